This is an optimization exercise on Yosys and OpenROAD, whose aim is a short achievable clock period and few clock cycles, not a production implementation.
Function was checked by simulation only, so behaviour that the tests miss may differ from the original.
Order is by start time. A run may have started before the one above it ended, and the first run may already hold edits.
The series may have gaps, and a smaller design here may also do less where the tests do not look.
Power is estimated from default activity; no workload was simulated.

===== flow/run.sh =====
#!/bin/bash
# synth_recipe.tcl (not shown) runs the flow's synth.tcl, then flattens the netlist and writes it again
# the make line also repeats each setting of config.mk as NAME=value (left out here)
make -C /OpenROAD-flow-scripts/flow DESIGN_CONFIG=/design/flow/config.mk WORK_HOME=/design/flow/orfs CLKGATE_MAP_FILE= SYNTH_SCRIPT=/design/flow/synth_recipe.tcl finish

===== flow/config.mk =====
export PLATFORM = sky130hd
export DESIGN_NAME = cache
export DESIGN_NICKNAME = cache
export VERILOG_FILES = /design/flow/design.v
export SDC_FILE = /design/flow/constraint.sdc
export NUM_CORES = 4
export LEC_CHECK = 0
export CAP_MARGIN = 20
export CORE_MARGIN = 2
export CORE_UTILIZATION = 22
export PLACE_DENSITY = 0.4
export SLEW_MARGIN = 20

===== flow/constraint.sdc =====
create_clock -name core_clock -period 8.0 [get_ports {clk_i}]
set_input_delay 1.6000 -clock core_clock [delete_from_list [all_inputs] [get_ports {clk_i}]]
set_output_delay 1.6000 -clock core_clock [all_outputs]
set_load 0.01 [all_outputs]

===== flow/design.v =====
`timescale 1ns/1ps
package cache_pkg;
  typedef logic [16-1:0] addr_t;
  typedef logic [32-1:0] word_t;
  typedef logic [4-1:0] mask_t;
  typedef logic [$clog2(2)-1:0] way_t;
  typedef struct packed {
    logic                        valid;
    logic [(16 - ($clog2(16)) - ($clog2(4) + $clog2(4)))-1:0] tag;
  } tag_info_t;
  typedef logic [2*((16 - ($clog2(16)) - ($clog2(4) + $clog2(4)))+1)-1:0] tag_row_t;
  typedef logic [2*32-1:0] data_row_t;
  typedef struct packed {
    logic  store;
    addr_t addr;
    word_t data;
    mask_t mask;
  } cache_req_t;
  typedef enum logic [2:0] {
    MISS_IDLE,
    MISS_EVICT_REQ,
    MISS_EVICT_DATA,
    MISS_FILL_REQ,
    MISS_FILL_DATA,
    MISS_INSTALL,
    MISS_DONE
  } miss_state_e;
endpackage
`timescale 1ns/1ps
module cache (
  input  logic             clk_i,
  input  logic             reset_i,
  input  logic             v_i,
  input  logic             store_i,
  input  cache_pkg::addr_t addr_i,
  input  cache_pkg::word_t data_i,
  input  cache_pkg::mask_t mask_i,
  output logic             yumi_o,
  output cache_pkg::word_t data_o,
  output logic             v_o,
  input  logic             yumi_i,
  output logic             dma_pkt_v_o,
  output logic             dma_pkt_write_o,
  output cache_pkg::addr_t dma_pkt_addr_o,
  input  logic             dma_pkt_yumi_i,
  input  cache_pkg::word_t dma_data_i,
  input  logic             dma_data_v_i,
  output logic             dma_data_ready_o,
  output cache_pkg::word_t dma_data_o,
  output logic             dma_data_v_o,
  input  logic             dma_data_yumi_i
);
  localparam int QD = 8;    
  localparam int QW = 3;
  logic        s1_v, s1_st;
  logic [13:0] s1_a;
  logic [31:0] s1_d;
  logic [3:0]  s1_m;
  logic        sk_v, sk_st;
  logic [13:0] sk_a;
  logic [31:0] sk_d;
  logic [3:0]  sk_m;
  logic        yumi_r;
  logic        s1_go;
  wire acc     = v_i & yumi_r;
  wire s1_free = ~s1_v | s1_go;
  always_ff @(posedge clk_i) begin
    if (reset_i) begin
      s1_v   <= 1'b0;
      sk_v   <= 1'b0;
      yumi_r <= 1'b1;
    end else if (s1_free) begin
      s1_v   <= sk_v | acc;
      sk_v   <= 1'b0;
      yumi_r <= 1'b1;
    end else begin
      sk_v   <= sk_v | acc;
      yumi_r <= ~(sk_v | acc);
    end
  end
  always_ff @(posedge clk_i) begin
    if (s1_free) begin
      if (sk_v) begin
        s1_st <= sk_st;
        s1_a  <= sk_a;
        s1_d  <= sk_d;
        s1_m  <= sk_m;
      end else begin
        s1_st <= store_i;
        s1_a  <= addr_i[15:2];
        s1_d  <= data_i;
        s1_m  <= mask_i;
      end
    end
    if (!sk_v) begin
      sk_st <= store_i;
      sk_a  <= addr_i[15:2];
      sk_d  <= data_i;
      sk_m  <= mask_i;
    end
  end
  assign yumi_o = yumi_r;
  logic [31:0]   valid_q;
  logic [31:0]   dirty_q;
  logic [15:0]   lru_q;
  logic [255:0]  tag_q;
  logic [4095:0] dmem;
  wire [7:0] s1_tag = s1_a[13:6];
  wire [3:0] s1_set = s1_a[5:2];
  wire [1:0] s1_wd  = s1_a[1:0];
  wire [7:0] t0 = tag_q[{s1_set, 1'b0}*8 +: 8];
  wire [7:0] t1 = tag_q[{s1_set, 1'b1}*8 +: 8];
  wire       v0 = valid_q[{s1_set, 1'b0}];
  wire       v1 = valid_q[{s1_set, 1'b1}];
  wire       h0 = v0 & (t0 == s1_tag);
  wire       h1 = v1 & (t1 == s1_tag);
  wire       hit  = h0 | h1;
  wire       hway = ~h0;
  wire       vict = ~v0 ? 1'b0 : (~v1 ? 1'b1 : lru_q[s1_set]);
  wire       vdirty = vict ? (v1 & dirty_q[{s1_set, 1'b1}]) : (v0 & dirty_q[{s1_set, 1'b0}]);
  wire [7:0] vtag = vict ? t1 : t0;
  wire       uway = hit ? hway : vict;
  wire [31:0] rd0 = dmem[{s1_set, 1'b0, s1_wd}*32 +: 32];
  wire [31:0] rd1 = dmem[{s1_set, 1'b1, s1_wd}*32 +: 32];
  wire [31:0] rdata = hway ? rd1 : rd0;
  logic [1:0]  sl_v;
  logic [3:0]  sl_set  [2];
  logic        sl_way  [2];
  logic [7:0]  sl_ntag [2];
  logic        sl_st   [2];
  logic        sl_ld   [2];
  logic [1:0]  sl_wd   [2];
  logic [31:0] sl_sd   [2];
  logic [3:0]  sl_sm   [2];
  logic [QW-1:0] sl_ridx [2];
  logic [3:0]  sl_pres [2];
  logic        al_ptr;
  logic pend_stall;
  always_comb begin
    pend_stall = 1'b0;
    for (int i = 0; i < 2; i++) begin
      if (sl_v[i] && sl_set[i] == s1_set && sl_way[i] == hway && !sl_pres[i][s1_wd]) begin
        pend_stall = 1'b1;
      end
    end
  end
  logic [31:0]   q_data [QD];
  logic [QD-1:0] q_rdy;
  logic [QW-1:0] q_wp, q_rp;
  logic [QW:0]   q_cnt;
  logic          out_v_r;
  logic [31:0]   out_d_r;
  wire q_full  = (q_cnt == QD[QW:0]);
  wire hit_go  = s1_v & hit & ~pend_stall & ~q_full;
  wire miss_go = s1_v & ~hit & ~sl_v[al_ptr] & ~q_full;
  assign s1_go = hit_go | miss_go;
  always_ff @(posedge clk_i) begin
    if (reset_i) begin
      valid_q <= '0;
      dirty_q <= '0;
      lru_q   <= '0;
    end else if (s1_go) begin
      lru_q[s1_set] <= ~uway;
      if (s1_st) begin
        dirty_q[{s1_set, uway}] <= 1'b1;
      end else if (!hit) begin
        dirty_q[{s1_set, uway}] <= 1'b0;
      end
      if (!hit) begin
        valid_q[{s1_set, uway}] <= 1'b1;
      end
    end
  end
  always_ff @(posedge clk_i) begin
    if (miss_go) begin
      tag_q[{s1_set, vict}*8 +: 8] <= s1_tag;
    end
  end
  logic        pkt_v_r, pkt_w_r;
  logic [15:0] pkt_a_r;
  logic        dv_r, rdy_r;
  logic [31:0] dd_r;
  logic [1:0]  cnt_r;
  logic        en_ptr, en_idle, nx_v;
  logic [7:0]  en_ntag;
  logic        fw_v;
  logic [31:0] fw_d;
  logic [3:0]  fw_set;
  logic        fw_way;
  logic [1:0]  fw_wd;
  logic        fw_slot;
  logic [3:0]  fw_sm;
  logic [31:0] fw_sd;
  logic        fw_resp;
  logic [QW-1:0] fw_ridx;
  wire [3:0] en_set = sl_set[en_ptr];
  wire       en_way = sl_way[en_ptr];
  wire pkt_take = pkt_v_r & dma_pkt_yumi_i;
  wire wb_move  = dv_r & dma_data_yumi_i;
  wire wb_last  = wb_move & (cnt_r == 2'd3);
  wire fl_move  = rdy_r & dma_data_v_i;
  wire fin      = fl_move & (cnt_r == 2'd3);
  wire start_s1 = miss_go & (en_idle | (fin & ~nx_v));
  wire start_nx = fin & nx_v;
  wire [1:0] wb_word = pkt_v_r ? 2'd0 : cnt_r + 2'd1;
  always_ff @(posedge clk_i) begin
    if (reset_i) begin
      pkt_v_r <= 1'b0;
      dv_r    <= 1'b0;
      rdy_r   <= 1'b0;
      en_idle <= 1'b1;
      nx_v    <= 1'b0;
      al_ptr  <= 1'b0;
    end else begin
      if (miss_go) begin
        al_ptr <= ~al_ptr;
      end
      if (miss_go && !start_s1) begin
        nx_v <= 1'b1;
      end else if (start_nx) begin
        nx_v <= 1'b0;
      end
      if (start_s1 || start_nx) begin
        pkt_v_r <= 1'b1;
        en_idle <= 1'b0;
      end else if (wb_last) begin
        pkt_v_r <= 1'b1;
      end else if (pkt_take) begin
        pkt_v_r <= 1'b0;
      end else if (fin) begin
        en_idle <= 1'b1;
      end
      if (pkt_take) begin
        dv_r  <= pkt_w_r;
        rdy_r <= ~pkt_w_r;
      end else begin
        if (wb_last) dv_r <= 1'b0;
        if (fin) rdy_r <= 1'b0;
      end
    end
  end
  always_ff @(posedge clk_i) begin
    if (start_s1) begin
      en_ptr  <= al_ptr;
      pkt_w_r <= vdirty;
      pkt_a_r <= {vdirty ? vtag : s1_tag, s1_set, 4'b0};
      en_ntag <= s1_tag;
    end else if (start_nx) begin
      en_ptr  <= ~en_ptr;
      pkt_w_r <= nx_wb;
      pkt_a_r <= {nx_wb ? nx_otag : sl_ntag[~en_ptr], sl_set[~en_ptr], 4'b0};
      en_ntag <= sl_ntag[~en_ptr];
    end else if (wb_last) begin
      pkt_w_r <= 1'b0;
      pkt_a_r <= {en_ntag, en_set, 4'b0};
    end
    if (pkt_take || wb_move) begin
      cnt_r <= pkt_take ? 2'd0 : cnt_r + 2'd1;
    end else if (fl_move) begin
      cnt_r <= cnt_r + 2'd1;
    end
    if (pkt_take || wb_move) begin
      dd_r <= dmem[{en_set, en_way, wb_word}*32 +: 32];
    end
  end
  logic       nx_wb;
  logic [7:0] nx_otag;
  always_ff @(posedge clk_i) begin
    if (miss_go) begin
      nx_wb   <= vdirty;
      nx_otag <= vtag;
    end
  end
  always_ff @(posedge clk_i) begin
    if (reset_i) begin
      sl_v <= '0;
    end else begin
      if (miss_go) begin
        sl_v[al_ptr] <= 1'b1;
      end
      if (fw_v && fw_wd == 2'd3) begin
        sl_v[fw_slot] <= 1'b0;
      end
    end
  end
  always_ff @(posedge clk_i) begin
    if (miss_go) begin
      sl_set[al_ptr]  <= s1_set;
      sl_way[al_ptr]  <= vict;
      sl_ntag[al_ptr] <= s1_tag;
      sl_st[al_ptr]   <= s1_st;
      sl_ld[al_ptr]   <= ~s1_st;
      sl_wd[al_ptr]   <= s1_wd;
      sl_sd[al_ptr]   <= s1_d;
      sl_sm[al_ptr]   <= s1_m;
      sl_ridx[al_ptr] <= q_wp;
      sl_pres[al_ptr] <= '0;
    end
    if (fw_v) begin
      sl_pres[fw_slot][fw_wd] <= 1'b1;
    end
  end
  always_ff @(posedge clk_i) begin
    if (reset_i) begin
      fw_v <= 1'b0;
    end else begin
      fw_v <= fl_move;
    end
    fw_d    <= dma_data_i;
    fw_set  <= en_set;
    fw_way  <= en_way;
    fw_wd   <= cnt_r;
    fw_slot <= en_ptr;
    fw_sm   <= (sl_st[en_ptr] && sl_wd[en_ptr] == cnt_r) ? sl_sm[en_ptr] : 4'b0;
    fw_sd   <= sl_sd[en_ptr];
    fw_resp <= sl_ld[en_ptr] && sl_wd[en_ptr] == cnt_r;
    fw_ridx <= sl_ridx[en_ptr];
  end
  logic [31:0] fw_word;
  always_comb begin
    for (int b = 0; b < 4; b++) begin
      fw_word[8*b +: 8] = fw_sm[b] ? fw_sd[8*b +: 8] : fw_d[8*b +: 8];
    end
  end
  wire [6:0] st_idx = {s1_set, hway, s1_wd};
  wire [6:0] fw_idx = {fw_set, fw_way, fw_wd};
  wire       st_we  = hit_go & s1_st;
  for (genvar gi = 0; gi < 128; gi++) begin : g_dw
    always_ff @(posedge clk_i) begin
      if (fw_v && fw_idx == gi) begin
        dmem[gi*32 +: 32] <= fw_word;
      end else if (st_we && st_idx == gi) begin
        for (int b = 0; b < 4; b++) begin
          if (s1_m[b]) begin
            dmem[gi*32 + 8*b +: 8] <= s1_d[8*b +: 8];
          end
        end
      end
    end
  end
  wire head_ok = (q_cnt != '0) & q_rdy[q_rp];
  wire out_free = ~out_v_r | yumi_i;
  wire pop = out_free & head_ok;
  always_ff @(posedge clk_i) begin
    if (reset_i) begin
      q_wp    <= '0;
      q_rp    <= '0;
      q_cnt   <= '0;
      out_v_r <= 1'b0;
    end else begin
      if (s1_go) q_wp <= q_wp + 1'b1;
      if (pop) q_rp <= q_rp + 1'b1;
      q_cnt <= q_cnt + {{QW{1'b0}}, s1_go} - {{QW{1'b0}}, pop};
      if (out_free) out_v_r <= head_ok;
    end
  end
  always_ff @(posedge clk_i) begin
    if (out_free) begin
      out_d_r <= q_data[q_rp];
    end
    if (s1_go) begin
      q_data[q_wp] <= s1_st ? 32'b0 : rdata;
      q_rdy[q_wp]  <= s1_st | hit;
    end
    if (fw_v && fw_resp) begin
      q_data[fw_ridx] <= fw_d;
      q_rdy[fw_ridx]  <= 1'b1;
    end
  end
  assign v_o              = out_v_r;
  assign data_o           = out_d_r;
  assign dma_pkt_v_o      = pkt_v_r;
  assign dma_pkt_write_o  = pkt_w_r;
  assign dma_pkt_addr_o   = pkt_a_r;
  assign dma_data_v_o     = dv_r;
  assign dma_data_o       = dd_r;
  assign dma_data_ready_o = rdy_r;
endmodule

==> results of run 1 <==
==> power by group through the flow <==
stage	Clock, uW	Sequential, uW	Combinational (uW)
2_1_floorplan	0	31800	12600
6_report	28800	31500	24400
4_1_cts	29200	31500	23800
5_1_grt	30100	31600	25400
3_3_place_gp	0	32100	23600
3_5_place_dp	0	32100	23700
==> worst paths after layout <==
kind,slack (ns),depth (start not counted),start,to
max reg2reg,0.37,15,s1_a[2],q_data[2][30]
max,0.37,15,s1_a[2],q_data[2][30]
min,0.45,2,valid_q[29],valid_q[29]
min reg2reg,0.45,2,valid_q[29],valid_q[29]
==> metal layers <==
metal | global-route usage, % | vias to the layer above | part of all wire (%)
li1 | - | 99600 | -
met1 | 27.5 | 118000 | 40
met2 | 32.8 | 13300 | 45
met3 | 5.14 | 2288 | 9.9
met4 | 10.7 | 28 | 5.6
met5 | 0 | - | 0.013
==> stage by stage <==
stage          power [uW]  util (%)  setup slack (ns)  std cells
2_1_floorplan       44300         -              1.28      27100
3_3_place_gp        55600      24.0             0.511      42500
3_5_place_dp        55800      24.0             0.585      42500
4_1_cts             84500      25.5             0.555      43600
5_1_grt             87000      25.6             0.329      43900
6_report            84700      25.6             0.374      44000
==> worst max-delay path: stages, from the launching register on <==
cell	delay, ns
edfxtp_1	0.98
buf_4	0.28
mux2_2	0.34
a221oi_1	0.56
a22oi_1	0.26
xnor2_1	0.20
o2111a_1	0.28
nand4b_1	0.93
buf_12	0.58
buf_4	0.37
mux2i_1	0.21
a211oi_1	0.93
a21boi_0	0.34
o21ai_4	0.34
buf_4	0.44
mux2_2	0.24
==> state kept, by name (all words and copies together), names as in the netlist, 14 cells and up, named ones only <==
signal and cells:
dmem 4096, q_data 256, tag_q 256, sl_sd 64, dd_r 32, fw_d 32
fw_sd 32, out_d_r 32, s1_d 32, sk_d 32, valid_q 32, lru_q 16
sl_ntag 16, s1_a 14, sk_a 14
==> cell families (layout without fill, tap and decap cells) <==
| group | count (synthesis) | count (layout) | share of synthesized area [%] |
|---|---|---|---|
| compound gates | 7861 | 7861 | 16.6 |
| xor+xnor | 41 | 41 | 0.127 |
| fa+ha+maj | 24 | 24 | 0.109 |
| buf+inv | 3442 | 2790 | 4.71 |
| flops | 5119 | 5119 | 53.6 |
| mux | 1916 | 1916 | 12.4 |
| other cells | 1 | 381 | 0.00133 |
| simple gates | 8726 | 8726 | 12.5 |
==> placed cells by master, fill, tap and decap left out, types with 48 or more instances in the layout <==
cell type / instances
buf_4: 1247
o21ai_1: 107
clkbuf_16: 651
nand2_2: 51
mux4_2: 1219
a211oi_1: 255
nand2_4: 106
o21ai_0: 4555
a311oi_1: 303
nor3_1: 115
buf_12: 163
o221ai_1: 1009
or3_1: 48
nand3_1: 1110
mux2i_1: 177
mux2_2: 467
o22ai_1: 82
a21oi_1: 818
dfxtp_1: 238
clkbuf_1: 158
clkinv_1: 119
and3_1: 75
clkdlybuf4s50_1: 170
o211ai_1: 52
clkinv_2: 110
nor2_1: 429
nand2_1: 6569
diode_2: 377
inv_1: 56
edfxtp_1: 4876
a31oi_1: 350
==> layout make-up <==
cell class | count | share of cell area, %
Antenna cell | 377 | 0.287
Clock buffer | 834 | 5.25
Tap cell | 17100 | 6.53
Multi-Input combinational cell | 18600 | 36.6
Sequential cell | 5119 | 46.1
Inverter | 69 | 0.0945
Clock inverter | 304 | 0.755
Timing Repair Buffer | 1583 | 4.38
==> impl_metrics.py, run 1 <==
metrics = {
    "outcome": {
        "status": "no timing/DRC/antenna violations",
    },
    "setup_path": {
        "cp-end-kind": "flop",
        "start_kind": "flop",
        "critPathKind": "reg -> reg",
        "crit_required_ns": 9.04,
        "crit_fanout": 37,
        "arrival_ns": 8.66,
    },
    "timing": {
        "min_period_ns": 7.63,
        "finalSetupViolCount": 0,
        "slew_headroom_pct": 10.4,
        "hold_ws_ns": 0.450,
        "finalCritPeriodShare_pct": 95.3,
        "drv_slew": 0,
        "fmax_mhz": 131,
        "hold_viol_final": 0,
        "tightest_slew_ns": 1.34,
        "tns_ns": 0,
        "rsz0062_at_grt": "no",
        "clock_skew_ns": 0.144,
    },
    "route": {
        "drt_wl_total_mm": 1430,
        "vias_per_cell": 5.31,
        "drt_iter0_markers": 33200,
        "drc": 0,
        "firstDrtPassIters": 7,
        "postRouteAntennaNets": 0,
        "num_vias": 234000,
        "wl_per_cell_um": 32.5,
    },
    "logic_synthesis": {
        "ys_ff_latch": 5119,
        "synth_async_sr_flop_share_pct": 0,
        "synth_cell_type_count": 90,
        "synth.most_common_cell": "nand2_1",
        "synthCells": 27100,
        "synth_commonest_cells": "nand2_1 (6726), edfxtp_1 (4876), o21ai_0 (4657)",
        "yosysSeqAreaShare_pct": 53.6,
        "synthDominantCellAreaShare_pct": 51.9,
        "syn_area_mm2": 0.282,
        "yosysWarnings": 1,
        "synth_edf_count": 4876,
        "synthTopCellsByArea": "edfxtp_1 (52%), mux4_2 (9.7%), nand2_1 (8.9%), o21ai_0 (8.3%), clkbuf_1 (3.6%)",
        "synth_area_leader_cell": "edfxtp_1",
        "synthFlopType": "edfxtp_1",
        "avgSynthCellArea_um2": 10.4,
    },
    "global_route": {
        "grt_pass1_wl_mm": 1920,
        "grt-ovfl-total": 0,
        "grt_pass1_vias": 217000,
        "grt.total_usage_pct": 21.2,
        "antenna_found_initial": 151,
        "grt_max_degree": 147,
    },
    "pwr": {
        "max-vdd-ir-drop_v": 0.000205,
        "p_int_uw": 54100,
        "p_sw_share_pct": 36.2,
        "p_switching_uw": 30600,
        "leakage_uw": 0.114,
        "p_per_area_mw_per_mm2": 258,
        "pwr-share-seq_pct": 37.2,
        "combPwrFrac_pct": 28.8,
        "p_clk_share_pct": 34.0,
    },
    "clock_network": {
        "h-tree-depth": 6,
        "path_clk_slew_ns": 0.06,
        "clock_path_buffers": 5,
        "cts_buffers": 632,
        "root_buffer": "clkbuf_16",
        "ctsResizeCount": 0,
        "cts.sinks": 5119,
        "cts_hold_buf": 0,
        "cts_tree": "built",
        "clk_latency_ns": 1.21,
        "cts_setup_buffers": 0,
    },
    "place": {
        "io_buffers": 171,
        "place_area_mm2": 0.307,
        "place_congestion": 0.882,
        "post-dp-hpwl_mm": 927,
    },
    "run": {
        "maxCapViolations": 0,
    },
    "floorplan": {
        "core_area_mm2": 1.28,
        "dieArea_mm2": 1.29,
        "io_pins": 178,
        "rows": 416,
        "fp.dieW_mm": 1.14,
        "die_y_mm": 1.14,
        "initial_core_util_pct": 22.0,
    },
    "final_layout": {
        "num-fill-cells": 135000,
        "drive_gt1_share_pct": 16.5,
        "fin_nets": 26100,
        "multi_input_area_mm2": 0.120,
        "area_growth_pct": 16.2,
        "regArea_mm2": 0.151,
        "finalInstanceArea_mm2": 0.328,
    },
    "hold_path": {
        "hp-class": "reg -> reg",
    },
}
Testbench counts, summed over its fixed seeds: cycles 18,462.
==> run 2: changes to the inputs <==
==> flow/design.v (replaced) <==
`timescale 1ns/1ps
package cache_pkg;
  typedef logic [16-1:0] addr_t;
  typedef logic [32-1:0] word_t;
  typedef logic [4-1:0] mask_t;
  typedef logic [$clog2(2)-1:0] way_t;
  typedef struct packed {
    logic                        valid;
    logic [(16 - ($clog2(16)) - ($clog2(4) + $clog2(4)))-1:0] tag;
  } tag_info_t;
  typedef logic [2*((16 - ($clog2(16)) - ($clog2(4) + $clog2(4)))+1)-1:0] tag_row_t;
  typedef logic [2*32-1:0] data_row_t;
  typedef struct packed {
    logic  store;
    addr_t addr;
    word_t data;
    mask_t mask;
  } cache_req_t;
  typedef enum logic [2:0] {
    MISS_IDLE,
    MISS_EVICT_REQ,
    MISS_EVICT_DATA,
    MISS_FILL_REQ,
    MISS_FILL_DATA,
    MISS_INSTALL,
    MISS_DONE
  } miss_state_e;
endpackage
`timescale 1ns/1ps
module cache (
  input  logic             clk_i,
  input  logic             reset_i,
  input  logic             v_i,
  input  logic             store_i,
  input  cache_pkg::addr_t addr_i,
  input  cache_pkg::word_t data_i,
  input  cache_pkg::mask_t mask_i,
  output logic             yumi_o,
  output cache_pkg::word_t data_o,
  output logic             v_o,
  input  logic             yumi_i,
  output logic             dma_pkt_v_o,
  output logic             dma_pkt_write_o,
  output cache_pkg::addr_t dma_pkt_addr_o,
  input  logic             dma_pkt_yumi_i,
  input  cache_pkg::word_t dma_data_i,
  input  logic             dma_data_v_i,
  output logic             dma_data_ready_o,
  output cache_pkg::word_t dma_data_o,
  output logic             dma_data_v_o,
  input  logic             dma_data_yumi_i
);
  localparam int QD = 8;    
  localparam int QW = 3;
  localparam int RW = 1 + 14 + 32 + 4;    
  localparam int EW = RW + 16 + 64;       
  logic          iq_v0, iq_v1;
  logic [EW-1:0] iq_e0, iq_e1;
  logic          yumi_r;
  logic          s1_v;
  logic          s1_go;
  logic [15:0] in_ohs;
  logic [63:0] in_ohw;
  always_comb begin
    for (int i = 0; i < 16; i++) begin
      in_ohs[i] = (addr_i[7:4] == i);
    end
    for (int i = 0; i < 64; i++) begin
      in_ohw[i] = (addr_i[7:2] == i);
    end
  end
  wire [EW-1:0] in_req  = {store_i, addr_i[15:2], data_i, mask_i, in_ohs, in_ohw};
  wire          push    = v_i & yumi_r;
  wire          s1_free = ~s1_v | s1_go;
  wire          pop     = s1_free & iq_v0;
  always_ff @(posedge clk_i) begin
    if (reset_i) begin
      iq_v0  <= 1'b0;
      iq_v1  <= 1'b0;
      yumi_r <= 1'b1;
    end else if (pop) begin
      iq_v0  <= iq_v1 | push;
      iq_v1  <= iq_v1 & push;
      yumi_r <= ~(iq_v1 & push);
    end else if (!iq_v0) begin
      iq_v0  <= push;
      yumi_r <= 1'b1;
    end else begin
      iq_v1  <= iq_v1 | push;
      yumi_r <= ~(iq_v1 | push);
    end
  end
  always_ff @(posedge clk_i) begin
    if (pop) begin
      iq_e0 <= iq_v1 ? iq_e1 : in_req;
    end else if (!iq_v0) begin
      iq_e0 <= in_req;
    end
    if (pop || !iq_v1) begin
      iq_e1 <= in_req;
    end
  end
  assign yumi_o = yumi_r;
  logic [31:0]   valid_q;
  logic [31:0]   dirty_q;
  logic [15:0]   lru_q;
  logic [255:0]  tag_q;
  logic [4095:0] dmem;
  logic        s1_st;
  logic [13:0] s1_a;
  logic [31:0] s1_d;
  logic [3:0]  s1_m;
  logic        s1_h0, s1_h1;
  logic        s1_v0, s1_v1;
  logic        s1_d0, s1_d1;
  logic        s1_lru;
  logic [7:0]  s1_t0, s1_t1;
  logic [31:0] s1_rd0, s1_rd1;
  logic [15:0] s1_ohs;
  logic [63:0] s1_ohw;
  wire [7:0] s1_tag = s1_a[13:6];
  wire [3:0] s1_set = s1_a[5:2];
  wire [1:0] s1_wd  = s1_a[1:0];
  wire       hit    = s1_h0 | s1_h1;
  wire       hway   = ~s1_h0;
  wire       vict   = ~s1_v0 ? 1'b0 : (~s1_v1 ? 1'b1 : s1_lru);
  wire       vdirty = vict ? (s1_v1 & s1_d1) : (s1_v0 & s1_d0);
  wire [7:0] vtag   = vict ? s1_t1 : s1_t0;
  wire       uway   = hit ? hway : vict;
  wire [31:0] rdata = hway ? s1_rd1 : s1_rd0;
  logic hit_go, miss_go, st_we;
  logic        fw_v;
  logic [31:0] fw_d;
  logic [3:0]  fw_set;
  logic        fw_way;
  logic [1:0]  fw_wd;
  logic        fw_slot;
  logic [3:0]  fw_sm;
  logic [31:0] fw_sd;
  logic        fw_resp;
  logic [QW-1:0] fw_ridx;
  logic [127:0] fw_oh;
  logic [31:0] fw_word;
  always_comb begin
    for (int b = 0; b < 4; b++) begin
      fw_word[8*b +: 8] = fw_sm[b] ? fw_sd[8*b +: 8] : fw_d[8*b +: 8];
    end
  end
  wire        c_st  = iq_e0[EW-1];
  wire [13:0] c_a   = iq_e0[EW-2 -: 14];
  wire [15:0] c_ohs = iq_e0[64 +: 16];
  wire [63:0] c_ohw = iq_e0[0 +: 64];
  wire [7:0]  c_tag = c_a[13:6];
  wire [3:0]  c_set = c_a[5:2];
  wire [1:0]  c_wd  = c_a[1:0];
  wire        c_byp = s1_go & (c_set == s1_set);
  wire        c_new = c_byp & ~hit;       
  wire        c_eq  = (c_tag == s1_tag);
  logic        c_v [2];
  logic        c_d [2];
  logic        c_h [2];
  logic [7:0]  c_t [2];
  logic [31:0] c_rd [2];
  logic        a_v [2];
  logic        a_d [2];
  logic [7:0]  a_t [2];
  logic [31:0] a_rd [2];
  logic        a_lru;
  always_comb begin
    a_lru = 1'b0;
    for (int s = 0; s < 16; s++) begin
      a_lru = a_lru | (c_ohs[s] & lru_q[s]);
    end
    for (int w = 0; w < 2; w++) begin
      a_v[w]  = 1'b0;
      a_d[w]  = 1'b0;
      a_t[w]  = '0;
      a_rd[w] = '0;
      for (int s = 0; s < 16; s++) begin
        a_v[w] = a_v[w] | (c_ohs[s] & valid_q[2*s + w]);
        a_d[w] = a_d[w] | (c_ohs[s] & dirty_q[2*s + w]);
        a_t[w] = a_t[w] | ({8{c_ohs[s]}} & tag_q[(2*s + w)*8 +: 8]);
        for (int k = 0; k < 4; k++) begin
          a_rd[w] = a_rd[w] | ({32{c_ohw[4*s + k]}} & dmem[(8*s + 4*w + k)*32 +: 32]);
        end
      end
    end
  end
  always_comb begin
    for (int w = 0; w < 2; w++) begin
      if (c_new && uway == w[0]) begin
        c_v[w] = 1'b1;
        c_t[w] = s1_tag;
        c_h[w] = c_eq;
      end else begin
        c_v[w] = a_v[w];
        c_t[w] = a_t[w];
        c_h[w] = a_v[w] & (a_t[w] == c_tag);
      end
      if (c_byp && uway == w[0] && (s1_st || !hit)) begin
        c_d[w] = s1_st;
      end else begin
        c_d[w] = a_d[w];
      end
      c_rd[w] = a_rd[w];
      if (fw_v && fw_set == c_set && fw_way == w[0] && fw_wd == c_wd) begin
        c_rd[w] = fw_word;
      end else if (st_we && s1_set == c_set && hway == w[0] && s1_wd == c_wd) begin
        for (int b = 0; b < 4; b++) begin
          if (s1_m[b]) c_rd[w][8*b +: 8] = s1_d[8*b +: 8];
        end
      end
    end
  end
  wire c_lru = c_byp ? ~uway : a_lru;
  always_ff @(posedge clk_i) begin
    if (reset_i) begin
      s1_v <= 1'b0;
    end else if (s1_free) begin
      s1_v <= iq_v0;
    end
  end
  always_ff @(posedge clk_i) begin
    if (s1_free) begin
      {s1_st, s1_a, s1_d, s1_m, s1_ohs, s1_ohw} <= iq_e0;
      s1_h0  <= c_h[0];
      s1_h1  <= c_h[1];
      s1_v0  <= c_v[0];
      s1_v1  <= c_v[1];
      s1_d0  <= c_d[0];
      s1_d1  <= c_d[1];
      s1_t0  <= c_t[0];
      s1_t1  <= c_t[1];
      s1_lru <= c_lru;
      s1_rd0 <= c_rd[0];
      s1_rd1 <= c_rd[1];
    end else begin
      if (fw_v && fw_set == s1_set && fw_way == 1'b0 && fw_wd == s1_wd) s1_rd0 <= fw_word;
      if (fw_v && fw_set == s1_set && fw_way == 1'b1 && fw_wd == s1_wd) s1_rd1 <= fw_word;
    end
  end
  logic [1:0]  sl_v;
  logic [3:0]  sl_set  [2];
  logic        sl_way  [2];
  logic [7:0]  sl_ntag [2];
  logic        sl_st   [2];
  logic        sl_ld   [2];
  logic [1:0]  sl_wd   [2];
  logic [31:0] sl_sd   [2];
  logic [3:0]  sl_sm   [2];
  logic [QW-1:0] sl_ridx [2];
  logic [3:0]  sl_pres [2];
  logic        al_ptr;
  logic s1_b0, s1_b1, s1_p0, s1_p1;
  wire  pend_stall = hway ? s1_p1 : s1_p0;
  wire  vict_busy  = vict ? s1_b1 : s1_b0;
  logic       sn_v   [2];
  logic [3:0] sn_set [2];
  logic       sn_way [2];
  logic [3:0] sn_pres [2];
  always_comb begin
    for (int i = 0; i < 2; i++) begin
      if (miss_go && al_ptr == i[0]) begin
        sn_v[i]    = 1'b1;
        sn_set[i]  = s1_set;
        sn_way[i]  = vict;
        sn_pres[i] = '0;
      end else begin
        sn_v[i]    = sl_v[i] & ~(fw_v && fw_slot == i[0] && fw_wd == 2'd3);
        sn_set[i]  = sl_set[i];
        sn_way[i]  = sl_way[i];
        sn_pres[i] = sl_pres[i];
        if (fw_v && fw_slot == i[0]) sn_pres[i][fw_wd] = 1'b1;
      end
    end
  end
  logic sb_c [2], sp_c [2], sb_s [2], sp_s [2];
  always_comb begin
    for (int w = 0; w < 2; w++) begin
      sb_c[w] = 1'b0;
      sp_c[w] = 1'b0;
      sb_s[w] = 1'b0;
      sp_s[w] = 1'b0;
      for (int i = 0; i < 2; i++) begin
        if (sn_v[i] && sn_way[i] == w[0] && sn_set[i] == c_set) begin
          sb_c[w] = 1'b1;
          if (!sn_pres[i][c_wd]) sp_c[w] = 1'b1;
        end
        if (sn_v[i] && sn_way[i] == w[0] && sn_set[i] == s1_set) begin
          sb_s[w] = 1'b1;
          if (!sn_pres[i][s1_wd]) sp_s[w] = 1'b1;
        end
      end
    end
  end
  always_ff @(posedge clk_i) begin
    if (s1_free) begin
      s1_b0 <= sb_c[0];
      s1_b1 <= sb_c[1];
      s1_p0 <= sp_c[0];
      s1_p1 <= sp_c[1];
    end else begin
      s1_b0 <= sb_s[0];
      s1_b1 <= sb_s[1];
      s1_p0 <= sp_s[0];
      s1_p1 <= sp_s[1];
    end
  end
  logic [31:0]   q_data [QD];
  logic [QD-1:0] q_rdy;
  logic [QW-1:0] q_wp, q_rp;
  logic [QW:0]   q_cnt;
  logic          out_v_r;
  logic [31:0]   out_d_r;
  logic q_full;
  assign hit_go  = s1_v & hit & ~pend_stall & ~q_full;
  assign miss_go = s1_v & ~hit & ~sl_v[al_ptr] & ~vict_busy & ~q_full;
  assign s1_go   = hit_go | miss_go;
  assign st_we   = hit_go & s1_st;
  always_ff @(posedge clk_i) begin
    if (reset_i) begin
      valid_q <= '0;
      dirty_q <= '0;
      lru_q   <= '0;
    end else begin
      for (int e = 0; e < 16; e++) begin
        if (s1_go && s1_ohs[e]) begin
          lru_q[e] <= ~uway;
        end
      end
      for (int e = 0; e < 32; e++) begin
        if (s1_go && s1_ohs[e/2] && uway == e[0]) begin
          if (s1_st) begin
            dirty_q[e] <= 1'b1;
          end else if (!hit) begin
            dirty_q[e] <= 1'b0;
          end
        end
        if (miss_go && s1_ohs[e/2] && vict == e[0]) begin
          valid_q[e] <= 1'b1;
        end
      end
    end
  end
  always_ff @(posedge clk_i) begin
    for (int e = 0; e < 32; e++) begin
      if (miss_go && s1_ohs[e/2] && vict == e[0]) begin
        tag_q[e*8 +: 8] <= s1_tag;
      end
    end
  end
  logic        pkt_v_r, pkt_w_r;
  logic [15:0] pkt_a_r;
  logic        dv_r, rdy_r;
  logic [31:0] dd_r, dd_n;
  logic [127:0] sl_wb [2];
  logic [1:0]  cnt_r;
  logic        en_ptr, en_idle, nx_v;
  logic [7:0]  en_ntag;
  logic [3:0]  en_set;
  logic        en_way;
  logic        nx_wb;
  logic [7:0]  nx_otag;
  wire pkt_take = pkt_v_r & dma_pkt_yumi_i;
  wire wb_move  = dv_r & dma_data_yumi_i;
  wire wb_last  = wb_move & (cnt_r == 2'd3);
  wire fl_move  = rdy_r & dma_data_v_i;
  wire fin      = fl_move & (cnt_r == 2'd3);
  wire start_s1 = miss_go & (en_idle | (fin & ~nx_v));
  wire start_nx = fin & nx_v;
  logic [127:0] v_line;
  always_comb begin
    v_line = '0;
    for (int s = 0; s < 16; s++) begin
      v_line = v_line | ({128{s1_ohs[s]}} & (vict ? dmem[(2*s + 1)*128 +: 128] : dmem[(2*s)*128 +: 128]));
    end
  end
  wire [127:0] en_wb = sl_wb[en_ptr];
  always_ff @(posedge clk_i) begin
    if (reset_i) begin
      pkt_v_r <= 1'b0;
      dv_r    <= 1'b0;
      rdy_r   <= 1'b0;
      en_idle <= 1'b1;
      nx_v    <= 1'b0;
      al_ptr  <= 1'b0;
    end else begin
      if (miss_go) begin
        al_ptr <= ~al_ptr;
      end
      if (miss_go && !start_s1) begin
        nx_v <= 1'b1;
      end else if (start_nx) begin
        nx_v <= 1'b0;
      end
      if (start_s1 || start_nx) begin
        pkt_v_r <= 1'b1;
        en_idle <= 1'b0;
      end else if (wb_last) begin
        pkt_v_r <= 1'b1;
      end else if (pkt_take) begin
        pkt_v_r <= 1'b0;
      end else if (fin) begin
        en_idle <= 1'b1;
      end
      if (pkt_take) begin
        dv_r  <= pkt_w_r;
        rdy_r <= ~pkt_w_r;
      end else begin
        if (wb_last) dv_r <= 1'b0;
        if (fin) rdy_r <= 1'b0;
      end
    end
  end
  always_ff @(posedge clk_i) begin
    if (start_s1) begin
      en_ptr  <= al_ptr;
      en_set  <= s1_set;
      en_way  <= vict;
      pkt_w_r <= vdirty;
      pkt_a_r <= {vdirty ? vtag : s1_tag, s1_set, 4'b0};
      en_ntag <= s1_tag;
    end else if (start_nx) begin
      en_ptr  <= ~en_ptr;
      en_set  <= sl_set[~en_ptr];
      en_way  <= sl_way[~en_ptr];
      pkt_w_r <= nx_wb;
      pkt_a_r <= {nx_wb ? nx_otag : sl_ntag[~en_ptr], sl_set[~en_ptr], 4'b0};
      en_ntag <= sl_ntag[~en_ptr];
    end else if (wb_last) begin
      pkt_w_r <= 1'b0;
      pkt_a_r <= {en_ntag, en_set, 4'b0};
    end
    if (pkt_take) begin
      cnt_r <= 2'd0;
    end else if (wb_move || fl_move) begin
      cnt_r <= cnt_r + 2'd1;
    end
    if (pkt_take || wb_move) begin
      dd_r <= dd_n;
    end
    if (start_s1) begin
      dd_n <= v_line[31:0];
    end else if (start_nx) begin
      dd_n <= sl_wb[~en_ptr][31:0];
    end else if (pkt_take) begin
      dd_n <= en_wb[63:32];
    end else if (wb_move) begin
      dd_n <= en_wb[(cnt_r + 2'd2)*32 +: 32];
    end
  end
  always_ff @(posedge clk_i) begin
    if (miss_go) begin
      nx_wb   <= vdirty;
      nx_otag <= vtag;
    end
  end
  always_ff @(posedge clk_i) begin
    if (reset_i) begin
      sl_v <= '0;
    end else begin
      if (miss_go) begin
        sl_v[al_ptr] <= 1'b1;
      end
      if (fw_v && fw_wd == 2'd3) begin
        sl_v[fw_slot] <= 1'b0;
      end
    end
  end
  always_ff @(posedge clk_i) begin
    if (miss_go) begin
      sl_set[al_ptr]  <= s1_set;
      sl_way[al_ptr]  <= vict;
      sl_ntag[al_ptr] <= s1_tag;
      sl_st[al_ptr]   <= s1_st;
      sl_ld[al_ptr]   <= ~s1_st;
      sl_wd[al_ptr]   <= s1_wd;
      sl_sd[al_ptr]   <= s1_d;
      sl_sm[al_ptr]   <= s1_m;
      sl_ridx[al_ptr] <= q_wp;
      sl_pres[al_ptr] <= '0;
      sl_wb[al_ptr]   <= v_line;
    end
    if (fw_v) begin
      sl_pres[fw_slot][fw_wd] <= 1'b1;
    end
  end
  always_ff @(posedge clk_i) begin
    if (reset_i) begin
      fw_v  <= 1'b0;
      fw_oh <= '0;
    end else begin
      fw_v <= fl_move;
      for (int i = 0; i < 128; i++) begin
        fw_oh[i] <= ({en_set, en_way, cnt_r} == i) & fl_move;
      end
    end
    fw_d    <= dma_data_i;
    fw_set  <= en_set;
    fw_way  <= en_way;
    fw_wd   <= cnt_r;
    fw_slot <= en_ptr;
    fw_sm   <= (sl_st[en_ptr] && sl_wd[en_ptr] == cnt_r) ? sl_sm[en_ptr] : 4'b0;
    fw_sd   <= sl_sd[en_ptr];
    fw_resp <= sl_ld[en_ptr] && sl_wd[en_ptr] == cnt_r;
    fw_ridx <= sl_ridx[en_ptr];
  end
  for (genvar gi = 0; gi < 128; gi++) begin : g_dw
    always_ff @(posedge clk_i) begin
      if (fw_oh[gi]) begin
        dmem[gi*32 +: 32] <= fw_word;
      end else if (st_we && s1_ohw[(gi/8)*4 + gi%4] && hway == gi[2]) begin
        for (int b = 0; b < 4; b++) begin
          if (s1_m[b]) begin
            dmem[gi*32 + 8*b +: 8] <= s1_d[8*b +: 8];
          end
        end
      end
    end
  end
  wire head_ok  = (q_cnt != '0) & q_rdy[q_rp];
  wire out_free = ~out_v_r | yumi_i;
  wire pop_r    = out_free & head_ok;
  always_ff @(posedge clk_i) begin
    if (reset_i) begin
      q_wp    <= '0;
      q_rp    <= '0;
      q_cnt   <= '0;
      q_full  <= 1'b0;
      out_v_r <= 1'b0;
    end else begin
      if (s1_go) q_wp <= q_wp + 1'b1;
      if (pop_r) q_rp <= q_rp + 1'b1;
      q_cnt <= q_cnt + {{QW{1'b0}}, s1_go} - {{QW{1'b0}}, pop_r};
      q_full <= (q_cnt + {{QW{1'b0}}, s1_go} - {{QW{1'b0}}, pop_r}) == QD[QW:0];
      if (out_free) out_v_r <= head_ok;
    end
  end
  always_ff @(posedge clk_i) begin
    if (out_free) begin
      out_d_r <= q_data[q_rp];
    end
    if (s1_go) begin
      q_data[q_wp] <= s1_st ? 32'b0 : rdata;
      q_rdy[q_wp]  <= s1_st | hit;
    end
    if (fw_v && fw_resp) begin
      q_data[fw_ridx] <= fw_d;
      q_rdy[fw_ridx]  <= 1'b1;
    end
  end
  assign v_o              = out_v_r;
  assign data_o           = out_d_r;
  assign dma_pkt_v_o      = pkt_v_r;
  assign dma_pkt_write_o  = pkt_w_r;
  assign dma_pkt_addr_o   = pkt_a_r;
  assign dma_data_v_o     = dv_r;
  assign dma_data_o       = dd_r;
  assign dma_data_ready_o = rdy_r;
endmodule
--- a/flow/config.mk
+++ b/flow/config.mk
@@ -5,8 +5,10 @@
 export SDC_FILE = /design/flow/constraint.sdc
 export NUM_CORES = 4
 export LEC_CHECK = 0
+export ABC_CLOCK_PERIOD_IN_PS = 2500
 export CAP_MARGIN = 20
 export CORE_MARGIN = 2
-export CORE_UTILIZATION = 22
-export PLACE_DENSITY = 0.4
+export CORE_UTILIZATION = 60
+export PLACE_DENSITY = 0.75
+export SETUP_SLACK_MARGIN = 4.7
 export SLEW_MARGIN = 20
==> run 2 against run 1 <==
Effect of this change:
- the run now fails in global routing (5_1_grt)
- synthesized cell count rose by 3.5%
- area after synthesis grew 4.8%
==> impl_metrics.py, run 2 <==
metrics = {
    "logic_synthesis": {
        "yosysSeqAreaShare_pct": 59.0,
        "synthFlopType": "edfxtp_1",
        "synth_async_sr_flop_share_pct": 0,
        "synth_area_leader_cell": "edfxtp_1",
        "avgSynthCellArea_um2": 10.5,
        "synthCells": 28100,
        "syn_area_mm2": 0.296,
        "synth_cell_type_count": 78,
        "synth.most_common_cell": "edfxtp_1",
        "synthTopCellsByArea": "edfxtp_1 (57%), a21oi_1 (7.1%), nor2_1 (5.7%), mux2i_1 (4.2%), nand2_1 (3.7%)",
        "synth_commonest_cells": "edfxtp_1 (5596), nor2_1 (4486), a21oi_1 (4185)",
        "yosysWarnings": 18,
        "synthDominantCellAreaShare_pct": 56.8,
        "synth_edf_count": 5596,
        "ys_ff_latch": 5924,
    },
    "global_route": {
        "grt-ovfl-total": 196,
        "grt_pass1_wl_mm": 2690,
        "grt_max_degree": 133,
        "grt.total_usage_pct": 81.0,
        "grt_pass1_vias": 282000,
    },
    "place": {
        "io_buffers": 171,
        "place_congestion": 1.25,
        "pre_cts_slack_ns": 3.11,
        "post-dp-hpwl_mm": 1300,
    },
    "outcome": {
        "haltStage": "global routing (5_1_grt)",
        "status": "did not finish",
        "error": "[ERROR GRT-0116] Global routing finished with congestion. Check the congestion regions in the DRC Viewer.",
    },
    "clock_network": {
        "clock_path_buffers": 4,
        "h-tree-depth": 6,
        "cts.sinks": 5924,
        "root_buffer": "clkbuf_16",
        "cts_buffers": 630,
    },
    "floorplan": {
        "rows": 257,
        "fp.dieW_um": 706,
        "io_pins": 178,
        "die_y_um": 706,
        "initial_core_util_pct": 60.3,
    },
}
run 2: changes by cell type after synthesis, sizes merged, moves of 899 or more:
cell,delta
mux2i,+1017
a21oi,+3352
nor2,+4020
o21ai,-4319
a221oi,+899
nand2,-3785
a22oi,+1305
mux4,-1119
o221ai,-1009
run 2: kinds of logic after synthesis:
group	count (synthesis)	share of synthesized area (%)
compound gates	8526	18.3
simple gates	8422	11.4
flops	5924	59.0
buf+inv	3411	4.50
mux	1711	6.49
xor+xnor	67	0.198
fa+ha+maj	19	0.0828
other cells	1	0.00127
run 2: through the flow:
step | hold slack, ns | total power, uW | area, um^2 | instances | utilization, %
after detailed placement | 0.407 | 53400 | 302000 | 32200 | 61.5
after floorplan | 0.343 | 45900 | 296000 | 28100 | -
after CTS | 0.359 | 84300 | 329000 | 33600 | 67.0
after global placement | 0.401 | 53000 | 302000 | 32200 | 61.5
run 2: what timing repair did:
action,in CTS
hold buffers,0
pin swaps,66
setup endpoints to repair,5583
gates resized for setup,1194
gates cloned,69
setup buffers,166
run 2: how the worst max path moves through the flow:
stage                                to  slack (ns)  depth (start not counted)
after CTS                     s1_rd0[5]        4.50                          9
after detailed placement       iq_e0[1]        3.11                         10
after global placement         iq_e0[2]        3.17                         10
after floorplan           sl_pres[0][0]        3.48                          6
run 2: routing by layer:
layer | overflow | global-route usage [%]
met2 | 63 | 91.3
met3 | 32 | 71.2
met1 | 12 | 83.1
met4 | 87 | 76.1
met5 | 2 | 53.1
run 2: power groups by stage:
stage,combinational (uW),clock [uW],sequential (uW)
3_5_place_dp,16500,0,37000
4_1_cts,17800,30300,36300
3_3_place_gp,16000,0,36900
2_1_floorplan,9570,0,36400
Testbench counts for the RTL of run 2, summed over its fixed seeds: cycles 18,493.
==> run 3: changes to the inputs <==
--- a/flow/design.v
+++ b/flow/design.v
@@ -53,23 +53,19 @@
   localparam int QD = 8;    
   localparam int QW = 3;
   localparam int RW = 1 + 14 + 32 + 4;    
-  localparam int EW = RW + 16 + 64;       
+  localparam int EW = RW + 16;            
   logic          iq_v0, iq_v1;
   logic [EW-1:0] iq_e0, iq_e1;
   logic          yumi_r;
   logic          s1_v;
   logic          s1_go;
   logic [15:0] in_ohs;
-  logic [63:0] in_ohw;
   always_comb begin
     for (int i = 0; i < 16; i++) begin
       in_ohs[i] = (addr_i[7:4] == i);
     end
-    for (int i = 0; i < 64; i++) begin
-      in_ohw[i] = (addr_i[7:2] == i);
-    end
   end
-  wire [EW-1:0] in_req  = {store_i, addr_i[15:2], data_i, mask_i, in_ohs, in_ohw};
+  wire [EW-1:0] in_req  = {store_i, addr_i[15:2], data_i, mask_i, in_ohs};
   wire          push    = v_i & yumi_r;
   wire          s1_free = ~s1_v | s1_go;
   wire          pop     = s1_free & iq_v0;
@@ -115,9 +111,8 @@
   logic        s1_d0, s1_d1;
   logic        s1_lru;
   logic [7:0]  s1_t0, s1_t1;
-  logic [31:0] s1_rd0, s1_rd1;
+  logic [127:0] s1_l0, s1_l1;    
   logic [15:0] s1_ohs;
-  logic [63:0] s1_ohw;
   wire [7:0] s1_tag = s1_a[13:6];
   wire [3:0] s1_set = s1_a[5:2];
   wire [1:0] s1_wd  = s1_a[1:0];
@@ -127,7 +122,8 @@
   wire       vdirty = vict ? (s1_v1 & s1_d1) : (s1_v0 & s1_d0);
   wire [7:0] vtag   = vict ? s1_t1 : s1_t0;
   wire       uway   = hit ? hway : vict;
-  wire [31:0] rdata = hway ? s1_rd1 : s1_rd0;
+  wire [127:0] hline = hway ? s1_l1 : s1_l0;
+  wire [31:0]  rdata = hline[s1_wd*32 +: 32];
   logic hit_go, miss_go, st_we;
   logic        fw_v;
   logic [31:0] fw_d;
@@ -148,23 +144,22 @@
   end
   wire        c_st  = iq_e0[EW-1];
   wire [13:0] c_a   = iq_e0[EW-2 -: 14];
-  wire [15:0] c_ohs = iq_e0[64 +: 16];
-  wire [63:0] c_ohw = iq_e0[0 +: 64];
+  wire [15:0] c_ohs = iq_e0[0 +: 16];
   wire [7:0]  c_tag = c_a[13:6];
   wire [3:0]  c_set = c_a[5:2];
   wire [1:0]  c_wd  = c_a[1:0];
-  wire        c_byp = s1_go & (c_set == s1_set);
+  wire        c_byp = s1_v & (c_set == s1_set);
   wire        c_new = c_byp & ~hit;       
   wire        c_eq  = (c_tag == s1_tag);
   logic        c_v [2];
   logic        c_d [2];
   logic        c_h [2];
   logic [7:0]  c_t [2];
-  logic [31:0] c_rd [2];
+  logic [127:0] c_ln [2];
   logic        a_v [2];
   logic        a_d [2];
   logic [7:0]  a_t [2];
-  logic [31:0] a_rd [2];
+  logic [127:0] a_ln [2];
   logic        a_lru;
   always_comb begin
     a_lru = 1'b0;
@@ -175,14 +170,12 @@
       a_v[w]  = 1'b0;
       a_d[w]  = 1'b0;
       a_t[w]  = '0;
-      a_rd[w] = '0;
+      a_ln[w] = '0;
       for (int s = 0; s < 16; s++) begin
         a_v[w] = a_v[w] | (c_ohs[s] & valid_q[2*s + w]);
         a_d[w] = a_d[w] | (c_ohs[s] & dirty_q[2*s + w]);
         a_t[w] = a_t[w] | ({8{c_ohs[s]}} & tag_q[(2*s + w)*8 +: 8]);
-        for (int k = 0; k < 4; k++) begin
-          a_rd[w] = a_rd[w] | ({32{c_ohw[4*s + k]}} & dmem[(8*s + 4*w + k)*32 +: 32]);
-        end
+        a_ln[w] = a_ln[w] | ({128{c_ohs[s]}} & dmem[(2*s + w)*128 +: 128]);
       end
     end
   end
@@ -202,12 +195,14 @@
       end else begin
         c_d[w] = a_d[w];
       end
-      c_rd[w] = a_rd[w];
-      if (fw_v && fw_set == c_set && fw_way == w[0] && fw_wd == c_wd) begin
-        c_rd[w] = fw_word;
-      end else if (st_we && s1_set == c_set && hway == w[0] && s1_wd == c_wd) begin
-        for (int b = 0; b < 4; b++) begin
-          if (s1_m[b]) c_rd[w][8*b +: 8] = s1_d[8*b +: 8];
+      c_ln[w] = a_ln[w];
+      for (int k = 0; k < 4; k++) begin
+        if (fw_v && fw_set == c_set && fw_way == w[0] && fw_wd == k) begin
+          c_ln[w][32*k +: 32] = fw_word;
+        end else if (s1_v && s1_st && hit && s1_set == c_set && hway == w[0] && s1_wd == k) begin
+          for (int b = 0; b < 4; b++) begin
+            if (s1_m[b]) c_ln[w][32*k + 8*b +: 8] = s1_d[8*b +: 8];
+          end
         end
       end
     end
@@ -222,7 +217,7 @@
   end
   always_ff @(posedge clk_i) begin
     if (s1_free) begin
-      {s1_st, s1_a, s1_d, s1_m, s1_ohs, s1_ohw} <= iq_e0;
+      {s1_st, s1_a, s1_d, s1_m, s1_ohs} <= iq_e0;
       s1_h0  <= c_h[0];
       s1_h1  <= c_h[1];
       s1_v0  <= c_v[0];
@@ -232,11 +227,13 @@
       s1_t0  <= c_t[0];
       s1_t1  <= c_t[1];
       s1_lru <= c_lru;
-      s1_rd0 <= c_rd[0];
-      s1_rd1 <= c_rd[1];
+      s1_l0  <= c_ln[0];
+      s1_l1  <= c_ln[1];
     end else begin
-      if (fw_v && fw_set == s1_set && fw_way == 1'b0 && fw_wd == s1_wd) s1_rd0 <= fw_word;
-      if (fw_v && fw_set == s1_set && fw_way == 1'b1 && fw_wd == s1_wd) s1_rd1 <= fw_word;
+      for (int k = 0; k < 4; k++) begin
+        if (fw_v && fw_set == s1_set && fw_way == 1'b0 && fw_wd == k) s1_l0[32*k +: 32] <= fw_word;
+        if (fw_v && fw_set == s1_set && fw_way == 1'b1 && fw_wd == k) s1_l1[32*k +: 32] <= fw_word;
+      end
     end
   end
   logic [1:0]  sl_v;
@@ -250,6 +247,9 @@
   logic [3:0]  sl_sm   [2];
   logic [QW-1:0] sl_ridx [2];
   logic [3:0]  sl_pres [2];
+  logic [7:0]  sl_otag [2];
+  logic        sl_wbf  [2];
+  logic [127:0] sl_wb  [2];
   logic        al_ptr;
   logic s1_b0, s1_b1, s1_p0, s1_p1;
   wire  pend_stall = hway ? s1_p1 : s1_p0;
@@ -260,7 +260,7 @@
   logic [3:0] sn_pres [2];
   always_comb begin
     for (int i = 0; i < 2; i++) begin
-      if (miss_go && al_ptr == i[0]) begin
+      if (s1_v && !hit && al_ptr == i[0]) begin
         sn_v[i]    = 1'b1;
         sn_set[i]  = s1_set;
         sn_way[i]  = vict;
@@ -274,6 +274,15 @@
       end
     end
   end
+  logic       ss_v    [2];
+  logic [3:0] ss_pres [2];
+  always_comb begin
+    for (int i = 0; i < 2; i++) begin
+      ss_v[i]    = sl_v[i] & ~(fw_v && fw_slot == i[0] && fw_wd == 2'd3);
+      ss_pres[i] = sl_pres[i];
+      if (fw_v && fw_slot == i[0]) ss_pres[i][fw_wd] = 1'b1;
+    end
+  end
   logic sb_c [2], sp_c [2], sb_s [2], sp_s [2];
   always_comb begin
     for (int w = 0; w < 2; w++) begin
@@ -286,9 +295,9 @@
           sb_c[w] = 1'b1;
           if (!sn_pres[i][c_wd]) sp_c[w] = 1'b1;
         end
-        if (sn_v[i] && sn_way[i] == w[0] && sn_set[i] == s1_set) begin
+        if (ss_v[i] && sl_way[i] == w[0] && sl_set[i] == s1_set) begin
           sb_s[w] = 1'b1;
-          if (!sn_pres[i][s1_wd]) sp_s[w] = 1'b1;
+          if (!ss_pres[i][s1_wd]) sp_s[w] = 1'b1;
         end
       end
     end
@@ -352,15 +361,9 @@
   logic        pkt_v_r, pkt_w_r;
   logic [15:0] pkt_a_r;
   logic        dv_r, rdy_r;
-  logic [31:0] dd_r, dd_n;
-  logic [127:0] sl_wb [2];
+  logic [31:0] dd_r;
   logic [1:0]  cnt_r;
-  logic        en_ptr, en_idle, nx_v;
-  logic [7:0]  en_ntag;
-  logic [3:0]  en_set;
-  logic        en_way;
-  logic        nx_wb;
-  logic [7:0]  nx_otag;
+  logic        en_ptr, en_idle, nx_v, wbph;
   wire pkt_take = pkt_v_r & dma_pkt_yumi_i;
   wire wb_move  = dv_r & dma_data_yumi_i;
   wire wb_last  = wb_move & (cnt_r == 2'd3);
@@ -368,14 +371,15 @@
   wire fin      = fl_move & (cnt_r == 2'd3);
   wire start_s1 = miss_go & (en_idle | (fin & ~nx_v));
   wire start_nx = fin & nx_v;
-  logic [127:0] v_line;
-  always_comb begin
-    v_line = '0;
-    for (int s = 0; s < 16; s++) begin
-      v_line = v_line | ({128{s1_ohs[s]}} & (vict ? dmem[(2*s + 1)*128 +: 128] : dmem[(2*s)*128 +: 128]));
-    end
-  end
-  wire [127:0] en_wb = sl_wb[en_ptr];
+  wire [3:0]   en_set = sl_set[en_ptr];
+  wire         en_way = sl_way[en_ptr];
+  wire [127:0] en_wb  = sl_wb[en_ptr];
+  wire [127:0] v_line = vict ? s1_l1 : s1_l0;
+  wire       en_n    = start_s1 ? al_ptr : (start_nx ? ~en_ptr : en_ptr);
+  wire       wbph_n  = start_s1 ? vdirty
+                     : (start_nx ? sl_wbf[~en_ptr] : (wb_last ? 1'b0 : wbph));
+  wire       pkt_v_n = start_s1 | start_nx | wb_last | (pkt_v_r & ~pkt_take);
+  wire [1:0] cnt_n   = pkt_take ? 2'd0 : ((wb_move || fl_move) ? cnt_r + 2'd1 : cnt_r);
   always_ff @(posedge clk_i) begin
     if (reset_i) begin
       pkt_v_r <= 1'b0;
@@ -393,13 +397,9 @@
       end else if (start_nx) begin
         nx_v <= 1'b0;
       end
+      pkt_v_r <= pkt_v_n;
       if (start_s1 || start_nx) begin
-        pkt_v_r <= 1'b1;
         en_idle <= 1'b0;
-      end else if (wb_last) begin
-        pkt_v_r <= 1'b1;
-      end else if (pkt_take) begin
-        pkt_v_r <= 1'b0;
       end else if (fin) begin
         en_idle <= 1'b1;
       end
@@ -413,47 +413,16 @@
     end
   end
   always_ff @(posedge clk_i) begin
+    en_ptr  <= en_n;
+    wbph    <= wbph_n;
+    cnt_r   <= cnt_n;
+    pkt_w_r <= wbph_n & pkt_v_n;
     if (start_s1) begin
-      en_ptr  <= al_ptr;
-      en_set  <= s1_set;
-      en_way  <= vict;
-      pkt_w_r <= vdirty;
       pkt_a_r <= {vdirty ? vtag : s1_tag, s1_set, 4'b0};
-      en_ntag <= s1_tag;
-    end else if (start_nx) begin
-      en_ptr  <= ~en_ptr;
-      en_set  <= sl_set[~en_ptr];
-      en_way  <= sl_way[~en_ptr];
-      pkt_w_r <= nx_wb;
-      pkt_a_r <= {nx_wb ? nx_otag : sl_ntag[~en_ptr], sl_set[~en_ptr], 4'b0};
-      en_ntag <= sl_ntag[~en_ptr];
-    end else if (wb_last) begin
-      pkt_w_r <= 1'b0;
-      pkt_a_r <= {en_ntag, en_set, 4'b0};
-    end
-    if (pkt_take) begin
-      cnt_r <= 2'd0;
-    end else if (wb_move || fl_move) begin
-      cnt_r <= cnt_r + 2'd1;
-    end
-    if (pkt_take || wb_move) begin
-      dd_r <= dd_n;
-    end
-    if (start_s1) begin
-      dd_n <= v_line[31:0];
-    end else if (start_nx) begin
-      dd_n <= sl_wb[~en_ptr][31:0];
-    end else if (pkt_take) begin
-      dd_n <= en_wb[63:32];
-    end else if (wb_move) begin
-      dd_n <= en_wb[(cnt_r + 2'd2)*32 +: 32];
-    end
-  end
-  always_ff @(posedge clk_i) begin
-    if (miss_go) begin
-      nx_wb   <= vdirty;
-      nx_otag <= vtag;
+    end else begin
+      pkt_a_r <= {wbph_n ? sl_otag[en_n] : sl_ntag[en_n], sl_set[en_n], 4'b0};
     end
+    dd_r <= en_wb[cnt_n*32 +: 32];
   end
   always_ff @(posedge clk_i) begin
     if (reset_i) begin
@@ -468,21 +437,24 @@
     end
   end
   always_ff @(posedge clk_i) begin
-    if (miss_go) begin
-      sl_set[al_ptr]  <= s1_set;
-      sl_way[al_ptr]  <= vict;
-      sl_ntag[al_ptr] <= s1_tag;
-      sl_st[al_ptr]   <= s1_st;
-      sl_ld[al_ptr]   <= ~s1_st;
-      sl_wd[al_ptr]   <= s1_wd;
-      sl_sd[al_ptr]   <= s1_d;
-      sl_sm[al_ptr]   <= s1_m;
-      sl_ridx[al_ptr] <= q_wp;
-      sl_pres[al_ptr] <= '0;
-      sl_wb[al_ptr]   <= v_line;
-    end
-    if (fw_v) begin
-      sl_pres[fw_slot][fw_wd] <= 1'b1;
+    for (int i = 0; i < 2; i++) begin
+      if (!sl_v[i] && al_ptr == i[0]) begin
+        sl_set[i]  <= s1_set;
+        sl_way[i]  <= vict;
+        sl_ntag[i] <= s1_tag;
+        sl_otag[i] <= vtag;
+        sl_wbf[i]  <= vdirty;
+        sl_st[i]   <= s1_st;
+        sl_ld[i]   <= ~s1_st;
+        sl_wd[i]   <= s1_wd;
+        sl_sd[i]   <= s1_d;
+        sl_sm[i]   <= s1_m;
+        sl_ridx[i] <= q_wp;
+        sl_pres[i] <= '0;
+        sl_wb[i]   <= v_line;
+      end else if (fw_v && fw_slot == i[0]) begin
+        sl_pres[i][fw_wd] <= 1'b1;
+      end
     end
   end
   always_ff @(posedge clk_i) begin
@@ -509,7 +481,7 @@
     always_ff @(posedge clk_i) begin
       if (fw_oh[gi]) begin
         dmem[gi*32 +: 32] <= fw_word;
-      end else if (st_we && s1_ohw[(gi/8)*4 + gi%4] && hway == gi[2]) begin
+      end else if (st_we && s1_ohs[gi/8] && hway == gi[2] && s1_wd == gi%4) begin
         for (int b = 0; b < 4; b++) begin
           if (s1_m[b]) begin
             dmem[gi*32 + 8*b +: 8] <= s1_d[8*b +: 8];
@@ -518,9 +490,43 @@
       end
     end
   end
-  wire head_ok  = (q_cnt != '0) & q_rdy[q_rp];
-  wire out_free = ~out_v_r | yumi_i;
-  wire pop_r    = out_free & head_ok;
+  wire          tk   = out_v_r & yumi_i;
+  wire [QW-1:0] rp1  = q_rp + 1'b1;
+  wire [QW:0]   q_inc  = s1_go ? q_cnt + 1'b1 : q_cnt;
+  wire [QW:0]   q_same = s1_go ? q_cnt : q_cnt - 1'b1;
+  wire [QW:0]   qcnt_n = tk ? q_same : q_inc;
+  wire [31:0] s1_rsp = s1_st ? 32'b0 : rdata;
+  wire        s1_rdy = s1_go & (s1_st | hit);
+  logic qrf_n [QD];
+  always_comb begin
+    for (int e = 0; e < QD; e++) begin
+      qrf_n[e] = q_rdy[e] | (fw_v && fw_resp && fw_ridx == e);
+    end
+  end
+  wire ov0 = (q_cnt != '0) ? qrf_n[q_rp] : s1_rdy;
+  wire ov1 = (q_cnt > 1) ? qrf_n[rp1] : ((q_cnt == 1) & s1_rdy);
+  logic [31:0] qf_n [QD];
+  always_comb begin
+    for (int e = 0; e < QD; e++) begin
+      qf_n[e] = (fw_v && fw_resp && fw_ridx == e) ? fw_d : q_data[e];
+    end
+  end
+  logic [31:0] qd_n [QD];
+  logic        qr_n [QD];
+  always_comb begin
+    for (int e = 0; e < QD; e++) begin
+      qd_n[e] = q_data[e];
+      qr_n[e] = q_rdy[e];
+      if (s1_go && q_wp == e) begin
+        qd_n[e] = s1_st ? 32'b0 : rdata;
+        qr_n[e] = s1_st | hit;
+      end
+      if (fw_v && fw_resp && fw_ridx == e) begin
+        qd_n[e] = fw_d;
+        qr_n[e] = 1'b1;
+      end
+    end
+  end
   always_ff @(posedge clk_i) begin
     if (reset_i) begin
       q_wp    <= '0;
@@ -530,23 +536,18 @@
       out_v_r <= 1'b0;
     end else begin
       if (s1_go) q_wp <= q_wp + 1'b1;
-      if (pop_r) q_rp <= q_rp + 1'b1;
-      q_cnt <= q_cnt + {{QW{1'b0}}, s1_go} - {{QW{1'b0}}, pop_r};
-      q_full <= (q_cnt + {{QW{1'b0}}, s1_go} - {{QW{1'b0}}, pop_r}) == QD[QW:0];
-      if (out_free) out_v_r <= head_ok;
+      if (tk) q_rp <= rp1;
+      q_cnt   <= qcnt_n;
+      q_full  <= tk ? (q_same == QD[QW:0]) : (q_inc == QD[QW:0]);
+      out_v_r <= tk ? ov1 : ov0;
     end
   end
   always_ff @(posedge clk_i) begin
-    if (out_free) begin
-      out_d_r <= q_data[q_rp];
-    end
-    if (s1_go) begin
-      q_data[q_wp] <= s1_st ? 32'b0 : rdata;
-      q_rdy[q_wp]  <= s1_st | hit;
-    end
-    if (fw_v && fw_resp) begin
-      q_data[fw_ridx] <= fw_d;
-      q_rdy[fw_ridx]  <= 1'b1;
+    out_d_r <= tk ? ((q_cnt == 1) ? s1_rsp : qf_n[rp1])
+                  : ((q_cnt == 0) ? s1_rsp : qf_n[q_rp]);
+    for (int e = 0; e < QD; e++) begin
+      q_data[e] <= qd_n[e];
+      q_rdy[e]  <= qr_n[e];
     end
   end
   assign v_o              = out_v_r;
==> flow/flow/run.sh (new file) <==
#!/bin/bash
# The standard layout, with two changes. The port buffers are buf_4 cells
# (buffer_ports -buffer_cell) instead of the delay buffer it picks. And after
# global placement, each
# register that drives an output port is moved next to that port's buffer
# (flow/pull_io.tcl, run through ORFS's POST_GLOBAL_PLACE_TCL hook), so the
# long wire from the core to the pins comes before the register. Detailed
# placement legalizes it; everything else is the standard flow.
set -euo pipefail
here=$(pwd)
bash standard.sh synth > "$here/synth.log" 2>&1
bash standard.sh POST_GLOBAL_PLACE_TCL="$here/flow/pull_io.tcl" \
  BUFFER_PORTS_ARGS="-buffer_cell sky130_fd_sc_hd__buf_4" finish > "$here/layout.log" 2>&1
test -f "$here/out/final.def"
==> flow/flow/pull_io.tcl (new file) <==
# Pull the register that drives each output port next to the port's buffer,
# after global placement, so the long wire sits before the register rather
# than between the register and the port. Detailed placement legalizes later.
set block [ord::get_db_block]
set moved 0
foreach bterm [$block getBTerms] {
  if {[$bterm getIoType] != "OUTPUT"} { continue }
  set net [$bterm getNet]
  if {$net == "NULL"} { continue }
  set buf ""
  foreach iterm [$net getITerms] {
    if {[$iterm isOutputSignal]} { set buf [$iterm getInst] }
  }
  if {$buf == ""} { continue }
  set inet ""
  foreach iterm [$buf getITerms] {
    if {[$iterm isInputSignal] && [$iterm getNet] != "NULL"} { set inet [$iterm getNet] }
  }
  if {$inet == ""} { continue }
  set drv ""
  foreach iterm [$inet getITerms] {
    if {[$iterm isOutputSignal]} { set drv [$iterm getInst] }
  }
  if {$drv == ""} { continue }
  set m [[$drv getMaster] getName]
  if {![string match "*df*" $m]} { continue }
  set loc [$buf getLocation]
  $drv setLocation [lindex $loc 0] [lindex $loc 1]
  incr moved
}
puts "pull_io: moved $moved output registers next to their port buffers"
==> flow/standard.sh (new file) <==
#!/bin/bash
# synth_recipe.tcl (not shown) runs the flow's synth.tcl, then flattens the netlist and writes it again
# the make line also repeats each setting of config.mk as NAME=value (left out here)
make -C /OpenROAD-flow-scripts/flow DESIGN_CONFIG=/design/flow/config.mk WORK_HOME=/design/flow/orfs CLKGATE_MAP_FILE= SYNTH_SCRIPT=/design/flow/synth_recipe.tcl "${@:-finish}"
--- a/flow/config.mk
+++ b/flow/config.mk
@@ -8,7 +8,7 @@
 export ABC_CLOCK_PERIOD_IN_PS = 2500
 export CAP_MARGIN = 20
 export CORE_MARGIN = 2
-export CORE_UTILIZATION = 60
-export PLACE_DENSITY = 0.75
-export SETUP_SLACK_MARGIN = 4.7
+export CORE_UTILIZATION = 40
+export PLACE_DENSITY = 0.55
+export SETUP_SLACK_MARGIN = 4.8
 export SLEW_MARGIN = 20
removed: flow/run.sh
==> run 3 against run 2 <==
Effect of this change:
- now fails the layout checks on antenna violations
- synthesized cell count decreased by 13%
- area after synthesis shrank 8.8%
==> impl_metrics.py, run 3 <==
metrics = {
    "setup_path": {
        "arrival_ns": 4.58,
        "critPathKind": "reg -> reg",
        "crit_required_ns": 9.05,
        "critPathSlowestCell": "mux2i_2",
        "critPathBufInv": 1,
        "critPathTopFamily": "simple AND/OR/NAND/NOR gates",
        "start_kind": "flop",
        "crit_chain": "mux2i_2 > inv_1 > nor2_2 > nand2_1 > nor2_1",
        "crit_fanout": 21,
        "max_stage_delay_ns": 0.84,
        "cp-end-kind": "flop",
    },
    "floorplan": {
        "io_pins": 178,
        "rows": 301,
        "fp.dieW_um": 825,
        "initial_core_util_pct": 40.2,
        "core_area_mm2": 0.672,
        "die_y_um": 825,
        "dieArea_mm2": 0.681,
    },
    "outcome": {
        "failed_checks": "antenna violations",
        "status": "complete, but fails checks",
    },
    "route": {
        "wl_met3_mm": 172,
        "drc": 0,
        "dr.max_layer_used": "met5",
        "drt_iter0_markers": 38100,
        "drt_wl_total_mm": 1160,
        "wl_per_cell_um": 35.6,
        "num_vias": 214000,
        "vias_per_cell": 6.56,
        "drt-met1-wl_mm": 428,
        "postRouteAntennaNets": 1,
        "firstDrtPassIters": 9,
        "met2WireLength_mm": 495,
    },
    "timing": {
        "final.setup.worst_slack_ns": 4.46,
        "tightest_slew_ns": 1.23,
        "fmax_mhz": 283,
        "min_period_ns": 3.54,
        "slew_headroom_pct": 17.6,
        "clock_skew_ns": 0.0559,
        "drv_slew": 0,
        "tns_ns": 0,
        "finalCritPeriodShare_pct": 44.2,
        "hold_ws_ns": 0.423,
        "hold_viol_final": 0,
        "finalSetupViolCount": 0,
        "rsz0062_at_grt": "yes",
    },
    "run": {
        "maxCapViolations": 0,
    },
    "final_layout": {
        "layout_commonest_cell": "edfxtp_1",
        "area_growth_pct": 13.7,
        "num-fill-cells": 60700,
        "fin_nets": 23300,
        "drive_gt1_share_pct": 13.1,
        "largest_register_ffs": 4096,
        "mostFrequentLayoutCells": "edfxtp_1 (5474), nor2_1 (4574), a21oi_1 (4354)",
        "top_register": "dmem",
    },
    "clock_network": {
        "clk_latency_ns": 1.16,
        "cts_buffers": 632,
        "h-tree-depth": 6,
        "clock_path_buffers": 4,
        "cts_tree": "built",
        "path_clk_slew_ns": 0.06,
        "cts.sinks": 5888,
        "cts_hold_buf": 0,
        "root_buffer": "clkbuf_16",
    },
    "logic_synthesis": {
        "synthCells": 24400,
        "synth_edf_count": 5474,
        "synth.most_common_cell": "edfxtp_1",
        "synth_async_sr_flop_share_pct": 0,
        "yosysSeqAreaShare_pct": 64.0,
        "synthAdderAreaFrac_pct": 0.101,
        "yosysWarnings": 38,
        "synth_area_leader_cell": "edfxtp_1",
        "avgSynthCellArea_um2": 11.1,
        "synthTopCellsByArea": "edfxtp_1 (61%), a21oi_1 (8.1%), nor2_1 (6.4%), clkbuf_1 (3.8%), dfxtp_1 (3.1%)",
        "synthXorXnorAreaFrac_pct": 0.185,
        "synth_commonest_cells": "edfxtp_1 (5474), nor2_1 (4593), a21oi_1 (4358)",
        "synthFlopType": "edfxtp_1",
        "synth_comb_area_leader": "compound AO/OA/AOI/OAI gates",
        "yosys.area_share.simple_pct": 10.0,
        "syn_area_mm2": 0.270,
        "synth_compound_area_share_pct": 19.2,
        "synthDominantCellAreaShare_pct": 60.9,
        "synth_cell_type_count": 88,
        "synthMuxAreaShare_pct": 2.30,
        "ys_ff_latch": 5888,
    },
    "global_route": {
        "grt_max_degree": 137,
        "antenna_found_initial": 68,
        "grt_pass1_wl_mm": 1580,
        "grt-ovfl-total": 0,
        "grt.total_usage_pct": 32.6,
        "grt_pass1_vias": 193000,
    },
    "place": {
        "io_buffers": 171,
        "pre_cts_slack_ns": 3.27,
        "post-dp-hpwl_mm": 705,
    },
    "pwr": {
        "max-vdd-ir-drop_v": 0.000237,
        "leakage_uw": 0.102,
        "power_uw": 88800,
        "p_per_area_mw_per_mm2": 289,
    },
    "hold_path": {
        "hp-class": "reg -> reg",
    },
}
==> run 3: cell families after synthesis <==
group / Yosys count
mux: 442
xor+xnor: 57
other cells: 1
flops: 5888
compound gates: 8293
simple gates: 6648
fa+ha+maj: 22
buf+inv: 3007
==> run 3: where the power goes <==
group	leakage [uW]	total, uW	internal [uW]	switching (uW)
combinational	0.0387	20400	5670	14700
clock	0.00981	29500	16600	13000
sequential	0.0540	38900	36900	1940
total	0.102	88800	59100	29600
==> run 3: final cells by class <==
class                   count  area (um^2)  share of cell area [%]
diodes                     55          138                  0.0448
well taps                8938        11200                    3.64
repair buffers           1118        11100                    3.63
multi-input cells       15500        91100                    29.7
clock inverters           292         2790                   0.909
inverters                  35          175                  0.0571
flip-flops and latches   5888       173000                    56.4
clock buffers             857        17400                    5.66
==> run 3: worst reg2reg max path, cell delays in order (launching register included) <==
cell	delay [ns]
dfxtp_4	0.62
mux2i_2	0.85
inv_1	0.47
nor2_2	0.67
nand2_1	0.51
nor2_1	0.32
==> run 3: path summary, 6_finish.rpt <==
| check | from | endpoint | slack [ns] | cells after the start |
|---|---|---|---|---|
| setup / recovery | en_ptr | fw_oh[38] | 4.46 | 5 |
| hold reg to reg | iq_e0[44] | s1_d[24] | 0.42 | 0 |
| setup reg to reg | en_ptr | fw_oh[38] | 4.46 | 5 |
| hold / removal | iq_e0[44] | s1_d[24] | 0.42 | 0 |
==> run 3: per-layer routing <==
| layer | vias up | global-route usage, % |
|---|---|---|
| met1 | 106000 | 43.6 |
| met3 | 2817 | 10.7 |
| li1 | 88400 | - |
| met2 | 16700 | 47.9 |
| met4 | 50 | 15.6 |
| met5 | - | 0.322 |
==> run 3: metrics by stage <==
| stage | cell area, um^2 | instances | utilization (%) |
|---|---|---|---|
| global route | 307000 | 32600 | 45.6 |
| floorplan | 270000 | 24400 | - |
| finish | 307000 | 32700 | 45.7 |
| CTS | 305000 | 32600 | 45.4 |
| detailed placement | 279000 | 31200 | 41.5 |
| global placement | 279000 | 31200 | 41.4 |
==> run 3: timing repair <==
| action | 4_1_cts | 5_1_grt |
|---|---|---|
| setup buffers | 175 | 21 |
| gates cloned | 17 | 10 |
| pin swaps | 85 | 35 |
| setup endpoints to repair | 6762 | 2001 |
| gates resized for setup | 940 | 217 |
Testbench counts for the RTL of run 3, summed over its fixed seeds: cycles 18,485.
==> run 4: changes to the inputs <==
==> flow/run.sh (new file) <==
#!/bin/bash
# synth_recipe.tcl (not shown) runs the flow's synth.tcl, then flattens the netlist and writes it again
# the make line also repeats each setting of config.mk as NAME=value (left out here)
make -C /OpenROAD-flow-scripts/flow DESIGN_CONFIG=/design/flow/config.mk WORK_HOME=/design/flow/orfs CLKGATE_MAP_FILE= SYNTH_SCRIPT=/design/flow/synth_recipe.tcl finish
removed: flow/flow/run.sh
removed: flow/flow/pull_io.tcl
removed: flow/standard.sh
==> run 4 against run 3 <==
Effect of this change:
- the run now finishes clean
- final area about the same
- global-route usage decreased by 0.21 points
- setup slack improved by 0.11 ns
- register-to-register slack improved by 0.17 ns
- clock power increased by 1%
- flip-flop and latch count unchanged
- combinational power decreased by 4%
- non-clock buffer count decreased by 60
- sequential power increased by 2%
==> impl_metrics.py, run 4 <==
metrics = {
    "outcome": {
        "status": "no timing/DRC/antenna violations",
    },
    "timing": {
        "clock_skew_ns": 0.0716,
        "min_period_ns": 3.42,
        "hold_viol_final": 0,
        "finalCritPeriodShare_pct": 42.8,
        "slew_headroom_pct": 13.7,
        "rsz0062_at_grt": "yes",
        "tns_ns": 0,
        "drv_slew": 0,
        "hold_ws_ns": 0.431,
        "fmax_mhz": 292,
        "tightest_slew_ns": 1.30,
        "finalSetupViolCount": 0,
    },
    "pwr": {
        "p_int_uw": 59400,
        "p_clk_share_pct": 33.7,
        "pwr-share-seq_pct": 44.4,
        "leakage_uw": 0.102,
        "p_switching_uw": 29500,
        "p_sw_share_pct": 33.2,
        "p_per_area_mw_per_mm2": 290,
        "combPwrFrac_pct": 22.0,
        "max-vdd-ir-drop_v": 0.000306,
    },
    "final_layout": {
        "largest_register_ffs": 4096,
        "top_register": "dmem",
        "area_growth_pct": 13.7,
        "layout_commonest_cell": "edfxtp_1",
        "drive_gt1_share_pct": 12.9,
        "multi_input_area_mm2": 0.0912,
        "mostFrequentLayoutCells": "edfxtp_1 (5474), nor2_1 (4573), a21oi_1 (4353)",
        "num-fill-cells": 60900,
        "regArea_mm2": 0.173,
        "fin_nets": 23200,
        "fin_cells": 32600,
    },
    "setup_path": {
        "crit_fanout": 1,
        "arrival_ns": 1.82,
        "critPathBufInv": 1,
        "critPathTopFamily": "flip-flops",
        "max_stage_delay_ns": 0.49,
        "start_kind": "flop",
        "critPathKind": "reg -> out",
        "crit_required_ns": 6.40,
        "critPathSlowestCell": "dfxtp_4",
        "cp-end-kind": "output port",
        "crit_chain": "buf_6",
    },
    "logic_synthesis": {
        "synthFlopType": "edfxtp_1",
        "synthCells": 24400,
        "syn_area_mm2": 0.270,
        "synth_commonest_cells": "edfxtp_1 (5474), nor2_1 (4593), a21oi_1 (4358)",
        "yosysSeqAreaShare_pct": 64.0,
        "synth_cell_type_count": 88,
        "synthDominantCellAreaShare_pct": 60.9,
        "synth_edf_count": 5474,
        "yosysWarnings": 38,
        "synthTopCellsByArea": "edfxtp_1 (61%), a21oi_1 (8.1%), nor2_1 (6.4%), clkbuf_1 (3.8%), dfxtp_1 (3.1%)",
        "synth_area_leader_cell": "edfxtp_1",
        "ys_ff_latch": 5888,
        "avgSynthCellArea_um2": 11.1,
        "synth.most_common_cell": "edfxtp_1",
        "synth_async_sr_flop_share_pct": 0,
    },
    "floorplan": {
        "fp.dieW_um": 825,
        "core_area_mm2": 0.672,
        "initial_core_util_pct": 40.2,
        "rows": 301,
        "die_y_um": 825,
        "dieArea_mm2": 0.681,
        "io_pins": 178,
    },
    "global_route": {
        "grt_max_degree": 134,
        "grt.total_usage_pct": 32.4,
        "antenna_found_initial": 58,
        "grt_pass1_wl_mm": 1570,
        "grt_pass1_vias": 193000,
        "grt-ovfl-total": 0,
    },
    "clock_network": {
        "root_buffer": "clkbuf_16",
        "h-tree-depth": 6,
        "cts_buffers": 642,
        "cts.sinks": 5888,
        "clock_path_buffers": 4,
        "path_clk_slew_ns": 0.06,
        "cts_tree": "built",
        "clk_latency_ns": 1.18,
    },
    "route": {
        "met2WireLength_mm": 491,
        "wl_per_cell_um": 35.5,
        "dr.max_layer_used": "met5",
        "drc": 0,
        "drt-met1-wl_mm": 429,
        "firstDrtPassIters": 7,
        "drt_iter0_markers": 38700,
        "wl_met3_mm": 171,
        "vias_per_cell": 6.55,
        "postRouteAntennaNets": 0,
        "drt_wl_total_mm": 1160,
        "num_vias": 214000,
    },
    "place": {
        "io_buffers": 171,
        "post-dp-hpwl_mm": 700,
        "dp_cells": 31200,
        "place_congestion": 0.938,
    },
    "run": {
        "maxCapViolations": 0,
    },
    "hold_path": {
        "hp-class": "reg -> reg",
    },
}
==> run 4: cells by family (layout without fill, tap and decap cells) <==
group                      Yosys count  in the layout  synth area share [%]
AOI/OAI and AO/OA                 8293           8296                  19.2
muxes                              442            442                  2.30
other                                1             31               0.00139
DFF                               5888           5888                  64.0
buffers and inverters             3007           2274                  4.22
adders and majority gates           22             22                 0.101
and+or+nand+nor                   6648           6662                  10.0
xor gates and xnor gates            57             57                 0.185
==> run 4: path summary, 6_finish.rpt <==
kind                                 from             end  slack [ns]  cells after the start
worst max-delay path             dd_r[17]  dma_data_o[17]        4.58                      1
worst max register to register   iq_e0[2]       s1_l0[44]        4.63                      7
worst min register to register  iq_e0[45]        s1_d[25]        0.43                      0
worst min-delay path            iq_e0[45]        s1_d[25]        0.43                      0
==> run 4: timing repair <==
item	in CTS	in global routing
hold buffers	0	0
gates cloned	17	15
resized for setup	1371	192
setup buffers	110	45
pin swaps	47	20
endpoints found under the setup margin	6296	3024
==> run 4: layout make-up <==
type	instances	area share, %
repair buffers	1058	3.43
repair inverters	2	0.00571
clock inverters	319	0.995
diodes	27	0.0220
inverters	35	0.0567
well taps	8938	3.65
multi-input cells	15500	29.7
flip-flops and latches	5888	56.4
clock buffers	860	5.69
==> run 4: stage by stage <==
stage	power [uW]	area (um^2)	worst slack, ns	util, %
4_1_cts	87700	305000	4.56	45.4
3_5_place_dp	57800	279000	3.03	41.5
3_3_place_gp	57500	279000	3.11	41.5
6_report	88900	307000	4.58	45.6
2_1_floorplan	48400	270000	2.21	-
5_1_grt	90700	307000	4.59	45.6
==> run 4: per-layer routing <==
layer	GRT usage, %	vias to the layer above
met3	10.5	2894
met5	0	-
met4	15.2	28
met2	47.2	16600
met1	43.8	106000
li1	-	88400
==> run 4: power by group through the flow <==
stage                     clock network (uW)  registers (uW)  logic (uW)
after CTS                              30000           39200       18500
final                                  29900           39500       19500
after detailed placement                   0           39700       18100
after global routing                   31100           39400       20200
after global placement                     0           39700       17800
after floorplan                            0           38100       10300
==> run 5: changes to the inputs <==
--- a/flow/design.v
+++ b/flow/design.v
@@ -135,7 +135,8 @@
   logic [31:0] fw_sd;
   logic        fw_resp;
   logic [QW-1:0] fw_ridx;
-  logic [127:0] fw_oh;
+  logic [15:0] fw_soh;    
+  logic [7:0]  fw_woh;    
   logic [31:0] fw_word;
   always_comb begin
     for (int b = 0; b < 4; b++) begin
@@ -371,8 +372,8 @@
   wire fin      = fl_move & (cnt_r == 2'd3);
   wire start_s1 = miss_go & (en_idle | (fin & ~nx_v));
   wire start_nx = fin & nx_v;
-  wire [3:0]   en_set = sl_set[en_ptr];
-  wire         en_way = sl_way[en_ptr];
+  logic [3:0]  en_set;    
+  logic        en_way;
   wire [127:0] en_wb  = sl_wb[en_ptr];
   wire [127:0] v_line = vict ? s1_l1 : s1_l0;
   wire       en_n    = start_s1 ? al_ptr : (start_nx ? ~en_ptr : en_ptr);
@@ -413,6 +414,13 @@
     end
   end
   always_ff @(posedge clk_i) begin
+    if (start_s1) begin
+      en_set <= s1_set;
+      en_way <= vict;
+    end else if (start_nx) begin
+      en_set <= sl_set[~en_ptr];
+      en_way <= sl_way[~en_ptr];
+    end
     en_ptr  <= en_n;
     wbph    <= wbph_n;
     cnt_r   <= cnt_n;
@@ -460,14 +468,17 @@
   always_ff @(posedge clk_i) begin
     if (reset_i) begin
       fw_v  <= 1'b0;
-      fw_oh <= '0;
+      fw_soh <= '0;
     end else begin
       fw_v <= fl_move;
-      for (int i = 0; i < 128; i++) begin
-        fw_oh[i] <= ({en_set, en_way, cnt_r} == i) & fl_move;
+      for (int i = 0; i < 16; i++) begin
+        fw_soh[i] <= (en_set == i) & fl_move;
       end
     end
     fw_d    <= dma_data_i;
+    for (int k = 0; k < 8; k++) begin
+      fw_woh[k] <= ({en_way, cnt_r} == k);
+    end
     fw_set  <= en_set;
     fw_way  <= en_way;
     fw_wd   <= cnt_r;
@@ -479,7 +490,7 @@
   end
   for (genvar gi = 0; gi < 128; gi++) begin : g_dw
     always_ff @(posedge clk_i) begin
-      if (fw_oh[gi]) begin
+      if (fw_soh[gi/8] && fw_woh[gi%8]) begin
         dmem[gi*32 +: 32] <= fw_word;
       end else if (st_we && s1_ohs[gi/8] && hway == gi[2] && s1_wd == gi%4) begin
         for (int b = 0; b < 4; b++) begin
==> run 5 against run 4 <==
Effect of this change:
- now fails the layout checks on max-slew violations
- critical path depth up 8
- global-route usage up 3.5 points
- register-to-register slack worse by 0.21 ns
- cell count up 2.5%
- sequential power down 5%
- routed wire length up 10%
- die area down 1.0%
- synthesized cell count up 0.18%
- clock power about the same
- critical path type is now reg -> reg
- critical endpoint is now s1_l1[29]
- largest cell class unchanged
- highest routed layer unchanged
==> impl_metrics.py, run 5 <==
metrics = {
    "floorplan": {
        "io_pins": 178,
        "dieArea_mm2": 0.674,
        "die_y_um": 821,
        "core_area_mm2": 0.666,
        "initial_core_util_pct": 40.1,
        "fp.dieW_um": 821,
        "rows": 300,
    },
    "logic_synthesis": {
        "synth_commonest_cells": "nand2_1 (5601), edfxtp_1 (5479), o21ai_0 (5182)",
        "synthDominantCellAreaShare_pct": 61.6,
        "synth_area_leader_cell": "edfxtp_1",
        "synthTopCellsByArea": "edfxtp_1 (62%), o21ai_0 (9.7%), nand2_1 (7.9%), clkbuf_1 (3.7%), a22oi_1 (3.1%)",
        "syn_area_mm2": 0.267,
        "avgSynthCellArea_um2": 10.9,
        "ys_ff_latch": 5789,
        "synthCells": 24400,
        "synth_edf_count": 5479,
        "synthFlopType": "edfxtp_1",
        "synth.most_common_cell": "nand2_1",
        "yosysSeqAreaShare_pct": 63.9,
        "synth_async_sr_flop_share_pct": 0,
        "synth_cell_type_count": 79,
        "yosysWarnings": 38,
    },
    "final_layout": {
        "area_growth_pct": 16.2,
        "num-fill-cells": 59800,
        "drive_gt1_share_pct": 14.8,
        "fin_cells": 33400,
        "utilization_pct": 46.6,
        "largest_register_ffs": 4096,
        "mostFrequentLayoutCells": "edfxtp_1 (5479), nand2_1 (5368), o21ai_0 (4966)",
        "top_register": "dmem",
        "fin_nets": 23900,
        "layout_commonest_cell": "edfxtp_1",
    },
    "route": {
        "drt_iter0_markers": 39300,
        "num_vias": 220000,
        "drc": 0,
        "postRouteAntennaNets": 0,
        "drt_wl_total_mm": 1270,
        "firstDrtPassIters": 10,
        "vias_per_cell": 6.57,
        "wl_per_cell_um": 38.1,
    },
    "timing": {
        "clock_skew_ns": 0.104,
        "finalSetupViolCount": 0,
        "finalCritPeriodShare_pct": 44.7,
        "final.setup.worst_slack_ns": 4.42,
        "rsz0062_at_grt": "yes",
        "min_period_ns": 3.58,
        "drv_slew": 80,
        "hold_viol_final": 0,
        "fmax_mhz": 280,
        "tns_ns": 0,
        "tightest_slew_ns": 1.86,
        "slew_headroom_pct": -23.9,
    },
    "setup_path": {
        "crit_chain": "clkbuf_16 > buf_12 > buf_12 > buf_4 > buf_16 > a221oi_2 > nand4_1 > mux2i_1 > o21ai_1",
        "critPathTopFamily": "buffers and inverters",
        "start_kind": "flop",
        "crit_fanout": 25,
        "max_stage_delay_ns": 0.88,
        "cp-end-kind": "flop",
        "arrival_ns": 4.48,
        "crit_end": "s1_l1[29]",
        "r2r_end": "s1_l1[29]",
        "rr_worst_depth": 9,
        "reg2reg_from": "iq_e0[0]",
        "crit_required_ns": 8.90,
        "critPathSlowestCell": "nand4_1",
        "cp.depth": 9,
        "path_common_cell": "buf_12",
        "critPathBufInv": 5,
        "critPathKind": "reg -> reg",
        "r2r_slack_ns": 4.42,
        "cp-startpoint": "iq_e0[0]",
    },
    "outcome": {
        "failed_checks": "max-slew violations",
        "status": "complete, but fails checks",
    },
    "clock_network": {
        "clk_latency_ns": 1.22,
        "cts.sinks": 5789,
        "root_buffer": "clkbuf_16",
        "clock_path_buffers": 4,
        "cts_buffers": 637,
        "h-tree-depth": 6,
        "path_clk_slew_ns": 0.06,
        "cts_hold_buf": 0,
        "cts_tree": "built",
    },
    "global_route": {
        "grt_use_met3_pct": 13.6,
        "antenna_found_initial": 161,
        "grt_busiest_layer": "met2",
        "grt_pass1_wl_mm": 1680,
        "grt-ovfl-total": 0,
        "grt_max_degree": 139,
        "grt.total_usage_pct": 35.9,
        "grt_pass1_vias": 195000,
        "use_met2_pct": 50.3,
        "met1_usage_pct": 45.8,
    },
    "place": {
        "pre_cts_slack_ns": 2.52,
        "io_buffers": 171,
        "place_congestion": 0.990,
        "dp_cells": 31700,
        "post-dp-hpwl_mm": 735,
    },
    "pwr": {
        "p_per_area_mw_per_mm2": 274,
        "max-vdd-ir-drop_v": 0.000269,
        "leakage_uw": 0.113,
    },
    "run": {
        "maxCapViolations": 0,
    },
    "hold_path": {
        "hp-class": "reg -> reg",
    },
}
run 5: changes by cell type in the layout (fill, tap and decap cells not counted), sizes merged, moves of 174 or more:
cell | before | now
o21ai | 604 | 5187
nand2 | 1217 | 5604
a21oi | 4367 | 237
nor2 | 4599 | 485
buf | 957 | 1479
o21bai | 514 | 3
a22oi | 696 | 1087
nand3 | 88 | 340
and3 | 275 | 40
a22o | 762 | 584
a221oi | 781 | 607
run 5: power breakdown:
group | internal (uW) | total [uW] | switching (uW)
sequential | 35700 | 37700 | 2010
clock | 16500 | 29700 | 13200
combinational | 4960 | 17500 | 12500
total | 57200 | 85000 | 27800
run 5: layout make-up:
type	count	area, um^2	share of cell area [%]
Clock inverter	320	3260	1.05
Antenna cell	168	420	0.135
Inverter	32	149	0.0480
Tap cell	8909	11100	3.59
Sequential cell	5789	171000	55.1
Timing Repair Buffer	1636	17200	5.54
Clock buffer	839	17200	5.54
Multi-Input combinational cell	15700	90000	29.0
run 5: what timing repair did:
item / in CTS / in global routing
resized for setup: 1105 / 419
setup endpoints to repair: 6066 / 1734
pin swaps: 87 / 115
setup buffers: 180 / 106
gates cloned: 63 / 28
run 5: worst min path at each step:
stage | slack [ns] | cells after the start | end | from
floorplan | 0.33 | 0 | fw_slot | en_ptr
CTS | 0.42 | 0 | s1_d[3] | iq_e0[23]
detailed placement | 0.41 | 0 | s1_d[28] | iq_e0[48]
global placement | 0.40 | 0 | s1_d[17] | iq_e0[37]
finish | 0.42 | 0 | s1_d[3] | iq_e0[23]
global route | 0.43 | 0 | s1_d[16] | iq_e0[36]
run 5: routing by layer:
layer,up-vias,part of all wire [%]
li1,89500,-
met3,3402,16
met1,108000,35
met5,-,0.091
met2,18300,41
met4,64,8.0
run 5: per-stage QoR:
stage	hold WS, ns	power, uW	instance area [um^2]
final	0.419	85000	310000
after global routing	0.434	86200	310000
after CTS	0.419	83200	306000
after detailed placement	0.405	53400	280000
after global placement	0.403	53100	279000
after floorplan	0.329	44900	267000
run 5: worst reg2reg max path, delay by kind of cell (launching register included):
| kind | cells | cell delay, ns |
|---|---|---|
| buffers and inverters | 5 | 0.96 |
| AND/OR/NAND/NOR | 1 | 0.88 |
| AO/OA/AOI/OAI | 2 | 0.54 |
| multiplexers | 1 | 0.48 |
| flip-flops | 1 | 0.42 |
run 5: cells by family after synthesis:
| kind of cell | Yosys count | share of synthesized area (%) |
|---|---|---|
| flops | 5789 | 63.9 |
| buf+inv | 2892 | 4.11 |
| other cells | 1 | 0.00140 |
| mux | 610 | 3.00 |
| xor+xnor | 56 | 0.184 |
| compound gates | 8158 | 18.4 |
| simple gates | 6873 | 10.3 |
| fa+ha+maj | 23 | 0.106 |
Testbench counts for the RTL of run 5, summed over its fixed seeds: cycles 18,485.
==> run 6: changes to the inputs <==
--- a/flow/design.v
+++ b/flow/design.v
@@ -135,8 +135,7 @@
   logic [31:0] fw_sd;
   logic        fw_resp;
   logic [QW-1:0] fw_ridx;
-  logic [15:0] fw_soh;    
-  logic [7:0]  fw_woh;    
+  logic [127:0] fw_oh;
   logic [31:0] fw_word;
   always_comb begin
     for (int b = 0; b < 4; b++) begin
@@ -372,8 +371,8 @@
   wire fin      = fl_move & (cnt_r == 2'd3);
   wire start_s1 = miss_go & (en_idle | (fin & ~nx_v));
   wire start_nx = fin & nx_v;
-  logic [3:0]  en_set;    
-  logic        en_way;
+  wire [3:0]   en_set = sl_set[en_ptr];
+  wire         en_way = sl_way[en_ptr];
   wire [127:0] en_wb  = sl_wb[en_ptr];
   wire [127:0] v_line = vict ? s1_l1 : s1_l0;
   wire       en_n    = start_s1 ? al_ptr : (start_nx ? ~en_ptr : en_ptr);
@@ -414,13 +413,6 @@
     end
   end
   always_ff @(posedge clk_i) begin
-    if (start_s1) begin
-      en_set <= s1_set;
-      en_way <= vict;
-    end else if (start_nx) begin
-      en_set <= sl_set[~en_ptr];
-      en_way <= sl_way[~en_ptr];
-    end
     en_ptr  <= en_n;
     wbph    <= wbph_n;
     cnt_r   <= cnt_n;
@@ -468,17 +460,14 @@
   always_ff @(posedge clk_i) begin
     if (reset_i) begin
       fw_v  <= 1'b0;
-      fw_soh <= '0;
+      fw_oh <= '0;
     end else begin
       fw_v <= fl_move;
-      for (int i = 0; i < 16; i++) begin
-        fw_soh[i] <= (en_set == i) & fl_move;
+      for (int i = 0; i < 128; i++) begin
+        fw_oh[i] <= ({en_set, en_way, cnt_r} == i) & fl_move;
       end
     end
     fw_d    <= dma_data_i;
-    for (int k = 0; k < 8; k++) begin
-      fw_woh[k] <= ({en_way, cnt_r} == k);
-    end
     fw_set  <= en_set;
     fw_way  <= en_way;
     fw_wd   <= cnt_r;
@@ -490,7 +479,7 @@
   end
   for (genvar gi = 0; gi < 128; gi++) begin : g_dw
     always_ff @(posedge clk_i) begin
-      if (fw_soh[gi/8] && fw_woh[gi%8]) begin
+      if (fw_oh[gi]) begin
         dmem[gi*32 +: 32] <= fw_word;
       end else if (st_we && s1_ohs[gi/8] && hway == gi[2] && s1_wd == gi%4) begin
         for (int b = 0; b < 4; b++) begin
--- a/flow/config.mk
+++ b/flow/config.mk
@@ -8,7 +8,7 @@
 export ABC_CLOCK_PERIOD_IN_PS = 2500
 export CAP_MARGIN = 20
 export CORE_MARGIN = 2
-export CORE_UTILIZATION = 40
-export PLACE_DENSITY = 0.55
+export CORE_UTILIZATION = 45
+export PLACE_DENSITY = 0.6
 export SETUP_SLACK_MARGIN = 4.8
 export SLEW_MARGIN = 20
==> run 6 against run 5 <==
Effect of this change:
- highest routed layer unchanged
- via count is 1.4% lower
- utilization is 5.0 points higher
- largest cell class unchanged
- synthesized cell count is 0.18% lower
- combinational power is 9.7% higher
- clock-buffer cell count is 13 higher
- fmax is 5.0% higher
- power is 2.8% higher
- the run now finishes clean
==> impl_metrics.py, run 6 <==
metrics = {
    "outcome": {
        "status": "no timing/DRC/antenna violations",
    },
    "final_layout": {
        "num-fill-cells": 51400,
        "mostFrequentLayoutCells": "edfxtp_1 (5474), nor2_1 (4575), a21oi_1 (4354)",
        "fin_nets": 23400,
        "largest_register_ffs": 4096,
        "fin_cells": 31800,
        "top_register": "dmem",
        "layout_commonest_cell": "edfxtp_1",
        "drive_gt1_share_pct": 13.3,
        "area_growth_pct": 14.1,
    },
    "logic_synthesis": {
        "synth_async_sr_flop_share_pct": 0,
        "avgSynthCellArea_um2": 11.1,
        "synth_cell_type_count": 88,
        "synthTopCellsByArea": "edfxtp_1 (61%), a21oi_1 (8.1%), nor2_1 (6.4%), clkbuf_1 (3.8%), dfxtp_1 (3.1%)",
        "yosysSeqAreaShare_pct": 64.0,
        "synthCells": 24400,
        "synth.most_common_cell": "edfxtp_1",
        "syn_area_mm2": 0.270,
        "synth_area_leader_cell": "edfxtp_1",
        "synthFlopType": "edfxtp_1",
        "synthDominantCellAreaShare_pct": 60.9,
        "synth_edf_count": 5474,
        "synth_commonest_cells": "edfxtp_1 (5474), nor2_1 (4593), a21oi_1 (4358)",
        "yosysWarnings": 38,
        "ys_ff_latch": 5888,
    },
    "setup_path": {
        "crit_chain": "buf_4 > buf_12 > and3_2 > buf_12 > and2_0 > clkbuf_16 > nand2_8 > buf_16 > o21bai_4",
        "crit_required_ns": 8.79,
        "cp-startpoint": "s1_h0",
        "arrival_ns": 4.20,
        "critPathKind": "reg -> reg",
        "critPathSlowestCell": "o21bai_4",
        "cp-end-kind": "flop",
        "reg2reg_from": "s1_h0",
        "crit_fanout": 25,
        "start_kind": "flop",
        "path_common_cell": "buf_12",
        "max_stage_delay_ns": 0.50,
    },
    "hold_path": {
        "hp-class": "reg -> reg",
        "min_from": "iq_e0[18]",
    },
    "timing": {
        "tightest_slew_ns": 1.33,
        "finalCritPeriodShare_pct": 42.6,
        "hold_ws_ns": 0.421,
        "fmax_mhz": 293,
        "clock_skew_ns": 0.0637,
        "slew_headroom_pct": 11.5,
        "min_period_ns": 3.41,
        "finalSetupViolCount": 0,
        "rsz0062_at_grt": "yes",
        "hold_viol_final": 0,
        "tns_ns": 0,
        "drv_slew": 0,
    },
    "clock_network": {
        "root_buffer": "clkbuf_16",
        "cts_tree": "built",
        "clk_latency_ns": 1.17,
        "cts_hold_buf": 0,
        "cts.sinks": 5888,
        "path_clk_slew_ns": 0.06,
        "h-tree-depth": 6,
        "cts_buffers": 627,
        "clock_path_buffers": 4,
    },
    "floorplan": {
        "rows": 284,
        "dieArea_mm2": 0.606,
        "initial_core_util_pct": 45.2,
        "core_area_mm2": 0.598,
        "die_y_um": 778,
        "fp.dieW_um": 778,
        "io_pins": 178,
    },
    "route": {
        "vias_per_cell": 6.80,
        "postRouteAntennaNets": 0,
        "drt_iter0_markers": 39800,
        "firstDrtPassIters": 9,
        "drc": 0,
        "num_vias": 216000,
        "drt_wl_total_mm": 1130,
        "wl_per_cell_um": 35.4,
    },
    "pwr": {
        "leakage_uw": 0.103,
        "max-vdd-ir-drop_v": 0.000248,
        "power_uw": 87300,
        "p_per_area_mw_per_mm2": 283,
    },
    "global_route": {
        "antenna_found_initial": 54,
        "grt_pass1_wl_mm": 1540,
        "grt-ovfl-total": 0,
        "grt_max_degree": 139,
        "grt_pass1_vias": 196000,
        "grt.total_usage_pct": 35.6,
    },
    "place": {
        "post-dp-hpwl_mm": 667,
        "io_buffers": 171,
        "place_congestion": 0.943,
        "dp_cells": 30300,
    },
    "run": {
        "maxCapViolations": 0,
    },
}
-- run 6: changes by cell type in the layout (fill, tap and decap cells not counted), moves of 389 or more --
cell	delta
a22oi_1	-390
o21bai_4	+389
nor2_1	+4215
nand2_1	-4220
o21ai_0	-4390
a21oi_1	+4121
-- run 6: power by group --
part           internal (uW)  switching, uW  total (uW)
registers              37000           2460       39400
logic                   5580          13600       19200
clock network          15900          12800       28700
-- run 6: cell families after synthesis --
logic type | Yosys count | share of synthesized area, %
flip-flops | 5888 | 64.0
XOR/XNOR | 57 | 0.185
adder cells (fa/ha/maj) | 22 | 0.101
buffers and inverters | 3007 | 4.22
multiplexers | 442 | 2.30
AO/OA/AOI/OAI | 8293 | 19.2
AND/OR/NAND/NOR | 6648 | 10.0
other | 1 | 0.00139
-- run 6: critical path: cells and delay by family (launching register included) --
family / cells / cell delay, ns
AO/OA/AOI/OAI: 1 / 0.50
buffers and inverters: 5 / 1.22
flip-flops: 1 / 0.42
AND/OR/NAND/NOR: 3 / 0.73
-- run 6: per-layer routing --
layer	vias up	wire length [um]	global-route usage (%)	part of all wire, %
met5	-	199	0.172	0.018
met2	18400	473000	51.3	42
met4	28	74200	19.0	6.6
li1	88700	-	-	-
met1	106000	396000	47.0	35
met3	3283	184000	12.7	16
-- run 6: timing repair --
item,4_1_cts,5_1_grt
cloned,22,15
setup buffers,261,50
resized for setup,1429,185
endpoints found under the setup margin,6503,1978
pin swaps,143,28
-- run 6: path summary, 6_finish.rpt --
path                      to  cells past startpoint  slack (ns)
hold reg to reg      s1_m[2]                      0        0.42
setup reg to reg  dmem[2315]                      9        4.59
setup / recovery  dmem[2315]                      9        4.59
hold / removal       s1_m[2]                      0        0.42
-- run 6: through the flow --
step | worst slack (ns) | utilization [%] | cell area (um^2)
after floorplan | 2.21 | - | 270000
after global placement | 2.90 | 46.5 | 278000
after detailed placement | 2.95 | 46.5 | 278000
after CTS | 4.62 | 51.2 | 306000
after global routing | 4.62 | 51.5 | 308000
final | 4.59 | 51.5 | 308000
-- run 6: final cells by class --
type	instances	area [um^2]	area share [%]
Inverter	35	181	0.0589
Clock inverter	284	2330	0.757
Antenna cell	33	82.6	0.0268
Sequential cell	5888	173000	56.2
Multi-Input combinational cell	15500	92300	30.0
Timing Repair Buffer	1258	12700	4.13
Clock buffer	852	17300	5.62
Tap cell	8008	10000	3.25
Testbench counts for the RTL of run 6, summed over its fixed seeds: cycles 18,485.

afterwards: timing with drivers on the ports:
No port has a modelled driver above. Below, the same layouts with a new extraction and two added sets of constraints.
Step 1: set_driving_cell puts a clkbuf_16 on clk_i and a buf_2 on each other input, an assumption about the parent block.
Step 2 times the ports against the registers' clock, not the clock port: input delays grow and output delays shrink by t, the midpoint of the rising clock arrivals with the driver on.
Three values: no drivers, after step 1, after step 2; two values: the first two.
run | t (ns) | slack for setup (ns) | hold WS [ns] | slew at the worst register clock pin (ns) | pins driven straight from the clock port
run 1 | 1.308 | 0.374 / 0.374 / 0.374 | 0.450 / 0.450 / 0.450 | 0.07 / 0.07 | 1
run 3 | 1.282 | 4.464 / 4.464 / 3.728 | 0.423 / 0.423 / 0.423 | 0.07 / 0.07 | 1
run 4 | 1.287 | 4.578 / 4.435 / 3.608 | 0.431 / 0.431 / 0.431 | 0.07 / 0.07 | 1
run 5 | 1.316 | 4.423 / 4.351 / 3.660 | 0.419 / 0.419 / 0.419 | 0.07 / 0.07 | 1
run 6 | 1.276 | 4.593 / 4.489 / 3.681 | 0.421 / 0.421 / 0.421 | 0.07 / 0.07 | 1
The setup slack of run 4, which loses most, moves by -0.143 ns with the drivers and by -0.970 ns with both steps.
